Source: an optimization exercise on an open RTL-to-GDS flow (aim: small area, a short achievable clock period and few clock cycles per item). Production flows keep margins and buffers that such runs may drop.
Function was checked by simulation only, so behaviour that the tests miss may differ from the original.
Runs are listed by start time; runs that overlapped did not see each other's results, and the first one shown may already differ from the original design.
The series may have gaps, and a smaller design here may also do less where the tests do not look.
Power is estimated from default activity; no workload was simulated.

## design/flow/run.sh

```bash
#!/bin/bash
# synth_recipe.tcl (not shown) runs the flow's synth.tcl, then flattens the netlist and writes it again
# the make line also repeats each setting of config.mk as NAME=value (left out here)
make -C /OpenROAD-flow-scripts/flow DESIGN_CONFIG=/design/flow/config.mk WORK_HOME=/design/flow/orfs CLKGATE_MAP_FILE= SYNTH_SCRIPT=/design/flow/synth_recipe.tcl finish
```

## design/flow/config.mk

```make
export PLATFORM = sky130hd
export DESIGN_NAME = be_top
export DESIGN_NICKNAME = be_top
export VERILOG_FILES = /design/flow/design.v
export SDC_FILE = /design/flow/constraint.sdc
export NUM_CORES = 4
export LEC_CHECK = 0
export CAP_MARGIN = 20
export CORE_MARGIN = 2
export CORE_UTILIZATION = 40
export SLEW_MARGIN = 20
```

## design/flow/constraint.sdc

```tcl
create_clock -name core_clock -period 8.0 [get_ports {clk_i}]
set_input_delay 1.6000 -clock core_clock [delete_from_list [all_inputs] [get_ports {clk_i}]]
set_output_delay 1.6000 -clock core_clock [all_outputs]
set_load 0.01 [all_outputs]
```

## design/flow/design.v

```verilog
`default_nettype none
package be_isa_pkg;
  localparam int ARCH_IDX_W = $clog2(8);
  typedef enum logic [2:0]
  {
    OP_ADD  = 3'd0,
    OP_SUB  = 3'd1,
    OP_AND  = 3'd2,
    OP_OR   = 3'd3,
    OP_XOR  = 3'd4,
    OP_ADDI = 3'd5,
    OP_BEQ  = 3'd6,
    OP_BNE  = 3'd7
  } be_op_e;
  typedef struct packed {
    logic [2:0]               op;
    logic [ARCH_IDX_W-1:0]    rd;
    logic [ARCH_IDX_W-1:0]    rs1;
    logic [ARCH_IDX_W-1:0]    rs2;
    logic [15:0]              imm;
    logic [32-1:0] pc;
    logic                     writes_rd;
  } decoded_instr_t;
endpackage
`default_nettype wire
`default_nettype none
package be_uarch_pkg;
  localparam int ARCH_IDX_W = $clog2(8);
  localparam int PHYS_IDX_W = $clog2(16);
  localparam int ROB_IDX_W  = $clog2(8);
  typedef struct packed {
    logic [2:0]               op;
    logic [15:0]              imm;
    logic [32-1:0] pc;
    logic [PHYS_IDX_W-1:0]    pdest;
    logic [PHYS_IDX_W-1:0]    prs1;
    logic [PHYS_IDX_W-1:0]    prs2;
    logic                     writes_rd;
    logic [ROB_IDX_W-1:0]     rob_tag;
  } renamed_instr_t;
  typedef struct packed {
    logic [2:0]               op;
    logic [15:0]              imm;
    logic [32-1:0] pc;
    logic [ROB_IDX_W-1:0]     rob_tag;
    logic [PHYS_IDX_W-1:0]    pdest;
    logic                     writes_rd;
    logic [32-1:0] rs1_val;
    logic [32-1:0] rs2_val;
  } issued_instr_t;
  typedef struct packed {
    logic                     valid;
    logic [ROB_IDX_W-1:0]     rob_tag;
    logic [PHYS_IDX_W-1:0]    pdest;
    logic                     writes_rd;
    logic [32-1:0] result;
    logic                     taken;
    logic [32-1:0] target;
  } cdb_t;
  typedef struct packed {
    logic [ARCH_IDX_W-1:0]    rd;
    logic [PHYS_IDX_W-1:0]    pdest;
    logic [PHYS_IDX_W-1:0]    prev_pdest;
    logic                     writes_rd;
    logic [32-1:0] pc;
  } rob_alloc_t;
endpackage
`default_nettype wire
`timescale 1ns/1ps
`default_nettype none
module be_top
(
  input  wire logic                  clk_i,
  input  wire logic                  rst_n_i,
  input  wire logic [2:0]            decoded_op_i,
  input  wire logic [2:0]            decoded_rd_i,
  input  wire logic [2:0]            decoded_rs1_i,
  input  wire logic [2:0]            decoded_rs2_i,
  input  wire logic [15:0]           decoded_imm_i,
  input  wire logic [32-1:0] decoded_pc_i,
  input  wire logic                  decoded_writes_rd_i,
  input  wire logic                  decoded_v_i,
  output logic                       rename_decode_ready_o,
  output logic                       be_fe_mispredict_o,
  output logic [32-1:0]   be_fe_redirected_pc_o,
  output logic                       commit_v_o,
  output logic [2:0]                 commit_rd_o,
  output logic                       commit_writes_o,
  output logic [32-1:0]   commit_data_o,
  output logic [32-1:0]   commit_pc_o
);
  localparam int W = 32;
  logic [W-1:0] rf_q [8];
  logic [7:0]   rf_v_q;
  logic         v_q;
  logic         taken_q;
  logic         wr_q;
  logic [2:0]   rd_q;
  logic [W-1:0] data_q;
  logic [W-1:0] pc_q;
  logic [15:0]  imm_q;
  logic         fire;
  logic [W-1:0] a;
  logic [W-1:0] b;
  logic [W-1:0] imm_ext;
  logic [W-1:0] op_b;
  logic [W-1:0] res;
  logic         taken;
  assign be_fe_mispredict_o    = v_q && taken_q;
  assign rename_decode_ready_o = !be_fe_mispredict_o;
  assign fire                  = decoded_v_i && rename_decode_ready_o;
  assign a = rf_v_q[decoded_rs1_i] ? rf_q[decoded_rs1_i] : '0;
  assign b = rf_v_q[decoded_rs2_i] ? rf_q[decoded_rs2_i] : '0;
  assign imm_ext = {{(W-16){decoded_imm_i[15]}}, decoded_imm_i};
  assign op_b    = (decoded_op_i == 3'd5) ? imm_ext : b;
  always_comb
  begin
    case (decoded_op_i)
      3'd1:    res = a - op_b;
      3'd2:    res = a & op_b;
      3'd3:    res = a | op_b;
      3'd4:    res = a ^ op_b;
      default: res = a + op_b;
    endcase
  end
  assign taken = ((decoded_op_i == 3'd6) && (a == b))
              || ((decoded_op_i == 3'd7) && (a != b));
  always_ff @(posedge clk_i or negedge rst_n_i)
  begin
    if (!rst_n_i)
    begin
      v_q    <= 1'b0;
      rf_v_q <= '0;
    end
    else
    begin
      v_q <= fire;
      if (fire && decoded_writes_rd_i)
        rf_v_q[decoded_rd_i] <= 1'b1;
    end
  end
  always_ff @(posedge clk_i)
  begin
    if (fire && decoded_writes_rd_i)
      rf_q[decoded_rd_i] <= res;
    taken_q <= taken;
    wr_q    <= decoded_writes_rd_i;
    rd_q    <= decoded_rd_i;
    data_q  <= res;
    pc_q    <= decoded_pc_i;
    imm_q   <= decoded_imm_i;
  end
  assign commit_v_o            = v_q;
  assign commit_rd_o           = rd_q;
  assign commit_writes_o       = wr_q;
  assign commit_data_o         = data_q;
  assign commit_pc_o           = pc_q;
  assign be_fe_redirected_pc_o = pc_q + {{(W-16){imm_q[15]}}, imm_q};
endmodule
`default_nettype wire
```

==> results of run 1 <==
[final timing paths]
check | to | slack (ps) | depth (start not counted)
worst max-delay path | rf_q[4][31]$_DFFE_PP_ | 1010 | 21
worst min-delay path | rf_v_q[3]$_DFFE_PN0P_ | 520 | 1
worst max register to register | rf_q[4][31]$_DFFE_PP_ | 2110 | 20
worst min register to register | rf_v_q[3]$_DFFE_PN0P_ | 520 | 1
max in group asynchronous | rf_v_q[3]$_DFFE_PN0P_ | 6330 | 1
min in group asynchronous | rf_v_q[2]$_DFFE_PN0P_ | 1340 | 1
[power by group]
group          internal, mW  switching [mW]
clock network          1.10           0.768
registers              2.27          0.0668
logic                 0.858            1.28
[cell type report]
cell class              count  area (um2)  area share, %
well taps                 688         861           3.43
inverters                  84         315           1.26
flip-flops and latches    350        9610           38.3
multi-input cells        1235       10800           43.2
diodes                      1        2.50        0.00997
clock buffers              51        1090           4.34
repair buffers            230        2140           8.51
clock inverters            20         248          0.987
[cell families after synthesis]
family                   count (synthesis)
AO/OA/AOI/OAI                          385
multiplexers                           206
XOR/XNOR                                99
buffers and inverters                  170
adder cells (fa/ha/maj)                131
flip-flops                             350
AND/OR/NAND/NOR                        414
[per-layer routing]
layer  track usage (%)  vias to the layer above  wire length, um
met4              8.90                        0             2350
met3              4.60                      108             5490
met5                 0                        -                0
met1              32.8                     7949            28200
met2              39.1                      725            30000
li1                  -                     7086                -
[Yosys cell counts (37+ instances only)]
master / count / area (um2)
a21oi_1: 121 / 606
dfxtp_1: 85 / 1700
edfxtp_1: 256 / 7690
ha_1: 129 / 1610
inv_1: 80 / 300
mux2i_1: 54 / 541
mux4_2: 110 / 2480
nand2_1: 98 / 368
nor2_1: 134 / 503
nor3_1: 37 / 185
o21ai_0: 58 / 290
xnor2_1: 76 / 666
[sequential cells by signal (all words and copies together), names as in the netlist]
signal   count
data_q      32
imm_q       16
pc_q        32
rd_q         3
rf_q       256
rf_v_q       8
taken_q      1
v_q          1
wr_q         1
[stage by stage]
| stage | total power, mW | hold slack, ps | util [%] | cells | worst slack [ps] |
|---|---|---|---|---|---|
| floorplan | 3.62 | 459 | - | 1755 | 1550 |
| detailed placement | 4.47 | 505 | 45.3 | 2586 | 563 |
| global placement | 4.45 | 502 | 45.3 | 2586 | 609 |
| CTS | 6.37 | 517 | 47.9 | 2657 | 1160 |
| global route | 6.66 | 545 | 47.9 | 2658 | 644 |
| finish | 6.34 | 516 | 47.9 | 2659 | 1010 |
==> reports/metrics.yaml, run 1 <==
status: "complete, no violations"
end_kind: "flip-flop"
cts.repair.resized: 0
clock_skew_ps: 22.5
wl_per_cell_um: 24.8
synth_adder_area_share_pct: 7.80
clkSinkCount: 350
r2r-start: "rf_v_q[6]$_DFFE_PN0P_"
powerDensity_mw_per_mm2: 253
critPathLaunch: "decoded_op_i[2]"
core_area_mm2: 0.0524
portBuffers: 166
synth_compound_area_share_pct: 11.8
drt_iter0_drc: 1541
muxShareOfSynthArea_pct: 17.6
rsz0062_at_grt: "no"
crit_family: "compound AO/OA/AOI/OAI gates"
area_delta_synth_final_pct: 18.4
synth_comb_area_leader: "multiplexers"
dr.pass1.iters: 7
cts-buffers-inserted: 39
max_stage_delay_ps: 560
grt_max_degree: 69
grt_usage_pct: 24.3
cts_hold_buf: 0
post_cts_buffers: 0
async_flop_share_pct: 2.57
ir_worst_vdd_uv: 189
fin_crit_ps: 6990
gp_congestion: 0.975
viasPerCell: 5.97
die_w_um: 234
synthCells: 1755
path_buf_inv: 3
mostFrequentLayoutCells: "edfxtp_1 (256), clkdlybuf4s50_1 (159), ha_1 (129), nor2_1 (127), a21oi_1 (121)"
antenna_found_initial: 0
ys_warn_count: 1
ctsHtreeMaxLevel: 2
crit_type: "input port to flip-flop"
cap_violations: 0
dpl_cell_area_mm2: 0.0238
yosys.cell_types.count: 90
final_nets: 2135
insertion_delay_ps: 590
synth_sequential_area_ratio_pct: 45.3
crit_arrival_ps: 7290
start_kind: "input port"
worstHoldStart: "rf_v_q[3]$_DFFE_PN0P_"
critPathMaxFanout: 18
ys_ff_latch: 350
synth_edf_count: 256
rows: 84
crit_chain: "clkdlybuf4s50_1 > buf_4 > and3b_1 > buf_4 > o41ai_1 > o2111ai_1 > o2bb2ai_1 > and4b_1 > and3_1 > nor2_1 > xnor2_1 > ha_1 > a21oi_1 > nand3_1 > a21o_1 > a211oi_1 > a211o_1 > a211oi_1 > a2111oi_0 > a21oi_1 > o31ai_2"
clockRootBuffer: "clkbuf_16"
slowest_stage: "o31ai_2"
grt_pass1_vias: 15897
synth_nets: 1950
hold_violations: 0
hold_class: "flip-flop to flip-flop"
vias: 15868
die_height_um: 234
syn_avg_cell_area_um2: 12.1
p_leak_nw: 9.54
route.detailed.drc: 0
clock_path_buffers: 3
ys.flop_type: "edfxtp_1"
die-area_mm2: 0.0549
worst_pin_slew_ps: 1100
fin_area_mm2: 0.0251
ant_nets: 0
final_layout_size_suffix_gt1_share_pct: 15.9
synth-xor-area-share_pct: 4.09
drv_slew: 0
fill_cells: 4655
post-route-period-util_pct: 87.4
dp_hpwl_um: 46800
start_util_pct: 40.4
slew_headroom_pct: 25.8
yosys.area_share.simple_pct: 9.52
grt_pass1_wl_um: 99600
setup_violations: 0
clk_pin_slew_worst_paths_ps: 60
worstPathRequired_ps: 8300
final_common_cell: "edfxtp_1"
cts_tree: "done"
fmax_ghz: 0.143
grt_overflow_total: 0
ioPinCount: 167
syn-cell-area_mm2: 0.0212
wirelength_um: 66100
fin_setup_tns_ps: 0
Testbench counts, summed over its fixed seeds: cycles 3,918, items 3,536.
==> run 2, diff against run 1 <==
--- a/design/flow/design.v
+++ b/design/flow/design.v
@@ -94,35 +94,60 @@
   logic [7:0]   rf_v_q;
-  logic         v_q;
-  logic         taken_q;
-  logic         wr_q;
-  logic [2:0]   rd_q;
-  logic [W-1:0] data_q;
-  logic [W-1:0] pc_q;
-  logic [15:0]  imm_q;
+  logic         ex_v_q;
+  logic [2:0]   ex_op_q;
+  logic         ex_wr_q;
+  logic [2:0]   ex_rd_q;
+  logic [W-1:0] ex_a_q;
+  logic [W-1:0] ex_b_q;
+  logic         ex_byp_a_q;
+  logic         ex_byp_b_q;
+  logic [W-1:0] ex_pc_q;
+  logic [15:0]  ex_imm_q;
+  logic         rt_v_q;
+  logic         rt_taken_q;
+  logic         rt_wr_q;
+  logic [2:0]   rt_rd_q;
+  logic [W-1:0] rt_data_q;
+  logic [W-1:0] rt_pc_q;
+  logic [W-1:0] rt_target_q;
+  logic         mispredict;
   logic         fire;
+  logic         ex_fwd;
+  logic [W-1:0] rd_a;
+  logic [W-1:0] rd_b;
+  logic         is_addi;
+  logic         ex_live;
+  logic         ex_we;
   logic [W-1:0] a;
   logic [W-1:0] b;
-  logic [W-1:0] imm_ext;
-  logic [W-1:0] op_b;
+  logic         sub;
+  logic [W-1:0] sum;
+  logic [W-1:0] x;
   logic [W-1:0] res;
   logic         taken;
-  assign be_fe_mispredict_o    = v_q && taken_q;
-  assign rename_decode_ready_o = !be_fe_mispredict_o;
-  assign fire                  = decoded_v_i && rename_decode_ready_o;
-  assign a = rf_v_q[decoded_rs1_i] ? rf_q[decoded_rs1_i] : '0;
-  assign b = rf_v_q[decoded_rs2_i] ? rf_q[decoded_rs2_i] : '0;
-  assign imm_ext = {{(W-16){decoded_imm_i[15]}}, decoded_imm_i};
-  assign op_b    = (decoded_op_i == 3'd5) ? imm_ext : b;
+  assign mispredict            = rt_v_q && rt_taken_q;
+  assign be_fe_mispredict_o    = mispredict;
+  assign rename_decode_ready_o = !mispredict;
+  assign fire                  = decoded_v_i && !mispredict;
+  assign ex_fwd  = ex_v_q && ex_wr_q;
+  assign is_addi = (decoded_op_i == 3'd5);
+  assign rd_a    = rf_v_q[decoded_rs1_i] ? rf_q[decoded_rs1_i] : '0;
+  assign rd_b    = is_addi ? {{(W-16){decoded_imm_i[15]}}, decoded_imm_i}
+                 : rf_v_q[decoded_rs2_i] ? rf_q[decoded_rs2_i] : '0;
+  assign ex_live = ex_v_q && !mispredict;
+  assign ex_we   = ex_live && ex_wr_q;
+  assign a   = ex_byp_a_q ? rt_data_q : ex_a_q;
+  assign b   = ex_byp_b_q ? rt_data_q : ex_b_q;
+  assign sub = (ex_op_q == 3'd1);
+  assign sum = a + (b ^ {W{sub}}) + W'(sub);
+  assign x   = a ^ b;
   always_comb
   begin
-    case (decoded_op_i)
-      3'd1:    res = a - op_b;
-      3'd2:    res = a & op_b;
-      3'd3:    res = a | op_b;
-      3'd4:    res = a ^ op_b;
-      default: res = a + op_b;
+    case (ex_op_q)
+      3'd2:    res = a & b;
+      3'd3:    res = a | b;
+      3'd4:    res = x;
+      default: res = sum;
     endcase
   end
-  assign taken = ((decoded_op_i == 3'd6) && (a == b))
-              || ((decoded_op_i == 3'd7) && (a != b));
+  assign taken = ex_op_q[2] && ex_op_q[1] && ((~|x) ^ ex_op_q[0]);
   always_ff @(posedge clk_i or negedge rst_n_i)
@@ -131,3 +156,4 @@
     begin
-      v_q    <= 1'b0;
+      ex_v_q <= 1'b0;
+      rt_v_q <= 1'b0;
       rf_v_q <= '0;
@@ -136,5 +162,6 @@
     begin
-      v_q <= fire;
-      if (fire && decoded_writes_rd_i)
-        rf_v_q[decoded_rd_i] <= 1'b1;
+      ex_v_q <= fire;
+      rt_v_q <= ex_live;
+      if (ex_we)
+        rf_v_q[ex_rd_q] <= 1'b1;
     end
@@ -143,17 +170,26 @@
   begin
-    if (fire && decoded_writes_rd_i)
-      rf_q[decoded_rd_i] <= res;
-    taken_q <= taken;
-    wr_q    <= decoded_writes_rd_i;
-    rd_q    <= decoded_rd_i;
-    data_q  <= res;
-    pc_q    <= decoded_pc_i;
-    imm_q   <= decoded_imm_i;
+    ex_op_q    <= decoded_op_i;
+    ex_wr_q    <= decoded_writes_rd_i;
+    ex_rd_q    <= decoded_rd_i;
+    ex_a_q     <= rd_a;
+    ex_b_q     <= rd_b;
+    ex_byp_a_q <= ex_fwd && (decoded_rs1_i == ex_rd_q);
+    ex_byp_b_q <= ex_fwd && !is_addi && (decoded_rs2_i == ex_rd_q);
+    ex_pc_q    <= decoded_pc_i;
+    ex_imm_q   <= decoded_imm_i;
+    if (ex_we)
+      rf_q[ex_rd_q] <= res;
+    rt_taken_q  <= taken;
+    rt_wr_q     <= ex_wr_q;
+    rt_rd_q     <= ex_rd_q;
+    rt_data_q   <= res;
+    rt_pc_q     <= ex_pc_q;
+    rt_target_q <= ex_pc_q + {{(W-16){ex_imm_q[15]}}, ex_imm_q};
   end
-  assign commit_v_o            = v_q;
-  assign commit_rd_o           = rd_q;
-  assign commit_writes_o       = wr_q;
-  assign commit_data_o         = data_q;
-  assign commit_pc_o           = pc_q;
-  assign be_fe_redirected_pc_o = pc_q + {{(W-16){imm_q[15]}}, imm_q};
+  assign commit_v_o            = rt_v_q;
+  assign commit_rd_o           = rt_rd_q;
+  assign commit_writes_o       = rt_wr_q;
+  assign commit_data_o         = rt_data_q;
+  assign commit_pc_o           = rt_pc_q;
+  assign be_fe_redirected_pc_o = rt_target_q;
 endmodule
==> reports/metrics.yaml, run 2 <==
ioPinCount: 167
grt_pass1_wl_um: 86900
fin_setup_tns_ps: 0
drt_iter0_drc: 1044
crit_type: "flip-flop to flip-flop"
synth_sequential_area_ratio_pct: 54.4
syn-cell-area_mm2: 0.0228
slew_headroom_pct: 33.6
dpl_cell_area_mm2: 0.0253
fmax_ghz: 0.194
core_area_mm2: 0.0563
worst_pin_slew_ps: 995
crit_arrival_ps: 5430
status: "complete, no violations"
setup_violations: 0
drv_slew: 0
cap_violations: 0
ys_warn_count: 1
start_util_pct: 40.4
grt_overflow_total: 0
portBuffers: 166
detailedPlace.worstSlack_ps: 2610
gp_congestion: 0.891
path_buf_inv: 2
met2_length_um: 26600
grt_pass1_vias: 14630
critPathMaxFanout: 66
cts-buffers-inserted: 51
crit_chain: "buf_4 > or3b_1 > mux2i_4 > inv_1 > fa_1 > nand2b_1 > a21o_1 > nand3_1 > a41o_1 > a41oi_1 > a211oi_1 > a211o_1 > a21oi_1 > xor2_1 > o21ai_0"
cts_hold_buf: 0
grt_max_degree: 67
insertion_delay_ps: 600
rsz0062_at_grt: "no"
wirelength_um: 57300
ant_nets: 0
multiInputGateArea_mm2: 0.00986
final_nets: 2039
die_w_um: 243
clk_pin_slew_worst_paths_ps: 60
dr.pass1.iters: 5
viasPerCell: 5.41
antenna_cells: 0
clockRootBuffer: "clkbuf_16"
synthCells: 1677
crit_family: "compound AO/OA/AOI/OAI gates"
async_flop_share_pct: 2.05
post-route-period-util_pct: 64.5
area.sequential_mm2: 0.0124
yosys.cell_count.top_type: "edfxtp_1"
hold_class: "flip-flop to flip-flop"
synth_edf_count: 256
slowest_stage: "o21ai_0"
fin_area_mm2: 0.0272
max_stage_delay_ps: 660
yosys-top-cells-count: "edfxtp_1 (256), dfxtp_1 (222), mux4_2 (132)"
mostFrequentLayoutCells: "edfxtp_1 (256), dfxtp_1 (219), clkdlybuf4s50_1 (160), mux4_2 (132), ha_1 (129)"
ys.flop_type: "edfxtp_1"
synth_nets: 1872
route.detailed.drc: 0
clock_skew_ps: 30.5
met3_length_um: 3240
antenna_found_initial: 0
ys_ff_latch: 488
final_layout_size_suffix_gt1_share_pct: 15.1
powerDensity_mw_per_mm2: 283
area_delta_synth_final_pct: 19.3
top_layer_used: "met4"
setup_ws_ps: 2840
synth_area_leaders: "edfxtp_1 (34%), dfxtp_1 (20%), mux4_2 (13%)"
largest_reg_flops: 256
worstPathRequired_ps: 8280
rows: 87
met1Wirelength_um: 26300
synth_top_area_share_pct: 33.8
ir_worst_vdd_uv: 165
die_height_um: 243
cts_tree: "done"
die-area_mm2: 0.0588
cts.repair.resized: 0
hold_violations: 0
yosysTopAreaCell: "edfxtp_1"
start_kind: "flip-flop"
clkSinkCount: 488
end_kind: "flip-flop"
p_leak_nw: 10.4
fin_crit_ps: 5160
dp_hpwl_um: 36700
final_common_cell: "edfxtp_1"
syn_avg_cell_area_um2: 13.6
ctsHtreeMaxLevel: 2
wl_per_cell_um: 21.7
vias: 14297
yosys.cell_types.count: 66
grt_usage_pct: 19.3
r2r_slack_ps: 2840
fill_cells: 4919
clock_path_buffers: 3
post_cts_buffers: 0
max_flop_register: "rf_q"
## run 2: cell count changes after synthesis, moves of 16 or more
cell | previous run | this run
nor3_1 | 37 | 8
nand2_1 | 98 | 75
mux2_2 | 22 | 1
nand3_1 | 26 | 10
mux2i_1 | 54 | 129
nor2_1 | 134 | 98
dfxtp_1 | 85 | 222
mux4_2 | 110 | 132
buf_1 | 4 | 23
buf_2 | 20 | 1
a21oi_1 | 121 | 95
clkbuf_1 | 36 | 53
## run 2: stage by stage
| stage | power (mW) | utilization, % | cells | hold slack (ps) |
|---|---|---|---|---|
| floorplan | 4.42 | - | 1677 | 329 |
| global placement | 5.18 | 45.0 | 2546 | 342 |
| detailed placement | 5.21 | 45.0 | 2546 | 351 |
| CTS | 7.75 | 48.3 | 2641 | 361 |
| global route | 8.04 | 48.3 | 2642 | 366 |
| finish | 7.69 | 48.3 | 2642 | 354 |
## run 2: final cells by class
| cell class | instances | share of cell area [%] |
|---|---|---|
| Inverter | 82 | 1.13 |
| Tap cell | 756 | 3.48 |
| Timing Repair Buffer | 192 | 6.73 |
| Clock inverter | 23 | 0.824 |
| Sequential cell | 488 | 45.6 |
| Multi-Input combinational cell | 1029 | 36.3 |
| Clock buffer | 72 | 5.95 |
## run 2: worst paths after layout
kind | start | endpoint | depth (start not counted)
worst max register to register | ex_op_q[0]$_DFF_P_ | rf_q[7][26]$_DFFE_PP_ | 15
min in group asynchronous | rst_n_i | rt_v_q$_DFF_PN0_ | 1
worst min-delay path | ex_pc_q[0]$_DFF_P_ | rt_pc_q[0]$_DFF_P_ | 0
max in group asynchronous | rst_n_i | rf_v_q[0]$_DFFE_PN0P_ | 1
worst min register to register | ex_pc_q[0]$_DFF_P_ | rt_pc_q[0]$_DFF_P_ | 0
worst max-delay path | ex_op_q[0]$_DFF_P_ | rf_q[7][26]$_DFFE_PP_ | 15
## run 2: power breakdown
group	internal (mW)	switching (mW)	leakage, nW
Sequential	3.10	0.181	4.30
Combinational	0.795	1.10	5.19
Clock	1.51	1.01	0.898
## run 2: logic make-up after synthesis
family	count (synthesis)	share of synthesized area (%)
and+or+nand+nor	240	4.69
muxes	265	19.0
xor gates and xnor gates	101	3.89
buffers and inverters	160	2.68
adders and majority gates	131	7.27
DFF	488	54.4
AOI/OAI and AO/OA	292	8.04
## run 2: metal layers
layer	up-vias	GRT usage, %
li1	6644	-
met1	7160	26.9
met2	422	31.1
met3	71	3.17
met4	0	5.25
met5	-	0
## run 2: worst reg2reg max path, cell delays in order (launching register included)
cell      delay (ps)
dfxtp_2          320
buf_4            550
or3b_1           460
mux2i_4          220
inv_1            100
fa_1             460
nand2b_1         180
a21o_1           180
nand3_1          120
a41o_1           290
a41oi_1          190
a211oi_1         630
a211o_1          260
a21oi_1           90
xor2_1           160
o21ai_0          660
Testbench counts for the RTL of run 2, summed over its fixed seeds: cycles 4,300, items 3,536.
==> run 3, diff against run 2 <==
--- a/design/flow/config.mk
+++ b/design/flow/config.mk
@@ -10,2 +10,3 @@
 export CORE_UTILIZATION = 40
+export SETUP_SLACK_MARGIN = 4
 export SLEW_MARGIN = 20
==> reports/metrics.yaml, run 3 <==
synth_nets: 1872
viasPerCell: 5.40
die_height_um: 243
synthCells: 1677
grt_pass1_wl_um: 87700
clock_power_share_pct: 30.5
cts-buffers-inserted: 51
antenna_found_initial: 1
worst_pin_slew_ps: 1170
crit_arrival_ps: 4220
cts_tree: "done"
core_area_mm2: 0.0563
dr.pass1.iters: 5
grt_pass1_vias: 15040
yosys-top-cells-count: "edfxtp_1 (256), dfxtp_1 (222), mux4_2 (132)"
max_stage_delay_ps: 420
grt_max_degree: 37
portBuffers: 166
max_flop_register: "rf_q"
slowest_stage: "dfxtp_4"
ioPinCount: 167
slew_headroom_pct: 22.0
area_delta_synth_final_pct: 23.1
wirelength_um: 57700
p_leak_nw: 10.8
grt_overflow_total: 0
cts_hold_buf: 0
fmax_ghz: 0.257
status: "complete, no violations"
yosys.cell_types.count: 66
crit_chain: "clkbuf_16 > mux2_4 > mux2i_4 > inv_1 > fa_2 > nand2b_1 > a21o_1 > nand3_2 > a41o_1 > a41oi_2 > a211oi_2 > buf_4 > a211o_1 > o21a_1 > xnor2_1 > o21ai_2 > buf_2"
ant_nets: 0
rsz0062_at_grt: "yes"
synth_edf_count: 256
ys.flop_type: "edfxtp_1"
die_w_um: 243
hold_class: "flip-flop to flip-flop"
critPathMaxFanout: 6
clkSinkCount: 488
fin_setup_tns_ps: 0
mostFrequentLayoutCells: "edfxtp_1 (256), dfxtp_1 (219), clkdlybuf4s50_1 (160), mux4_2 (132), ha_1 (127)"
cap_violations: 0
wl_per_cell_um: 21.4
worstPathRequired_ps: 8330
vias: 14605
fin_util_pct: 49.8
die-area_mm2: 0.0588
clk_pin_slew_worst_paths_ps: 60
drv_slew: 0
fin_crit_ps: 3900
powerDensity_mw_per_mm2: 275
gp_congestion: 0.896
synth_area_leaders: "edfxtp_1 (34%), dfxtp_1 (20%), mux4_2 (13%)"
final_nets: 2100
end_kind: "flip-flop"
p_comb_share_pct: 26.8
rows: 87
clock_path_buffers: 3
grt_usage_pct: 19.3
start_util_pct: 40.4
synth_top_area_share_pct: 33.8
crit_type: "flip-flop to flip-flop"
syn-cell-area_mm2: 0.0228
ir_worst_vdd_uv: 152
start_kind: "flip-flop"
clock_skew_ps: 34.8
seq_power_share_pct: 42.7
yosys.cell_count.top_type: "edfxtp_1"
largest_reg_flops: 256
power.share.switching_pct: 30.1
ys_warn_count: 1
syn_avg_cell_area_um2: 13.6
ctsHtreeMaxLevel: 2
final_common_cell: "edfxtp_1"
insertion_delay_ps: 610
clockRootBuffer: "clkbuf_16"
async_flop_share_pct: 2.05
hold_violations: 0
intPower_mw: 5.38
final_layout_size_suffix_gt1_share_pct: 19.7
antenna_cells: 0
yosysTopAreaCell: "edfxtp_1"
ys_ff_latch: 488
switchingPower_mw: 2.31
route.detailed.drc: 0
synth_sequential_area_ratio_pct: 54.4
drt_iter0_drc: 902
setup_violations: 0
post-route-period-util_pct: 48.7
dp_hpwl_um: 36000
[run 3: cell counts after synthesis]
No cell type changed its count.
[run 3: metal layers]
layer	wire length [um]	track usage (%)
met5	0	0
met4	1270	6.19
met3	3150	2.88
met2	27600	32.0
met1	25700	26.1
[run 3: stage by stage]
stage	total power [mW]	instances	hold slack [ps]	area, um2	setup slack [ps]
final	7.69	2703	354	28000	4100
after global routing	8.06	2703	371	28000	3930
after CTS	7.64	2659	357	27400	3980
after detailed placement	5.21	2546	346	25300	2490
after global placement	5.17	2546	344	25300	2620
after floorplan	4.42	1677	329	22800	4010
[run 3: repair_timing]
item                                    in CTS  in global routing
pin swaps                                    5                 23
gates resized for setup                     38                 47
setup buffers                               14                 41
endpoints found under the hold margin        0                  0
cloned                                       4                  3
endpoints found under the setup margin     215                139
[run 3: kinds of logic after synthesis]
logic type / count (synthesis) / synth area share (%)
AO/OA/AOI/OAI: 292 / 8.04
XOR/XNOR: 101 / 3.89
adder cells (fa/ha/maj): 131 / 7.27
buffers and inverters: 160 / 2.68
flip-flops: 488 / 54.4
multiplexers: 265 / 19.0
AND/OR/NAND/NOR: 240 / 4.69
[run 3: worst max-delay path: cells and delay by family (launching register included)]
family / cells / cell delay (ps)
mux: 2 / 530
compound gates: 7 / 1230
simple gates: 2 / 260
fa+ha+maj: 1 / 400
buf+inv: 4 / 630
xor+xnor: 1 / 130
flops: 1 / 420
[run 3: path summary, 6_finish.rpt]
path / start / cells after the start / endpoint / slack (ps)
max in group asynchronous: rst_n_i / 1 / rf_v_q[0]$_DFFE_PN0P_ / 6340
min in group asynchronous: rst_n_i / 1 / rt_v_q$_DFF_PN0_ / 1340
setup / recovery: ex_byp_b_q$_DFF_P_ / 17 / rf_q[6][28]$_DFFE_PP_ / 4100
hold reg to reg: ex_pc_q[0]$_DFF_P_ / 0 / rt_pc_q[0]$_DFF_P_ / 350
hold / removal: ex_pc_q[0]$_DFF_P_ / 0 / rt_pc_q[0]$_DFF_P_ / 350
setup reg to reg: ex_byp_b_q$_DFF_P_ / 17 / rf_q[6][28]$_DFFE_PP_ / 4100
[run 3: cell type report]
| cell class | count | area, um2 |
|---|---|---|
| inverters | 82 | 308 |
| clock buffers | 76 | 1550 |
| fillers | 4829 | 28300 |
| clock inverters | 19 | 145 |
| flip-flops and latches | 488 | 12400 |
| well taps | 756 | 946 |
| multi-input cells | 1029 | 10100 |
| repair buffers | 253 | 2520 |
[run 3: power by group through the flow]
stage / clock [mW] / combinational (mW) / sequential [mW]
6_report: 2.35 / 2.06 / 3.29
3_5_place_dp: 0 / 1.88 / 3.33
4_1_cts: 2.40 / 1.96 / 3.28
2_1_floorplan: 0 / 1.11 / 3.30
3_3_place_gp: 0 / 1.85 / 3.33
5_1_grt: 2.50 / 2.24 / 3.32
==> run 4, diff against run 3 <==
--- a/design/flow/design.v
+++ b/design/flow/design.v
@@ -95,5 +95,11 @@
   logic         ex_v_q;
-  logic [2:0]   ex_op_q;
   logic         ex_wr_q;
   logic [2:0]   ex_rd_q;
+  logic         ex_sub_q;
+  logic         ex_and_q;
+  logic         ex_or_q;
+  logic         ex_xor_q;
+  logic         ex_sum_q;
+  logic         ex_beq_q;
+  logic         ex_bne_q;
   logic [W-1:0] ex_a_q;
@@ -114,5 +120,8 @@
   logic         ex_fwd;
+  logic         is_addi;
+  logic         is_sub;
+  logic [7:0]   sel_a;
+  logic [7:0]   sel_b;
   logic [W-1:0] rd_a;
   logic [W-1:0] rd_b;
-  logic         is_addi;
   logic         ex_live;
@@ -121,4 +130,3 @@
   logic [W-1:0] b;
-  logic         sub;
-  logic [W-1:0] sum;
+  logic [W:0]   sum;
   logic [W-1:0] x;
@@ -126,2 +134,4 @@
   logic         taken;
+  logic [16:0]  tgt_lo;
+  logic [15:0]  tgt_hi;
   assign mispredict            = rt_v_q && rt_taken_q;
@@ -132,5 +142,18 @@
   assign is_addi = (decoded_op_i == 3'd5);
-  assign rd_a    = rf_v_q[decoded_rs1_i] ? rf_q[decoded_rs1_i] : '0;
-  assign rd_b    = is_addi ? {{(W-16){decoded_imm_i[15]}}, decoded_imm_i}
-                 : rf_v_q[decoded_rs2_i] ? rf_q[decoded_rs2_i] : '0;
+  assign is_sub  = (decoded_op_i == 3'd1);
+  always_comb
+  begin
+    for (int i = 0; i < 8; i++)
+    begin
+      sel_a[i] = (decoded_rs1_i == 3'(i)) && rf_v_q[i];
+      sel_b[i] = (decoded_rs2_i == 3'(i)) && rf_v_q[i] && !is_addi;
+    end
+    rd_a = '0;
+    rd_b = {W{is_addi}} & {{(W-16){decoded_imm_i[15]}}, decoded_imm_i};
+    for (int i = 0; i < 8; i++)
+    begin
+      rd_a = rd_a | ({W{sel_a[i]}} & rf_q[i]);
+      rd_b = rd_b | ({W{sel_b[i]}} & rf_q[i]);
+    end
+  end
   assign ex_live = ex_v_q && !mispredict;
@@ -138,16 +161,14 @@
   assign a   = ex_byp_a_q ? rt_data_q : ex_a_q;
-  assign b   = ex_byp_b_q ? rt_data_q : ex_b_q;
-  assign sub = (ex_op_q == 3'd1);
-  assign sum = a + (b ^ {W{sub}}) + W'(sub);
+  assign b   = ex_byp_b_q ? (rt_data_q ^ {W{ex_sub_q}}) : ex_b_q;
+  assign sum = {a, 1'b1} + {b, ex_sub_q};
   assign x   = a ^ b;
-  always_comb
-  begin
-    case (ex_op_q)
-      3'd2:    res = a & b;
-      3'd3:    res = a | b;
-      3'd4:    res = x;
-      default: res = sum;
-    endcase
-  end
-  assign taken = ex_op_q[2] && ex_op_q[1] && ((~|x) ^ ex_op_q[0]);
+  assign res = ({W{ex_sum_q}} & sum[W:1])
+             | ({W{ex_and_q}} & (a & b))
+             | ({W{ex_or_q}}  & (a | b))
+             | ({W{ex_xor_q}} & x);
+  assign taken = (ex_beq_q && (x == '0)) || (ex_bne_q && (x != '0));
+  assign tgt_lo = {1'b0, ex_pc_q[15:0]} + {1'b0, ex_imm_q};
+  assign tgt_hi = (tgt_lo[16] && !ex_imm_q[15]) ? ex_pc_q[31:16] + 16'd1
+                : (!tgt_lo[16] && ex_imm_q[15]) ? ex_pc_q[31:16] - 16'd1
+                : ex_pc_q[31:16];
   always_ff @(posedge clk_i or negedge rst_n_i)
@@ -170,7 +191,14 @@
   begin
-    ex_op_q    <= decoded_op_i;
     ex_wr_q    <= decoded_writes_rd_i;
     ex_rd_q    <= decoded_rd_i;
+    ex_sub_q   <= is_sub;
+    ex_and_q   <= (decoded_op_i == 3'd2);
+    ex_or_q    <= (decoded_op_i == 3'd3);
+    ex_xor_q   <= (decoded_op_i == 3'd4);
+    ex_sum_q   <= (decoded_op_i == 3'd0) || (decoded_op_i == 3'd1)
+               || (decoded_op_i[2] && (decoded_op_i[1] || decoded_op_i[0]));
+    ex_beq_q   <= (decoded_op_i == 3'd6);
+    ex_bne_q   <= (decoded_op_i == 3'd7);
     ex_a_q     <= rd_a;
-    ex_b_q     <= rd_b;
+    ex_b_q     <= rd_b ^ {W{is_sub}};
     ex_byp_a_q <= ex_fwd && (decoded_rs1_i == ex_rd_q);
@@ -186,3 +214,3 @@
     rt_pc_q     <= ex_pc_q;
-    rt_target_q <= ex_pc_q + {{(W-16){ex_imm_q[15]}}, ex_imm_q};
+    rt_target_q <= {tgt_hi, tgt_lo[15:0]};
   end
--- a/design/flow/config.mk
+++ b/design/flow/config.mk
@@ -10,3 +10,2 @@
 export CORE_UTILIZATION = 40
-export SETUP_SLACK_MARGIN = 4
 export SLEW_MARGIN = 20
==> reports/metrics.yaml, run 4 <==
antenna_found_initial: 1
synth_edf_count: 256
insertion_delay_ps: 620
p_leak_nw: 9.50
hold_class: "flip-flop to flip-flop"
powerDensity_mw_per_mm2: 290
grt_pass1_vias: 16490
yosys.cell_count.top_type: "edfxtp_1"
worstReg2RegEnd: "rf_q[2][28]$_DFFE_PP_"
max_flop_register: "rf_q"
yosysTopAreaCell: "edfxtp_1"
slowest_stage: "clkdlybuf4s50_1"
portBuffers: 166
yosys-top-cells-count: "edfxtp_1 (256), dfxtp_1 (226), a22oi_1 (149)"
die-area_mm2: 0.0563
die_height_um: 237
clockRootBuffer: "clkbuf_16"
slew_headroom_pct: 25.0
crit_chain: "clkdlybuf4s50_1 > clkinv_1 > nor3_1 > and2_2 > a222oi_1 > o21ai_0 > a221oi_1 > xnor2_1"
drv_slew: 0
ys.flop_type: "edfxtp_1"
wl_per_cell_um: 25.5
dr.pass1.iters: 7
min_path_cells: 0
final_common_cell: "edfxtp_1"
hold-path-endpoint: "rt_pc_q[5]$_DFF_P_"
grt_overflow_total: 0
synth_nets: 2028
status: "complete, no violations"
synth_top_area_share_pct: 35.3
grt_pass1_wl_um: 103000
ys_warn_count: 1
clock_path_buffers: 3
critPathMaxFanout: 28
worstPathRequired_ps: 8450
r2r-start: "ex_byp_a_q$_DFF_P_"
finalPower_mw: 7.56
async_flop_share_pct: 2.03
max_stage_delay_ps: 910
dp_hpwl_um: 44000
die_w_um: 237
clk_pin_slew_worst_paths_ps: 60
wirelength_um: 70100
r2r_cells: 10
post-route-period-util_pct: 59.7
rows: 85
fmax_ghz: 0.209
ant_nets: 0
ctsHtreeMaxLevel: 2
fin_setup_tns_ps: 0
worst_pin_slew_ps: 1120
grt_usage_pct: 24.3
multiInputGateArea_mm2: 0.00852
syn_avg_cell_area_um2: 11.6
start_util_pct: 40.5
worstHoldStart: "ex_pc_q[5]$_DFF_P_"
clock_skew_ps: 35.5
crit_type: "input port to flip-flop"
synthCells: 1877
ys_ff_latch: 492
drt_iter0_drc: 2126
clkSinkCount: 492
cts_tree: "done"
gp_congestion: 0.989
crit_arrival_ps: 5230
final_nets: 2159
ir_worst_vdd_uv: 205
start_kind: "input port"
end_kind: "flip-flop"
antenna_cells: 0
area_delta_synth_final_pct: 19.5
hold_violations: 0
cts.repair.resized: 0
largest_reg_flops: 256
fin_crit_ps: 4770
synth_sequential_area_ratio_pct: 57.2
core_area_mm2: 0.0538
ioPinCount: 167
route.detailed.drc: 0
area.sequential_mm2: 0.0125
cts_hold_buf: 0
r2r_slack_ps: 3320
fill_cells: 4778
vias: 16771
cts-buffers-inserted: 54
rsz0062_at_grt: "no"
final_layout_size_suffix_gt1_share_pct: 9.99
viasPerCell: 6.10
synth_area_leaders: "edfxtp_1 (35%), dfxtp_1 (21%), a22oi_1 (5.1%)"
mostFrequentLayoutCells: "edfxtp_1 (256), dfxtp_1 (223), clkdlybuf4s50_1 (166), a22oi_1 (149), a21oi_1 (109)"
cap_violations: 0
grt_max_degree: 40
syn-cell-area_mm2: 0.0218
post_cts_buffers: 0
setup_violations: 0
yosys.cell_types.count: 88
## run 4: cell types whose count changed after synthesis, moves of 41 or more
cell,previous run,this run
clkbuf_1,53,98
mux2i_1,129,6
a22oi_1,0,149
ha_1,129,85
mux4_2,132,0
nand4_1,4,45
## run 4: area by class of cell
type | instances | area share (%)
flip-flops and latches | 492 | 47.9
multi-input cells | 1163 | 32.8
repair buffers | 201 | 7.39
clock buffers | 70 | 5.74
well taps | 696 | 3.35
clock inverters | 30 | 1.48
inverters | 96 | 1.38
## run 4: worst max-delay path by stage
stage	depth (start not counted)	endpoint	startpoint	slack, ps
after floorplan	5	rf_q[0][0]$_DFFE_PP_	rt_v_q$_DFF_PN0_	4360
after global placement	9	ex_b_q[4]$_DFF_P_	decoded_rs2_i[0]	3040
after detailed placement	8	ex_b_q[9]$_DFF_P_	decoded_rs2_i[0]	2760
after CTS	10	rf_q[5][20]$_DFFE_PP_	ex_byp_a_q$_DFF_P_	3290
after global routing	8	ex_b_q[6]$_DFF_P_	decoded_rs2_i[0]	3040
final	8	ex_b_q[9]$_DFF_P_	decoded_rs2_i[0]	3230
## run 4: cells by family (layout without fill, tap and decap cells)
family	Yosys count	count (layout)	share of synthesized area, %
AO/OA/AOI/OAI	576	576	19.0
XOR/XNOR	113	113	4.55
adder cells (fa/ha/maj)	88	88	5.11
buffers and inverters	222	397	4.24
flip-flops	492	492	57.2
multiplexers	36	36	1.83
AND/OR/NAND/NOR	350	350	8.07
## run 4: power by group
group | switching, mW | internal, mW
Clock | 1.05 | 1.56
Sequential | 0.205 | 3.05
Combinational | 1.03 | 0.669
Total | 2.28 | 5.28
## run 4: stage by stage
stage | util, % | std cells | hold WS (ps) | setup slack, ps | area, um2
after floorplan | - | 1877 | 329 | 4360 | 21800
after global placement | 44.9 | 2648 | 354 | 3040 | 24100
after detailed placement | 44.9 | 2648 | 355 | 2760 | 24100
after CTS | 48.3 | 2748 | 365 | 3290 | 26000
after global routing | 48.4 | 2748 | 370 | 3040 | 26000
final | 48.4 | 2748 | 366 | 3230 | 26000
## run 4: critical path: cells and delay by family
kind | cells | cell delay [ps]
buffers and inverters | 2 | 1480
and+or+nand+nor | 2 | 1510
AOI/OAI and AO/OA | 3 | 430
xor gates and xnor gates | 1 | 180
## run 4: layer usage
metal  part of all wire (%)  up-vias  global-route usage, %
li1                       -     7397                      -
met1                     38     8114                   30.2
met2                     46     1061                   40.1
met3                    9.5      199                   4.32
met4                    5.8        0                   14.1
met5                      0        -                      0
Testbench counts for the RTL of run 4, summed over its fixed seeds: cycles 4,300, items 3,536.
==> run 5, diff against run 4 <==
--- a/design/flow/config.mk
+++ b/design/flow/config.mk
@@ -10,2 +10,3 @@
 export CORE_UTILIZATION = 40
+export SETUP_SLACK_MARGIN = 5
 export SLEW_MARGIN = 20
==> reports/metrics.yaml, run 5 <==
status: "complete, no violations"
wl_per_cell_um: 28.4
route.detailed.drc: 0
max_flop_register: "rf_q"
grt_pass1_wl_um: 117000
fmax_ghz: 0.288
clock_skew_ps: 20.3
worst_pin_slew_ps: 1070
clockRootBuffer: "clkbuf_16"
yosys-top-cells-count: "edfxtp_1 (256), dfxtp_1 (226), a22oi_1 (149)"
power.share.switching_pct: 32.5
largest_reg_flops: 256
finalPower_mw: 8.46
grt_max_degree: 35
grt_pass1_vias: 18056
ys_ff_latch: 492
insertion_delay_ps: 610
cts-buffers-inserted: 51
die-area_mm2: 0.0563
fin_util_pct: 55.2
drt_iter0_drc: 2327
fin_area_mm2: 0.0297
grt_overflow_total: 0
synth_top_area_share_pct: 35.3
yosys.cell_count.top_type: "edfxtp_1"
async_flop_share_pct: 2.03
critPathMaxFanout: 8
die_w_um: 237
dpl_cell_area_mm2: 0.0244
grt_usage_pct: 28.0
final_nets: 2344
crit_arrival_ps: 3770
area_delta_synth_final_pct: 36.3
vias: 18402
drv_slew: 0
ant_nets: 0
die_height_um: 237
synth_area_leaders: "edfxtp_1 (35%), dfxtp_1 (21%), a22oi_1 (5.1%)"
slowest_stage: "dfxtp_4"
yosysTopAreaCell: "edfxtp_1"
hold_violations: 0
syn_avg_cell_area_um2: 11.6
synthCells: 1877
end_kind: "flip-flop"
cts_hold_buf: 0
ys.flop_type: "edfxtp_1"
p_comb_share_pct: 31.7
ys_warn_count: 1
mostFrequentLayoutCells: "edfxtp_1 (256), dfxtp_1 (212), a22oi_1 (149), buf_4 (125), dlygate4sd2_1 (104)"
viasPerCell: 6.28
clock_power_share_pct: 29.9
dp_hpwl_um: 43900
ioPinCount: 167
cts_tree: "done"
clock_path_buffers: 3
synth_edf_count: 256
setup_violations: 0
place_inst: 2646
finalNonFillerCells: 2932
fin_crit_ps: 3480
antenna_cells: 0
cap_violations: 0
antenna_found_initial: 0
ctsHtreeMaxLevel: 2
crit_chain: "buf_8 > mux2_4 > ha_4 > buf_6 > a21oi_4 > buf_6 > o211ai_1 > a41o_1 > nand2_2 > a21oi_4 > a221o_2 > xnor2_4 > o221ai_4"
ir_worst_vdd_uv: 161
crit_family: "compound AO/OA/AOI/OAI gates"
crit_type: "flip-flop to flip-flop"
final_common_cell: "edfxtp_1"
rsz0062_at_grt: "yes"
slew_headroom_pct: 28.1
p_leak_nw: 11.0
intPower_mw: 5.71
gp_congestion: 0.909
yosys.cell_types.count: 88
wirelength_um: 83300
worstPathRequired_ps: 8290
seq_power_share_pct: 38.4
switchingPower_mw: 2.74
post-route-period-util_pct: 43.4
clkSinkCount: 492
clk_pin_slew_worst_paths_ps: 60
portBuffers: 166
max_stage_delay_ps: 450
synth_sequential_area_ratio_pct: 57.2
start_kind: "flip-flop"
hold_class: "flip-flop to flip-flop"
final_layout_size_suffix_gt1_share_pct: 27.1
fill_cells: 4374
synth_nets: 2028
path_buf_inv: 3
start_util_pct: 40.5
dr.pass1.iters: 8
syn-cell-area_mm2: 0.0218
core_area_mm2: 0.0538
powerDensity_mw_per_mm2: 285
rows: 85
fin_setup_tns_ps: 0
## run 5: cell types whose count changed in the layout (fill, tap and decap cells not counted), sizes merged, moves of 2 or more
cell	delta
o2111ai	+2
clkdlybuf4s50	-112
a221o	+2
and2	+4
inv	-5
buf	+171
clkinvlp	+3
o21ai	+4
dlygate4sd2	+104
## run 5: kinds of logic after synthesis
kind of cell | after synthesis | synth area share (%)
buf+inv | 222 | 4.24
mux | 36 | 1.83
simple gates | 350 | 8.07
flops | 492 | 57.2
compound gates | 576 | 19.0
xor+xnor | 113 | 4.55
fa+ha+maj | 88 | 5.11
## run 5: layer usage
| metal | routed length, um | global-route usage (%) |
|---|---|---|
| met2 | 38500 | 46.9 |
| met4 | 6870 | 19.1 |
| met3 | 8000 | 4.45 |
| met5 | 0 | 0 |
| met1 | 29900 | 33.2 |
## run 5: final timing paths
path	slack, ps	cells after the start	end	startpoint
max	4520	13	rf_q[4][30]$_DFFE_PP_	ex_byp_a_q$_DFF_P_
min	360	0	rt_pc_q[0]$_DFF_P_	ex_pc_q[0]$_DFF_P_
max reg2reg	4520	13	rf_q[4][30]$_DFFE_PP_	ex_byp_a_q$_DFF_P_
min reg2reg	360	0	rt_pc_q[0]$_DFF_P_	ex_pc_q[0]$_DFF_P_
max in group asynchronous	6360	1	rf_v_q[5]$_DFFE_PN0P_	rst_n_i
min in group asynchronous	1310	1	ex_v_q$_DFF_PN0_	rst_n_i
## run 5: area by class of cell
type | instances | area, um2 | area share (%)
clock inverters | 30 | 379 | 1.28
multi-input cells | 1181 | 10500 | 35.2
flip-flops and latches | 492 | 12500 | 42.1
repair buffers | 371 | 3730 | 12.6
inverters | 96 | 369 | 1.24
well taps | 696 | 871 | 2.93
clock buffers | 66 | 1400 | 4.70
## run 5: per-stage QoR
stage / hold WS [ps] / setup slack [ps]
finish: 362 / 4520
global placement: 343 / 3350
CTS: 367 / 4670
global route: 369 / 4500
floorplan: 329 / 4900
detailed placement: 354 / 3220
## run 5: power by group through the flow
stage	Sequential (mW)	Clock (mW)	Combinational [mW]
2_1_floorplan	3.25	0	1.02
3_3_place_gp	3.29	0	1.69
6_report	3.25	2.53	2.68
5_1_grt	3.27	2.64	2.80
4_1_cts	3.24	2.55	2.41
3_5_place_dp	3.29	0	1.72
## run 5: timing repair
action                     CTS  global route
pin swaps                   61            63
gates cloned                23             6
setup buffers              129            32
gates resized for setup    440            84
setup endpoints to repair  438           287
==> run 6, diff against run 5 <==
--- a/design/flow/design.v
+++ b/design/flow/design.v
@@ -120,2 +120,9 @@
   logic         ex_fwd;
+  logic         rt_fwd;
+  logic [7:0]   rt_dst;
+  logic [7:0]   rf_ok;
+  logic [7:0]   dec_a;
+  logic [7:0]   dec_b;
+  logic         rt_hit_a;
+  logic         rt_hit_b;
   logic         is_addi;
@@ -127,3 +134,3 @@
   logic         ex_live;
-  logic         ex_we;
+  logic         rt_we;
   logic [W-1:0] a;
@@ -141,2 +148,3 @@
   assign ex_fwd  = ex_v_q && ex_wr_q;
+  assign rt_fwd  = rt_v_q && rt_wr_q;
   assign is_addi = (decoded_op_i == 3'd5);
@@ -147,7 +155,14 @@
     begin
-      sel_a[i] = (decoded_rs1_i == 3'(i)) && rf_v_q[i];
-      sel_b[i] = (decoded_rs2_i == 3'(i)) && rf_v_q[i] && !is_addi;
-    end
-    rd_a = '0;
-    rd_b = {W{is_addi}} & {{(W-16){decoded_imm_i[15]}}, decoded_imm_i};
+      rt_dst[i] = rt_fwd && (rt_rd_q == 3'(i));
+      rf_ok[i]  = rf_v_q[i] && !rt_dst[i];
+      dec_a[i]  = (decoded_rs1_i == 3'(i));
+      dec_b[i]  = (decoded_rs2_i == 3'(i)) && !is_addi;
+    end
+    sel_a    = dec_a & rf_ok;
+    sel_b    = dec_b & rf_ok;
+    rt_hit_a = |(dec_a & rt_dst);
+    rt_hit_b = |(dec_b & rt_dst);
+    rd_a = {W{rt_hit_a}} & rt_data_q;
+    rd_b = ({W{is_addi}} & {{(W-16){decoded_imm_i[15]}}, decoded_imm_i})
+         | ({W{rt_hit_b}} & rt_data_q);
     for (int i = 0; i < 8; i++)
@@ -159,3 +174,3 @@
   assign ex_live = ex_v_q && !mispredict;
-  assign ex_we   = ex_live && ex_wr_q;
+  assign rt_we   = rt_v_q && rt_wr_q;
   assign a   = ex_byp_a_q ? rt_data_q : ex_a_q;
@@ -185,4 +200,4 @@
       rt_v_q <= ex_live;
-      if (ex_we)
-        rf_v_q[ex_rd_q] <= 1'b1;
+      if (rt_we)
+        rf_v_q[rt_rd_q] <= 1'b1;
     end
@@ -207,4 +222,4 @@
     ex_imm_q   <= decoded_imm_i;
-    if (ex_we)
-      rf_q[ex_rd_q] <= res;
+    if (rt_we)
+      rf_q[rt_rd_q] <= rt_data_q;
     rt_taken_q  <= taken;
==> reports/metrics.yaml, run 6 <==
status: "complete, no violations"
area_delta_synth_final_pct: 27.9
synthCells: 1883
yosys-top-cells-count: "edfxtp_1 (256), dfxtp_1 (226), nand2_1 (137)"
yosys.cell_count.top_type: "edfxtp_1"
final_layout_size_suffix_gt1_share_pct: 20.4
worstReg2RegEnd: "rt_data_q[30]$_DFF_P_"
grt_overflow_total: 0
finalNonFillerCells: 2835
cts-buffers-inserted: 51
antenna_found_initial: 0
fin_crit_ps: 3430
start_util_pct: 40.4
synth_edf_count: 256
place_inst: 2668
cts_hold_buf: 0
rsz0062_at_grt: "yes"
syn_avg_cell_area_um2: 11.5
min_path_cells: 0
wirelength_um: 73200
ant_nets: 0
dp_hpwl_um: 41700
max_flop_register: "rf_q"
rows: 85
die-area_mm2: 0.0561
route.detailed.drc: 0
ys.flop_type: "edfxtp_1"
clockRootBuffer: "clkbuf_16"
syn-cell-area_mm2: 0.0217
worst_pin_slew_ps: 927
crit_type: "flip-flop to flip-flop"
grt_usage_pct: 25.4
fin_area_mm2: 0.0277
cts_tree: "done"
wl_per_cell_um: 25.8
r2r_cells: 13
fin_util_pct: 51.6
synth_area_leaders: "edfxtp_1 (35%), dfxtp_1 (21%), ha_1 (5.1%)"
async_flop_share_pct: 2.03
synth_nets: 2037
core_area_mm2: 0.0537
ioPinCount: 167
r2r-start: "ex_byp_a_q$_DFF_P_"
synth_sequential_area_ratio_pct: 57.5
ir_worst_vdd_uv: 157
ys_ff_latch: 492
grt_pass1_vias: 17448
fmax_ghz: 0.292
ctsHtreeMaxLevel: 2
max_stage_delay_ps: 460
finalPower_mw: 7.77
dr.pass1.iters: 8
fin_setup_tns_ps: 0
yosys.cell_types.count: 69
final_nets: 2251
crit_chain: "buf_12 > buf_12 > mux2_4 > ha_4 > or3_4 > o21ai_2 > a21oi_2 > a31oi_4 > o32ai_4 > and2_4 > o31ai_4 > nor4_1 > or4b_1"
clkSinkCount: 492
gp_congestion: 0.861
post-route-period-util_pct: 42.9
drv_slew: 0
crit_arrival_ps: 3900
end_kind: "flip-flop"
insertion_delay_ps: 620
worst_path_most_repeated_cell: "buf_12"
portBuffers: 166
ys_warn_count: 1
vias: 17499
powerDensity_mw_per_mm2: 280
die_height_um: 237
viasPerCell: 6.17
grt_pass1_wl_um: 108000
area.sequential_mm2: 0.0126
worstHoldStart: "ex_wr_q$_DFF_P_"
hold-path-endpoint: "rt_wr_q$_DFF_P_"
largest_reg_flops: 256
dpl_cell_area_mm2: 0.0246
setup_violations: 0
cap_violations: 0
mostFrequentLayoutCells: "edfxtp_1 (256), dfxtp_1 (186), nand2_1 (133), a222oi_1 (96), inv_1 (92)"
synth_top_area_share_pct: 35.5
r2r_slack_ps: 4570
fill_cells: 4553
clk_pin_slew_worst_paths_ps: 60
critPathMaxFanout: 7
slowest_stage: "or4b_1"
yosysTopAreaCell: "edfxtp_1"
whs_ps: 344
clock_path_buffers: 3
antenna_cells: 0
p_leak_nw: 10.2
final_common_cell: "edfxtp_1"
hold_class: "flip-flop to flip-flop"
multiInputGateArea_mm2: 0.00949
die_w_um: 237
detailedPlace.worstSlack_ps: 3130
drt_iter0_drc: 2586
start_kind: "flip-flop"
grt_max_degree: 34
slew_headroom_pct: 38.2
clock_skew_ps: 34.6
setup_ws_ps: 4570
hold_violations: 0
worstPathRequired_ps: 8470
run 6: worst max-delay path by stage:
| stage | start | end | slack, ps |
|---|---|---|---|
| 2_1_floorplan | rt_rd_q[2]$_DFF_P_ | rf_q[4][0]$_DFFE_PP_ | 4370 |
| 3_3_place_gp | decoded_op_i[1] | ex_b_q[23]$_DFF_P_ | 2920 |
| 3_5_place_dp | decoded_op_i[1] | ex_b_q[1]$_DFF_P_ | 3130 |
| 4_1_cts | ex_sub_q$_DFF_P_ | rt_data_q[31]$_DFF_P_ | 4560 |
| 5_1_grt | ex_byp_a_q$_DFF_P_ | rt_data_q[30]$_DFF_P_ | 4500 |
| 6_report | ex_byp_a_q$_DFF_P_ | rt_data_q[30]$_DFF_P_ | 4570 |
run 6: kinds of logic after synthesis:
| group | after synthesis | share of synthesized area (%) |
|---|---|---|
| compound gates | 514 | 17.6 |
| xor+xnor | 105 | 4.24 |
| fa+ha+maj | 90 | 5.26 |
| buf+inv | 207 | 3.65 |
| flops | 492 | 57.5 |
| mux | 38 | 1.94 |
| simple gates | 437 | 9.81 |
run 6: layout make-up:
type	instances	share of cell area [%]
Sequential cell	492	45.5
Multi-Input combinational cell	1184	34.2
Clock buffer	68	5.17
Inverter	93	1.26
Timing Repair Buffer	275	9.72
Tap cell	696	3.14
Clock inverter	27	1.01
run 6: report_power, final:
| part | internal (mW) | switching, mW |
|---|---|---|
| logic | 0.816 | 1.06 |
| registers | 3.12 | 0.337 |
| clock network | 1.42 | 1.01 |
| total | 5.36 | 2.41 |
run 6: critical path, delay by kind of cell, from the launching register on:
family	cells	cell delay (ps)
and+or+nand+nor	4	1130
AOI/OAI and AO/OA	5	950
DFF	1	370
muxes	1	330
buffers and inverters	2	290
adders and majority gates	1	220
run 6: per-layer routing:
layer	wire length, um	vias to the layer above	global-route usage, %
li1	-	7643	-
met3	7450	275	4.79
met2	33800	1109	41.7
met4	3600	0	12.4
met5	0	-	0
met1	28300	8472	32.4
run 6: what timing repair did:
item / in CTS / in global routing
pin swaps: 30 / 39
resized for setup: 316 / 89
gates cloned: 5 / 1
endpoints found under the setup margin: 212 / 89
setup buffers: 46 / 20
Testbench counts for the RTL of run 6, summed over its fixed seeds: cycles 4,300, items 3,536.
==> run 7, diff against run 6 <==
--- a/design/flow/design.v
+++ b/design/flow/design.v
@@ -106,4 +106,6 @@
   logic [W-1:0] ex_b_q;
-  logic         ex_byp_a_q;
-  logic         ex_byp_b_q;
+  logic         ex_a_sum_q;
+  logic         ex_a_log_q;
+  logic         ex_b_sum_q;
+  logic         ex_b_log_q;
   logic [W-1:0] ex_pc_q;
@@ -114,5 +116,8 @@
   logic [2:0]   rt_rd_q;
-  logic [W-1:0] rt_data_q;
+  logic         rt_is_sum_q;
+  logic [W-1:0] rt_sum_q;
+  logic [W-1:0] rt_log_q;
   logic [W-1:0] rt_pc_q;
   logic [W-1:0] rt_target_q;
+  logic [W-1:0] rt_data;
   logic         mispredict;
@@ -121,3 +126,5 @@
   logic         rt_fwd;
+  logic [7:0]   ex_dst;
   logic [7:0]   rt_dst;
+  logic [7:0]   rt_ok;
   logic [7:0]   rf_ok;
@@ -125,2 +132,4 @@
   logic [7:0]   dec_b;
+  logic         ex_hit_a;
+  logic         ex_hit_b;
   logic         rt_hit_a;
@@ -139,3 +148,3 @@
   logic [W-1:0] x;
-  logic [W-1:0] res;
+  logic [W-1:0] log_res;
   logic         taken;
@@ -147,2 +156,3 @@
   assign fire                  = decoded_v_i && !mispredict;
+  assign rt_data = rt_is_sum_q ? rt_sum_q : rt_log_q;
   assign ex_fwd  = ex_v_q && ex_wr_q;
@@ -155,4 +165,6 @@
     begin
+      ex_dst[i] = ex_fwd && (ex_rd_q == 3'(i));
       rt_dst[i] = rt_fwd && (rt_rd_q == 3'(i));
-      rf_ok[i]  = rf_v_q[i] && !rt_dst[i];
+      rt_ok[i]  = rt_dst[i] && !ex_dst[i];
+      rf_ok[i]  = rf_v_q[i] && !rt_dst[i] && !ex_dst[i];
       dec_a[i]  = (decoded_rs1_i == 3'(i));
@@ -162,7 +174,9 @@
     sel_b    = dec_b & rf_ok;
-    rt_hit_a = |(dec_a & rt_dst);
-    rt_hit_b = |(dec_b & rt_dst);
-    rd_a = {W{rt_hit_a}} & rt_data_q;
+    ex_hit_a = |(dec_a & ex_dst);
+    ex_hit_b = |(dec_b & ex_dst);
+    rt_hit_a = |(dec_a & rt_ok);
+    rt_hit_b = |(dec_b & rt_ok);
+    rd_a = {W{rt_hit_a}} & rt_data;
     rd_b = ({W{is_addi}} & {{(W-16){decoded_imm_i[15]}}, decoded_imm_i})
-         | ({W{rt_hit_b}} & rt_data_q);
+         | ({W{rt_hit_b}} & rt_data);
     for (int i = 0; i < 8; i++)
@@ -175,10 +189,13 @@
   assign rt_we   = rt_v_q && rt_wr_q;
-  assign a   = ex_byp_a_q ? rt_data_q : ex_a_q;
-  assign b   = ex_byp_b_q ? (rt_data_q ^ {W{ex_sub_q}}) : ex_b_q;
+  assign a = ex_a_q
+           | ({W{ex_a_sum_q}} & rt_sum_q)
+           | ({W{ex_a_log_q}} & rt_log_q);
+  assign b = ex_b_q
+           | ({W{ex_b_sum_q}} & (rt_sum_q ^ {W{ex_sub_q}}))
+           | ({W{ex_b_log_q}} & (rt_log_q ^ {W{ex_sub_q}}));
   assign sum = {a, 1'b1} + {b, ex_sub_q};
   assign x   = a ^ b;
-  assign res = ({W{ex_sum_q}} & sum[W:1])
-             | ({W{ex_and_q}} & (a & b))
-             | ({W{ex_or_q}}  & (a | b))
-             | ({W{ex_xor_q}} & x);
+  assign log_res = ({W{ex_and_q}} & (a & b))
+                 | ({W{ex_or_q}}  & (a | b))
+                 | ({W{ex_xor_q}} & x);
   assign taken = (ex_beq_q && (x == '0)) || (ex_bne_q && (x != '0));
@@ -217,5 +234,7 @@
     ex_a_q     <= rd_a;
-    ex_b_q     <= rd_b ^ {W{is_sub}};
-    ex_byp_a_q <= ex_fwd && (decoded_rs1_i == ex_rd_q);
-    ex_byp_b_q <= ex_fwd && !is_addi && (decoded_rs2_i == ex_rd_q);
+    ex_b_q     <= rd_b ^ {W{is_sub && !ex_hit_b}};
+    ex_a_sum_q <= ex_hit_a && ex_sum_q;
+    ex_a_log_q <= ex_hit_a && !ex_sum_q;
+    ex_b_sum_q <= ex_hit_b && ex_sum_q;
+    ex_b_log_q <= ex_hit_b && !ex_sum_q;
     ex_pc_q    <= decoded_pc_i;
@@ -223,3 +242,3 @@
     if (rt_we)
-      rf_q[rt_rd_q] <= rt_data_q;
+      rf_q[rt_rd_q] <= rt_data;
     rt_taken_q  <= taken;
@@ -227,3 +246,5 @@
     rt_rd_q     <= ex_rd_q;
-    rt_data_q   <= res;
+    rt_is_sum_q <= ex_sum_q;
+    rt_sum_q    <= sum[W:1];
+    rt_log_q    <= log_res;
     rt_pc_q     <= ex_pc_q;
@@ -234,3 +255,3 @@
   assign commit_writes_o       = rt_wr_q;
-  assign commit_data_o         = rt_data_q;
+  assign commit_data_o         = rt_data;
   assign commit_pc_o           = rt_pc_q;
==> reports/metrics.yaml, run 7 <==
multiInputGateArea_mm2: 0.0104
clkSinkCount: 527
ys.flop_type: "dfxtp_1"
max_stage_delay_ps: 480
crit_type: "flip-flop to output port"
yosys-top-cells-count: "dfxtp_1 (261), edfxtp_1 (256), inv_1 (134)"
max_flop_register: "rf_q"
vias: 19211
path_buf_inv: 4
min_path_cells: 0
clockRootBuffer: "clkbuf_16"
gp_congestion: 0.869
r2r-start: "ex_b_sum_q$_DFF_P_"
core_area_mm2: 0.0575
insertion_delay_ps: 630
ioPinCount: 167
crit_arrival_ps: 1970
synthCells: 1901
largest_reg_flops: 256
ant_nets: 0
cts_hold_buf: 0
critPathMaxFanout: 6
final_common_cell: "edfxtp_1"
async_flop_share_pct: 1.90
clock_path_buffers: 3
hold_class: "flip-flop to flip-flop"
worstHoldStart: "ex_pc_q[9]$_DFF_P_"
final_layout_size_suffix_gt1_share_pct: 27.0
cap_violations: 0
route.detailed.drc: 0
slowest_stage: "dfxtp_4"
mostFrequentLayoutCells: "edfxtp_1 (256), dfxtp_1 (251), buf_4 (155), a22oi_1 (111), inv_1 (98)"
worstPathRequired_ps: 6400
die_w_um: 244
powerDensity_mw_per_mm2: 283
wirelength_um: 83500
dp_hpwl_um: 45100
yosys.cell_types.count: 78
fin_crit_ps: 3570
finalPower_mw: 8.82
synth_top_area_share_pct: 33.2
rows: 88
synth_area_leaders: "edfxtp_1 (33%), dfxtp_1 (23%), ha_1 (4.8%)"
start_util_pct: 40.2
synth_sequential_area_ratio_pct: 56.9
start_kind: "flip-flop"
worst_pin_slew_ps: 936
clock_skew_ps: 38.5
portBuffers: 166
drv_slew: 0
clk_pin_slew_worst_paths_ps: 60
wl_per_cell_um: 27.6
viasPerCell: 6.34
antenna_cells: 0
crit_family: "buffers and inverters"
fill_cells: 4741
fmax_ghz: 0.280
dr.pass1.iters: 9
ys_warn_count: 1
r2r_slack_ps: 4590
yosys.cell_count.top_type: "dfxtp_1"
grt_overflow_total: 0
ir_worst_vdd_uv: 163
finalNonFillerCells: 3032
die_height_um: 244
syn_avg_cell_area_um2: 12.2
hold_violations: 0
post-route-period-util_pct: 44.6
ctsHtreeMaxLevel: 2
p_leak_nw: 11.8
syn-cell-area_mm2: 0.0231
grt_pass1_vias: 18847
end_kind: "output port"
synth_edf_count: 256
r2r_cells: 14
grt_pass1_wl_um: 121000
die-area_mm2: 0.0597
worstReg2RegEnd: "rt_sum_q[30]$_DFF_P_"
final_nets: 2373
grt_max_degree: 34
slew_headroom_pct: 37.6
area_delta_synth_final_pct: 35.0
rsz0062_at_grt: "yes"
synth_nets: 2055
yosysTopAreaCell: "edfxtp_1"
drt_iter0_drc: 3038
setup_violations: 0
cts_tree: "done"
hold-path-endpoint: "rt_pc_q[9]$_DFF_P_"
fin_util_pct: 54.3
status: "complete, no violations"
area.sequential_mm2: 0.0132
ys_ff_latch: 527
grt_usage_pct: 27.1
place_inst: 2734
cts-buffers-inserted: 56
crit_chain: "buf_16 > buf_12 > mux2i_4 > inv_2 > buf_6"
fin_setup_tns_ps: 0
antenna_found_initial: 0
-- run 7: cell count changes in the layout (fill, tap and decap cells not counted), moves of 35 or more --
cell and change:
dfxtp_1 +65, buf_4 +76, a222oi_1 -64, o221ai_1 +35, nand2_1 -100, a221o_1 +64
o2111ai_1 +47, a22oi_1 +64, a21oi_1 -37, buf_6 +48, nor2_1 -38, nand4_1 -55
-- run 7: final cells by class --
cell class	count	area share [%]
clock buffers	78	5.32
clock inverters	28	0.918
inverters	134	1.90
multi-input cells	1106	33.5
flip-flops and latches	527	42.3
well taps	765	3.07
repair buffers	394	13.1
-- run 7: worst register-to-register path, delay by kind of cell, from the launching register on --
kind / cells / cell delay [ps]
xor+xnor: 1 / 150
compound gates: 9 / 1940
buf+inv: 2 / 290
flops: 1 / 350
simple gates: 1 / 350
fa+ha+maj: 1 / 200
-- run 7: how the worst max path moves through the flow --
stage,endpoint,slack (ps),startpoint,depth (start not counted)
2_1_floorplan,rt_sum_q[30]$_DFF_P_,4850,ex_b_log_q$_DFF_P_,15
3_3_place_gp,ex_b_q[0]$_DFF_P_,3000,decoded_rs2_i[0],7
3_5_place_dp,ex_b_q[23]$_DFF_P_,3020,decoded_op_i[0],8
4_1_cts,commit_data_o[28],4460,rt_is_sum_q$_DFF_P_,5
5_1_grt,commit_data_o[28],4410,rt_is_sum_q$_DFF_P_,5
6_report,commit_data_o[28],4430,rt_is_sum_q$_DFF_P_,5
-- run 7: logic make-up after synthesis --
| group | after synthesis | synth area share, % |
|---|---|---|
| buf+inv | 269 | 4.59 |
| compound gates | 676 | 23.5 |
| mux | 36 | 1.56 |
| flops | 527 | 56.9 |
| xor+xnor | 94 | 3.56 |
| fa+ha+maj | 90 | 4.94 |
| simple gates | 209 | 4.92 |
-- run 7: power breakdown --
| part | total, mW | switching [mW] | internal [mW] |
|---|---|---|---|
| clock network | 2.73 | 1.12 | 1.61 |
| logic | 2.54 | 1.36 | 1.18 |
| registers | 3.56 | 0.307 | 3.25 |
| total | 8.82 | 2.78 | 6.03 |
-- run 7: through the flow --
stage	hold slack, ps	setup WS [ps]	instance area, um2
final	359	4430	31200
after CTS	359	4460	30600
after floorplan	326	4850	23500
after detailed placement	352	3020	25800
after global routing	364	4410	31200
after global placement	341	3000	25800
-- run 7: timing repair --
| item | CTS | global route |
|---|---|---|
| setup buffers | 141 | 35 |
| cloned | 15 | 1 |
| endpoints found under the setup margin | 202 | 123 |
| gates resized for setup | 559 | 90 |
| pin swaps | 57 | 46 |
| endpoints found under the hold margin | 0 | 0 |
-- run 7: metal layers --
metal | up-vias | global-route usage (%) | part of all wire (%)
li1 | 8150 | - | -
met1 | 9477 | 35.9 | 39
met2 | 1318 | 41.7 | 45
met3 | 266 | 8.08 | 12
met4 | 0 | 10.3 | 3.9
met5 | - | 0 | 0
Testbench counts for the RTL of run 7, summed over its fixed seeds: cycles 4,300, items 3,536.

## static timing again, ports no longer ideal
No port has a modelled driver above. Below, the same layouts with a new extraction and two added sets of constraints. Step 1, drivers: a clkbuf_16 drives clk_i and a buf_2 each remaining input, both assumed. Step 2 adds t to the input delays and takes it off the output delays; t is the mean of the earliest and latest rising clock arrival at the registers after step 1. Input paths then give back, and output paths get back, about the clock's delay inside the block. Slacks: no drivers / after step 1 / after step 2; pairs: no drivers / after step 1.
| run | t (ns) | setup WS [ns] | worst setup path at the end | latest minus earliest clock arrival (ns) | worst data-port slew with drivers (ns) |
|---|---|---|---|---|---|
| run 1 | 0.633 | 1.011 / 1.023 / 0.390 | input to register | 0.022 / 0.022 | 0.07 |
| run 2 | 0.645 | 2.844 / 2.844 / 2.844 | register to register | 0.031 / 0.031 | 0.06 |
| run 3 | 0.651 | 4.105 / 4.105 / 4.004 | input to register | 0.035 / 0.035 | 0.06 |
| run 4 | 0.660 | 3.225 / 3.241 / 2.581 | input to register | 0.035 / 0.036 | 0.06 |
| run 5 | 0.662 | 4.524 / 4.524 / 4.409 | input to register | 0.021 / 0.020 | 0.07 |
| run 6 | 0.665 | 4.571 / 4.571 / 4.410 | input to register | 0.035 / 0.035 | 0.06 |
| run 7 | 0.675 | 4.431 / 4.370 / 4.375 | input to register | 0.039 / 0.039 | 0.06 |
After both steps setup and hold are still met in every run listed. For run 4, which loses most, drivers alone change the setup slack by +0.016 ns; drivers and shift together by -0.644 ns.
